What follows belongs to an exercise in optimizing a design on an open flow for small area and a short achievable clock period; a production flow would make more cautious choices.
The RTL was checked by simulation tests, not by an equivalence proof against the original design.
Order is by start time. A run may have started before the one above it ended, and the first run may already hold edits.
Some runs may be left out. An edit can pass the tests and still lose a function that they never use.
The clock port is modelled as an ideal driver; clocking choices that lean on that would not hold on a real chip.
No activity file was given, so power comes from the tool's default toggle rates.

## run.sh

```bash
#!/bin/bash
# synth_recipe.tcl (not shown) runs the flow's synth.tcl, then flattens the netlist and writes it again
# the make line also repeats each setting of config.mk as NAME=value (left out here)
make -C /OpenROAD-flow-scripts/flow DESIGN_CONFIG=/design/flow/config.mk WORK_HOME=/design/flow/orfs CLKGATE_MAP_FILE= SYNTH_SCRIPT=/design/flow/synth_recipe.tcl finish
```

## config.mk

```make
export PLATFORM = sky130hd
export DESIGN_NAME = exec_stage
export DESIGN_NICKNAME = exec_stage
export VERILOG_FILES = /design/flow/design.v
export SDC_FILE = /design/flow/constraint.sdc
export NUM_CORES = 8
export LEC_CHECK = 0
export CAP_MARGIN = 20
export CORE_MARGIN = 2
export CORE_UTILIZATION = 40
export SETUP_SLACK_MARGIN = 0.3
export SLEW_MARGIN = 20
```

## constraint.sdc

```tcl
create_clock -name core_clock -period 10.0 [get_ports {clk}]
set_input_delay 2.0000 -clock core_clock [delete_from_list [all_inputs] [get_ports {clk}]]
set_output_delay 2.0000 -clock core_clock [all_outputs]
set_load 0.01 [all_outputs]
```

## design.v

```verilog
package exec_cfg_pkg;
    localparam int XLEN   = 32;  
    localparam int REG_AW = 5;   
    localparam logic [2:0] OPC_CLS_ALU    = 3'd0;  
    localparam logic [2:0] OPC_CLS_UPPER  = 3'd1;  
    localparam logic [2:0] OPC_CLS_JUMP   = 3'd2;  
    localparam logic [2:0] OPC_CLS_BRANCH = 3'd3;  
    localparam logic [2:0] OPC_CLS_HALT   = 3'd4;  
    localparam logic [2:0] OPC_CLS_NONE   = 3'd5;  
endpackage
package rv_isa_pkg;
    localparam logic [6:0] OPC_OP     = 7'b0110011;  
    localparam logic [6:0] OPC_OP_IMM = 7'b0010011;  
    localparam logic [6:0] OPC_LUI    = 7'b0110111;
    localparam logic [6:0] OPC_AUIPC  = 7'b0010111;
    localparam logic [6:0] OPC_JAL    = 7'b1101111;
    localparam logic [6:0] OPC_JALR   = 7'b1100111;
    localparam logic [6:0] OPC_BRANCH = 7'b1100011;
    localparam logic [6:0] OPC_SYSTEM = 7'b1110011;  
    localparam logic [2:0] F3_ADD  = 3'b000;  
    localparam logic [2:0] F3_SLL  = 3'b001;
    localparam logic [2:0] F3_SLT  = 3'b010;
    localparam logic [2:0] F3_SLTU = 3'b011;
    localparam logic [2:0] F3_XOR  = 3'b100;
    localparam logic [2:0] F3_SR   = 3'b101;  
    localparam logic [2:0] F3_OR   = 3'b110;
    localparam logic [2:0] F3_AND  = 3'b111;
    localparam logic [2:0] F3_BEQ  = 3'b000;
    localparam logic [2:0] F3_BNE  = 3'b001;
    localparam logic [2:0] F3_BLT  = 3'b100;
    localparam logic [2:0] F3_BGE  = 3'b101;
    localparam logic [2:0] F3_BLTU = 3'b110;
    localparam logic [2:0] F3_BGEU = 3'b111;
    localparam logic [31:0] NOP_INSTR = 32'h0000_0013;  
    typedef struct packed {
        logic [6:0] funct7;
        logic [4:0] rs2;
        logic [4:0] rs1;
        logic [2:0] funct3;
        logic [4:0] rd;
        logic [6:0] opcode;
    } rv_r_fmt_t;
    typedef struct packed {
        logic [11:0] imm;      
        logic [4:0]  rs1;
        logic [2:0]  funct3;
        logic [4:0]  rd;
        logic [6:0]  opcode;
    } rv_i_fmt_t;
    typedef struct packed {
        logic [6:0] imm_11_5;
        logic [4:0] rs2;
        logic [4:0] rs1;
        logic [2:0] funct3;
        logic [4:0] imm_4_0;
        logic [6:0] opcode;
    } rv_s_fmt_t;
    typedef struct packed {
        logic       imm_12;    
        logic [5:0] imm_10_5;
        logic [4:0] rs2;
        logic [4:0] rs1;
        logic [2:0] funct3;
        logic [3:0] imm_4_1;
        logic       imm_11;
        logic [6:0] opcode;
    } rv_b_fmt_t;
    typedef struct packed {
        logic [19:0] imm_31_12;
        logic [4:0]  rd;
        logic [6:0]  opcode;
    } rv_u_fmt_t;
    typedef struct packed {
        logic       imm_20;    
        logic [9:0] imm_10_1;
        logic       imm_11;
        logic [7:0] imm_19_12;
        logic [4:0] rd;
        logic [6:0] opcode;
    } rv_j_fmt_t;
    typedef union packed {
        rv_r_fmt_t r;
        rv_i_fmt_t i;
        rv_s_fmt_t s;
        rv_b_fmt_t b;
        rv_u_fmt_t u;
        rv_j_fmt_t j;
    } rv_instr_u;
endpackage
module operand_fetch #(
    parameter int NUM_REGS = 32
) (
    input  logic                             clk,
    input  logic                             rst_n,
    input  logic [exec_cfg_pkg::XLEN-1:0]    instr_i,
    input  logic [exec_cfg_pkg::XLEN-1:0]    pc_i,
    input  logic                             wb_advance,   
    input  logic                             wb_rd_we,     
    input  logic [exec_cfg_pkg::REG_AW-1:0]  wb_rd_addr,
    input  logic [exec_cfg_pkg::XLEN-1:0]    wb_rd_data,
    output logic [exec_cfg_pkg::XLEN-1:0]    ops_rs1_val,
    output logic [exec_cfg_pkg::XLEN-1:0]    ops_rs2_val,
    output logic [exec_cfg_pkg::XLEN-1:0]    ops_imm,      
    output logic [exec_cfg_pkg::XLEN-1:0]    ops_pc,
    output logic [2:0]                       ops_funct3,
    output logic                             ops_alt,      
    output logic                             ops_use_imm,  
    output logic [2:0]                       ops_op_cls,
    output logic [exec_cfg_pkg::REG_AW-1:0]  ops_rd_addr,
    input  logic [exec_cfg_pkg::REG_AW-1:0]  dbg_addr_i,
    output logic [exec_cfg_pkg::XLEN-1:0]    dbg_data_o
);
    localparam int XLEN   = exec_cfg_pkg::XLEN;
    localparam int REG_AW = exec_cfg_pkg::REG_AW;
    localparam int IDX_W  = $clog2(NUM_REGS);  
    rv_isa_pkg::rv_instr_u instr_q;          
    logic [XLEN-1:0] pc_q;
    logic [XLEN-1:0] rf_q [NUM_REGS];        
    logic [REG_AW-1:0] rs1;
    logic [REG_AW-1:0] rs2;
    logic [XLEN-1:0]   imm_i;
    logic [XLEN-1:0]   imm_b;
    logic [XLEN-1:0]   imm_u;
    logic [XLEN-1:0]   imm_j;
    always_ff @(posedge clk or negedge rst_n) begin
        if (!rst_n) begin
            instr_q <= rv_isa_pkg::NOP_INSTR;
            pc_q    <= '0;
        end else if (wb_advance) begin        
            instr_q <= instr_i;
            pc_q    <= pc_i;
        end
    end
    always_ff @(posedge clk or negedge rst_n) begin
        if (!rst_n) begin
            for (int k = 0; k < NUM_REGS; k++) begin
                rf_q[k] <= '0;
            end
        end else if (wb_advance && wb_rd_we && wb_rd_addr != '0 && wb_rd_addr < NUM_REGS) begin
            rf_q[wb_rd_addr[IDX_W-1:0]] <= wb_rd_data;
        end
    end
    assign rs1 = instr_q.r.rs1;
    assign rs2 = instr_q.r.rs2;
    assign ops_rs1_val = (rs1 < NUM_REGS) ? rf_q[rs1[IDX_W-1:0]] : '0;
    assign ops_rs2_val = (rs2 < NUM_REGS) ? rf_q[rs2[IDX_W-1:0]] : '0;
    assign dbg_data_o  = (dbg_addr_i < NUM_REGS) ? rf_q[dbg_addr_i[IDX_W-1:0]] : '0;
    assign imm_i = {{(XLEN-12){instr_q.i.imm[11]}}, instr_q.i.imm};
    assign imm_b = {{(XLEN-13){instr_q.b.imm_12}}, instr_q.b.imm_12, instr_q.b.imm_11,
                    instr_q.b.imm_10_5, instr_q.b.imm_4_1, 1'b0};
    assign imm_u = {instr_q.u.imm_31_12, 12'b0};             
    assign imm_j = {{(XLEN-21){instr_q.j.imm_20}}, instr_q.j.imm_20, instr_q.j.imm_19_12,
                    instr_q.j.imm_11, instr_q.j.imm_10_1, 1'b0};
    assign ops_pc      = pc_q;
    assign ops_funct3  = instr_q.r.funct3;
    assign ops_rd_addr = instr_q.r.rd;
    always_comb begin
        ops_op_cls  = exec_cfg_pkg::OPC_CLS_NONE;
        ops_use_imm = 1'b0;
        ops_alt     = 1'b0;
        ops_imm     = '0;
        case (instr_q.r.opcode)
            rv_isa_pkg::OPC_OP: begin
                ops_op_cls = exec_cfg_pkg::OPC_CLS_ALU;
                ops_alt    = instr_q.r.funct7[5];        
            end
            rv_isa_pkg::OPC_OP_IMM: begin
                ops_op_cls  = exec_cfg_pkg::OPC_CLS_ALU;
                ops_use_imm = 1'b1;
                ops_imm     = imm_i;
                ops_alt     = (instr_q.i.funct3 == rv_isa_pkg::F3_SR) && instr_q.i.imm[10];  
            end
            rv_isa_pkg::OPC_LUI: begin
                ops_op_cls = exec_cfg_pkg::OPC_CLS_UPPER;
                ops_imm    = imm_u;
                ops_alt    = 1'b1;                       
            end
            rv_isa_pkg::OPC_AUIPC: begin
                ops_op_cls = exec_cfg_pkg::OPC_CLS_UPPER;
                ops_imm    = imm_u;
            end
            rv_isa_pkg::OPC_JAL: begin
                ops_op_cls = exec_cfg_pkg::OPC_CLS_JUMP;
                ops_imm    = imm_j;
            end
            rv_isa_pkg::OPC_JALR: begin
                ops_op_cls = exec_cfg_pkg::OPC_CLS_JUMP;
                ops_imm    = imm_i;
                ops_alt    = 1'b1;                       
            end
            rv_isa_pkg::OPC_BRANCH: begin
                ops_op_cls = exec_cfg_pkg::OPC_CLS_BRANCH;
                ops_imm    = imm_b;
            end
            rv_isa_pkg::OPC_SYSTEM: ops_op_cls = exec_cfg_pkg::OPC_CLS_HALT;       
            default: ops_op_cls = exec_cfg_pkg::OPC_CLS_NONE;
        endcase
    end
endmodule
module alu (
    input  logic [exec_cfg_pkg::XLEN-1:0]  rs1_val,
    input  logic [exec_cfg_pkg::XLEN-1:0]  rs2_val,
    input  logic [exec_cfg_pkg::XLEN-1:0]  imm,
    input  logic [2:0]                     funct3,
    input  logic                           alt,
    input  logic                           use_imm,
    output logic [exec_cfg_pkg::XLEN-1:0]  alu_result_o
);
    localparam int XLEN = exec_cfg_pkg::XLEN;
    logic [XLEN-1:0] op_a;
    logic [XLEN-1:0] op_b;
    logic [4:0]      shamt;      
    logic            lt_s;
    logic            lt_u;
    assign op_a  = rs1_val;
    assign op_b  = use_imm ? imm : rs2_val;
    assign shamt = op_b[4:0];
    assign lt_s = $signed(op_a) < $signed(op_b);
    assign lt_u = op_a < op_b;   
    always_comb begin
        case (funct3)
            rv_isa_pkg::F3_ADD: begin
                if (alt) begin
                    alu_result_o = op_a - op_b;          
                end else begin
                    alu_result_o = op_a + op_b;          
                end
            end
            rv_isa_pkg::F3_SLL: alu_result_o = op_a << shamt;
            rv_isa_pkg::F3_SLT: alu_result_o = {{(XLEN-1){1'b0}}, lt_s};
            rv_isa_pkg::F3_SLTU: alu_result_o = {{(XLEN-1){1'b0}}, lt_u};
            rv_isa_pkg::F3_XOR: alu_result_o = op_a ^ op_b;
            rv_isa_pkg::F3_SR: begin
                if (alt) begin
                    alu_result_o = $signed(op_a) >>> shamt;  
                end else begin
                    alu_result_o = op_a >> shamt;
                end
            end
            rv_isa_pkg::F3_OR: alu_result_o = op_a | op_b;
            rv_isa_pkg::F3_AND: alu_result_o = op_a & op_b;
            default: alu_result_o = '0;
        endcase
    end
endmodule
module branch_unit (
    input  logic [exec_cfg_pkg::XLEN-1:0]  rs1_val,
    input  logic [exec_cfg_pkg::XLEN-1:0]  rs2_val,
    input  logic [exec_cfg_pkg::XLEN-1:0]  imm,
    input  logic [exec_cfg_pkg::XLEN-1:0]  pc,
    input  logic [2:0]                     funct3,
    input  logic                           alt,
    input  logic [2:0]                     op_cls,
    output logic                           taken_o,
    output logic [exec_cfg_pkg::XLEN-1:0]  target_o
);
    localparam int XLEN = exec_cfg_pkg::XLEN;
    logic            eq;
    logic            lt_s;
    logic            lt_u;
    logic            cond;       
    logic [XLEN-1:0] pc_rel;     
    logic [XLEN-1:0] reg_rel;    
    assign eq   = rs1_val == rs2_val;
    assign lt_s = $signed(rs1_val) < $signed(rs2_val);
    assign lt_u = rs1_val < rs2_val;
    always_comb begin
        case (funct3)
            rv_isa_pkg::F3_BEQ:  cond = eq;
            rv_isa_pkg::F3_BNE:  cond = !eq;
            rv_isa_pkg::F3_BLT:  cond = lt_s;
            rv_isa_pkg::F3_BGE:  cond = !lt_s;
            rv_isa_pkg::F3_BLTU: cond = lt_u;
            rv_isa_pkg::F3_BGEU: cond = !lt_u;   
            default: cond = 1'b0;    
        endcase
    end
    assign pc_rel  = pc + imm;
    assign reg_rel = rs1_val + imm;
    assign taken_o = (op_cls == exec_cfg_pkg::OPC_CLS_JUMP) ||
                     (op_cls == exec_cfg_pkg::OPC_CLS_BRANCH && cond);
    assign target_o = (op_cls == exec_cfg_pkg::OPC_CLS_JUMP && alt)
                      ? {reg_rel[XLEN-1:1], 1'b0}      
                      : pc_rel;
endmodule
module writeback_ctrl (
    input  logic                           clk,
    input  logic                           rst_n,
    input  logic                           valid_i,
    input  logic [exec_cfg_pkg::XLEN-1:0]  ops_imm,
    input  logic [exec_cfg_pkg::XLEN-1:0]  ops_pc,
    input  logic                           ops_alt,
    input  logic [2:0]                     ops_op_cls,
    input  logic [exec_cfg_pkg::REG_AW-1:0] ops_rd_addr,
    input  logic [exec_cfg_pkg::XLEN-1:0]  alu_result_i,
    input  logic                           taken_i,
    input  logic [exec_cfg_pkg::XLEN-1:0]  target_i,
    output logic                           wb_advance,   
    output logic                           wb_rd_we,     
    output logic [exec_cfg_pkg::REG_AW-1:0] wb_rd_addr,
    output logic [exec_cfg_pkg::XLEN-1:0]  wb_rd_data,
    output logic                           accept_o,
    output logic                           jump_o,
    output logic [exec_cfg_pkg::XLEN-1:0]  jump_pc_o,
    output logic                           halted_o
);
    localparam int XLEN = exec_cfg_pkg::XLEN;
    logic jump_pending_q;    
    logic halted_q;          
    logic is_halt;
    logic writes_rd;
    assign is_halt = ops_op_cls == exec_cfg_pkg::OPC_CLS_HALT;
    assign jump_o    = taken_i && !jump_pending_q;
    assign jump_pc_o = target_i;
    assign accept_o = valid_i && !jump_o && !is_halt && !halted_q;
    assign halted_o = halted_q;
    always_ff @(posedge clk or negedge rst_n) begin
        if (!rst_n) begin
            jump_pending_q <= 1'b0;
            halted_q       <= 1'b0;
        end else begin
            if (jump_o) begin
                jump_pending_q <= 1'b1;
            end else if (accept_o) begin
                jump_pending_q <= 1'b0;      
            end
            if (is_halt) begin
                halted_q <= 1'b1;
            end
        end
    end
    assign writes_rd = (ops_op_cls == exec_cfg_pkg::OPC_CLS_ALU) ||
                       (ops_op_cls == exec_cfg_pkg::OPC_CLS_UPPER) ||
                       (ops_op_cls == exec_cfg_pkg::OPC_CLS_JUMP);
    assign wb_advance = accept_o;
    assign wb_rd_we   = accept_o && writes_rd;   
    assign wb_rd_addr = ops_rd_addr;
    always_comb begin
        case (ops_op_cls)
            exec_cfg_pkg::OPC_CLS_ALU: wb_rd_data = alu_result_i;
            exec_cfg_pkg::OPC_CLS_UPPER: begin
                if (ops_alt) begin
                    wb_rd_data = ops_imm;                
                end else begin
                    wb_rd_data = ops_pc + ops_imm;       
                end
            end
            exec_cfg_pkg::OPC_CLS_JUMP: wb_rd_data = ops_pc + XLEN'(4);  
            default: wb_rd_data = '0;                    
        endcase
    end
endmodule
module exec_stage #(
    parameter int NUM_REGS = 32      
) (
    input  logic                             clk,
    input  logic                             rst_n,
    input  logic [exec_cfg_pkg::XLEN-1:0]    instr_i,
    input  logic [exec_cfg_pkg::XLEN-1:0]    pc_i,
    input  logic                             valid_i,
    input  logic [exec_cfg_pkg::REG_AW-1:0]  dbg_addr_i,
    output logic                             accept_o,
    output logic                             jump_o,
    output logic [exec_cfg_pkg::XLEN-1:0]    jump_pc_o,
    output logic                             halted_o,
    output logic [exec_cfg_pkg::XLEN-1:0]    dbg_data_o
);
    localparam int XLEN   = exec_cfg_pkg::XLEN;
    localparam int REG_AW = exec_cfg_pkg::REG_AW;
    logic [XLEN-1:0]   ops_rs1_val;
    logic [XLEN-1:0]   ops_rs2_val;
    logic [XLEN-1:0]   ops_imm;
    logic [XLEN-1:0]   ops_pc;
    logic [2:0]        ops_funct3;
    logic              ops_alt;
    logic              ops_use_imm;
    logic [2:0]        ops_op_cls;
    logic [REG_AW-1:0] ops_rd_addr;
    logic              wb_advance;
    logic              wb_rd_we;
    logic [REG_AW-1:0] wb_rd_addr;
    logic [XLEN-1:0]   wb_rd_data;
    logic [XLEN-1:0] alu_result;
    logic            br_taken;
    logic [XLEN-1:0] br_target;
    operand_fetch #(
        .NUM_REGS (NUM_REGS)
    ) u_operand_fetch (
        .clk         (clk),
        .rst_n       (rst_n),
        .instr_i     (instr_i),
        .pc_i        (pc_i),
        .wb_advance  (wb_advance),
        .wb_rd_we    (wb_rd_we),
        .wb_rd_addr  (wb_rd_addr),
        .wb_rd_data  (wb_rd_data),
        .ops_rs1_val (ops_rs1_val),
        .ops_rs2_val (ops_rs2_val),
        .ops_imm     (ops_imm),
        .ops_pc      (ops_pc),
        .ops_funct3  (ops_funct3),
        .ops_alt     (ops_alt),
        .ops_use_imm (ops_use_imm),
        .ops_op_cls  (ops_op_cls),
        .ops_rd_addr (ops_rd_addr),
        .dbg_addr_i  (dbg_addr_i),
        .dbg_data_o  (dbg_data_o)
    );
    alu u_alu (
        .rs1_val      (ops_rs1_val),
        .rs2_val      (ops_rs2_val),
        .imm          (ops_imm),
        .funct3       (ops_funct3),
        .alt          (ops_alt),
        .use_imm      (ops_use_imm),
        .alu_result_o (alu_result)
    );
    branch_unit u_branch_unit (
        .rs1_val  (ops_rs1_val),
        .rs2_val  (ops_rs2_val),
        .imm      (ops_imm),
        .pc       (ops_pc),
        .funct3   (ops_funct3),
        .alt      (ops_alt),
        .op_cls   (ops_op_cls),
        .taken_o  (br_taken),
        .target_o (br_target)
    );
    writeback_ctrl u_writeback_ctrl (
        .clk          (clk),
        .rst_n        (rst_n),
        .valid_i      (valid_i),
        .ops_imm      (ops_imm),
        .ops_pc       (ops_pc),
        .ops_alt      (ops_alt),
        .ops_op_cls   (ops_op_cls),
        .ops_rd_addr  (ops_rd_addr),
        .alu_result_i (alu_result),
        .taken_i      (br_taken),
        .target_i     (br_target),
        .wb_advance   (wb_advance),
        .wb_rd_we     (wb_rd_we),
        .wb_rd_addr   (wb_rd_addr),
        .wb_rd_data   (wb_rd_data),
        .accept_o     (accept_o),
        .jump_o       (jump_o),
        .jump_pc_o    (jump_pc_o),
        .halted_o     (halted_o)
    );
endmodule
```

==> metrics.md, run 1 <==
| Metric | Value |
|---|---|
| Family with the most delay on the worst path | `simple AND/OR/NAND/NOR gates` |
| Wire length of the first global-routing pass | `728000 um` |
| Capturing point of the worst reg2reg path | `u_operand_fetch.rf_q[13][30]` |
| CTS Buffer Depth | `3` |
| Post-detail-place hpwl | `367000 um` |
| Post-synth design cell area | `74700 um^2` |
| Number of instances in the synthesized netlist | `8007` |
| CTS buffer count | `131` |
| Unique masters post-synth | `105` |
| Register area share after synthesis | `36.5%` |
| Min Tclk post-route | `9.78 ns` |
| List of cells traversed by the critical path | `or3b_1 -> nor2_4 -> buf_4 -> a22oi_1 -> nand2_1 -> nor4_1 -> a21oi_1 -> inv_1 -> ha_1 -> nand4_1 -> nor4_1 -> buf_4 -> a211o_1 -> mux2i_1 -> nand2_1 -> mux2_2 -> and3_1 -> a21oi_1 -> clkdlybuf4s50_1` |
| Number of slew-limit violations in the final report | `0` |
| Via count of the routed design | `86.8k` |
| Yosys Warn Count | `5` |
| Max-capacitance violation count | `0` |
| Iteration count of the initial detailed-routing pass | `22` |
| Leading register cell type out of synthesis | `sky130_fd_sc_hd__dfrtp_1` |
| Area of the multi-input gates | `44600 um^2` |
| Post-Route WL | `554000 um` |
| Combined buffer and inverter count along the critical path | `4` |
| Die outline height | `436 um` |
| Max incr delay on CP | `0.79 ns` |
| Area occupied by registers | `27300 um^2` |
| Worst-case hold path end point | `u_operand_fetch.rf_q[0][18]` |
| Pin slew with the least headroom to its limit | `1.37 ns` |
| WHS Path Cells | `0` |
| Standard cell core area | `185000 um^2` |
| Wire per inst | `51.7 um` |
| GRT Util Overall | `56.1%` |
| Horizontal die dimension | `436 um` |
| Via count of the first global-routing pass | `78.2k` |
| Drt via density | `8.10` |
| CP Launch Type | `flip-flop` |
| RD Place Congestion | `1.13` |
| Least setup slack across all paths after layout | `0.222 ns` |
| Hold crit path type | `flip-flop to flip-flop` |
| Number of cell rows | `158` |
| Starting DRT DRC Count | `18.8k` |
| H-Tree Level Count | `4` |
| Hold buffer count at CTS | `0` |
| Total chip power | `21.4 mW` |
| Effective utilization at floorplan | `40.3%` |
| Crit share post-route | `97.8%` |
| Setup violators final | `0` |
| Fraction of layout cells with a size suffix above 1 | `24.5%` |
| # fillers | `17.8k` |
| Headroom to the max-slew limit | `8.14%` |
| Fin util | `47.0%` |
| Crit path required time | `8.00 ns` |
| Synthesized net count | `8274` |
| Setup Skew | `0.0473 ns` |
| Drc violations | `0` |
| Clock tree from TritonCTS | `built` |
| Die area | `190000 um^2` |
| Worst IR drop on VDD | `298 uV` |
| CTS sink count | `1090` |
| Critical path arrival | `7.78 ns` |
| Clock Root Buffer | `sky130_fd_sc_hd__clkbuf_16` |
| Largest net degree at the start of global routing | `177` |
| Peak Freq | `102 MHz` |
| Start point of the worst hold path | `u_operand_fetch.rf_q[0][18]` |
| Global-route congestion overflow total | `0` |
| Master of the slowest instance on the critical path | `sky130_fd_sc_hd__a21oi_1` |
| Pre-CTS setup slack | `0.765 ns` |
| Highest net fanout along the worst path | `18` |
| Power density over the cells | `246 nW/um^2` |
| Startpoint of the worst register-to-register path | `u_operand_fetch.instr_q[20]` |
| Post-synthesis to final-layout area growth | `16.5%` |
| Flop2flop setup slack | `1.01 ns` |
| Unrepaired setup endpoints after global routing | `true` |
| Worst Reg2Reg Path Length in Cells | `26` |
| Critical setup path kind | `flip-flop to output port` |
| Antenna violations before repair | `76` |
| Result of the run | `complete, no violations` |
| Clock latency reported for the late side of the worst-skew pair | `0.87 ns` |
| Antenna viol nets, final | `0` |
| Net total in the final layout | `8335` |
| Number of synthesized register bits | `1090` |
| Clock transition at the registers of the reported paths | `0.07 ns` |
| Number of enable flip-flop cells after synthesis | `0` |
| Standby leakage power | `40.3 nW` |
| Crit. End Element | `output port` |
| Setup_tns | `0 ns` |
| Buffers on Ports | `138` |
| I/O pin total | `139` |
| Average footprint of a synthesized cell | `9.33 um^2` |
| Final Hold Vio Count | `0` |
| Proportion of synthesized flip-flops having asynchronous set or reset | `100%` |
## Yosys cell counts (all sizes together), types with 42 or more instances
cell / n / area (um^2)
mux2: 991 / 11200
nor2b: 49 / 314
a21oi: 278 / 1390
dfrtp: 1087 / 27200
nor2: 315 / 1200
nand3: 710 / 3560
xnor2: 70 / 613
a31oi: 43 / 269
buf: 267 / 1360
a221oi: 194 / 1710
nand2: 579 / 2180
mux2i: 119 / 1210
xor2: 42 / 368
clkbuf: 511 / 1920
nor3: 100 / 521
a22o: 211 / 1850
nand4: 277 / 1730
o32a: 44 / 440
a21o: 70 / 526
nor4: 78 / 503
inv: 182 / 683
o21ai: 261 / 1320
a22oi: 692 / 5190
and3: 121 / 762
ha: 191 / 2390
## metrics by stage
stage	instance area, um^2	cells	hold WS, ns
2_1_floorplan	74700	8007	0.458
3_3_place_gp	81200	10326	0.424
3_5_place_dp	81200	10329	0.426
4_1_cts	85800	10577	0.440
5_1_grt	86900	10664	0.456
6_report	87100	10717	0.445
## power by group
group	switching, mW	internal, mW	total [mW]	leakage [nW]
registers	0.443	4.57	5.02	15.0
logic	8.34	2.90	11.2	23.2
clock network	2.23	2.89	5.11	2.17
total	11.0	10.4	21.4	40.3
## timing repair
action                     4_1_cts  5_1_grt
gates cloned                     0        2
pin swaps                        4       23
gates resized for setup          9       54
setup buffers                   11       68
setup endpoints to repair        4        7
## routing by layer
layer / GRT usage (%) / up-vias / part of all wire, %
met5: 2.19 / - / 0.24
met2: 73.6 / 9481 / 37
met4: 43.4 / 70 / 11
met3: 31.8 / 3618 / 16
li1: - / 30801 / -
met1: 66.4 / 42843 / 35
## cells in the final DEF (no fill, tap or decap), drive strengths merged, types with 191 or more instances in the layout
master  synthesis  routed
o21ai         261     261
nand3         710     710
nor2          315     315
nand4         277     277
a22o          211     211
mux2          991     991
inv           182     191
ha            191     191
buf           267     566
a221oi        194     194
nand2         579     579
dfrtp        1087    1087
a21oi         278     278
a22oi         692     692
## logic make-up (layout without fill, tap and decap cells)
kind of cell | Yosys count | in the layout | synth area share [%]
and+or+nand+nor | 2412 | 2414 | 16.2
AOI/OAI and AO/OA | 2127 | 2127 | 20.8
muxes | 1110 | 1110 | 16.6
DFF | 1090 | 1090 | 36.5
buffers and inverters | 961 | 1124 | 5.31
adders and majority gates | 195 | 195 | 3.31
xor gates and xnor gates | 112 | 112 | 1.31
other | 0 | 65 | 0
## sequential cells by signal (all words and copies together) (netlist names)
register                         flops
u_operand_fetch.instr_q             32
u_operand_fetch.pc_q                32
u_operand_fetch.rf_q              1024
u_writeback_ctrl.halted_q            1
u_writeback_ctrl.jump_pending_q      1
## layout make-up
type                       instances  area share, %
sequential                      1090           31.4
inverter                         183          0.798
multi-input combinational       5958           51.3
clock inverter                    59          0.849
clock buffer                     178           4.29
timing repair buffer             704           7.69
tap                             2480           3.56
antenna                           65          0.187
## worst max-delay path by stage
stage | depth (start not counted) | endpoint | startpoint | slack (ns)
floorplan | 29 | accept_o | u_operand_fetch.instr_q[21] | 2.64
global placement | 26 | jump_pc_o[30] | u_operand_fetch.instr_q[18] | 0.35
detailed placement | 24 | jump_pc_o[30] | u_operand_fetch.instr_q[16] | 0.76
CTS | 20 | jump_o | u_operand_fetch.instr_q[20] | 0.30
global route | 27 | jump_pc_o[30] | u_operand_fetch.instr_q[18] | 0.26
finish | 19 | jump_o | u_operand_fetch.instr_q[20] | 0.22
==> run 2: changes to the inputs <==
==> design.v (replaced) <==
package exec_cfg_pkg;
    localparam int XLEN   = 32;  
    localparam int REG_AW = 5;   
    localparam logic [2:0] OPC_CLS_ALU    = 3'd0;  
    localparam logic [2:0] OPC_CLS_UPPER  = 3'd1;  
    localparam logic [2:0] OPC_CLS_JUMP   = 3'd2;  
    localparam logic [2:0] OPC_CLS_BRANCH = 3'd3;  
    localparam logic [2:0] OPC_CLS_HALT   = 3'd4;  
    localparam logic [2:0] OPC_CLS_NONE   = 3'd5;  
endpackage
package rv_isa_pkg;
    localparam logic [6:0] OPC_OP     = 7'b0110011;  
    localparam logic [6:0] OPC_OP_IMM = 7'b0010011;  
    localparam logic [6:0] OPC_LUI    = 7'b0110111;
    localparam logic [6:0] OPC_AUIPC  = 7'b0010111;
    localparam logic [6:0] OPC_JAL    = 7'b1101111;
    localparam logic [6:0] OPC_JALR   = 7'b1100111;
    localparam logic [6:0] OPC_BRANCH = 7'b1100011;
    localparam logic [6:0] OPC_SYSTEM = 7'b1110011;  
    localparam logic [2:0] F3_ADD  = 3'b000;  
    localparam logic [2:0] F3_SLL  = 3'b001;
    localparam logic [2:0] F3_SLT  = 3'b010;
    localparam logic [2:0] F3_SLTU = 3'b011;
    localparam logic [2:0] F3_XOR  = 3'b100;
    localparam logic [2:0] F3_SR   = 3'b101;  
    localparam logic [2:0] F3_OR   = 3'b110;
    localparam logic [2:0] F3_AND  = 3'b111;
    localparam logic [2:0] F3_BEQ  = 3'b000;
    localparam logic [2:0] F3_BNE  = 3'b001;
    localparam logic [2:0] F3_BLT  = 3'b100;
    localparam logic [2:0] F3_BGE  = 3'b101;
    localparam logic [2:0] F3_BLTU = 3'b110;
    localparam logic [2:0] F3_BGEU = 3'b111;
    localparam logic [31:0] NOP_INSTR = 32'h0000_0013;  
    typedef struct packed {
        logic [6:0] funct7;
        logic [4:0] rs2;
        logic [4:0] rs1;
        logic [2:0] funct3;
        logic [4:0] rd;
        logic [6:0] opcode;
    } rv_r_fmt_t;
    typedef struct packed {
        logic [11:0] imm;      
        logic [4:0]  rs1;
        logic [2:0]  funct3;
        logic [4:0]  rd;
        logic [6:0]  opcode;
    } rv_i_fmt_t;
    typedef struct packed {
        logic [6:0] imm_11_5;
        logic [4:0] rs2;
        logic [4:0] rs1;
        logic [2:0] funct3;
        logic [4:0] imm_4_0;
        logic [6:0] opcode;
    } rv_s_fmt_t;
    typedef struct packed {
        logic       imm_12;    
        logic [5:0] imm_10_5;
        logic [4:0] rs2;
        logic [4:0] rs1;
        logic [2:0] funct3;
        logic [3:0] imm_4_1;
        logic       imm_11;
        logic [6:0] opcode;
    } rv_b_fmt_t;
    typedef struct packed {
        logic [19:0] imm_31_12;
        logic [4:0]  rd;
        logic [6:0]  opcode;
    } rv_u_fmt_t;
    typedef struct packed {
        logic       imm_20;    
        logic [9:0] imm_10_1;
        logic       imm_11;
        logic [7:0] imm_19_12;
        logic [4:0] rd;
        logic [6:0] opcode;
    } rv_j_fmt_t;
    typedef union packed {
        rv_r_fmt_t r;
        rv_i_fmt_t i;
        rv_s_fmt_t s;
        rv_b_fmt_t b;
        rv_u_fmt_t u;
        rv_j_fmt_t j;
    } rv_instr_u;
endpackage
module regfile (
    input  logic        clk,
    input  logic        rst_n,
    input  logic        we,
    input  logic [4:0]  wa,
    input  logic [31:0] wd,
    input  logic [4:0]  ra1,
    input  logic [4:0]  ra2,
    input  logic [4:0]  ra3,
    output logic [31:0] rd1,
    output logic [31:0] rd2,
    output logic [31:0] rd3
);
    logic [31:0] rf_q [1:31];
    logic [31:1] rv_q;
    always_ff @(posedge clk) begin
        for (int k = 1; k < 32; k++)
            if (we && wa == 5'(k)) rf_q[k] <= wd;
    end
    always_ff @(posedge clk or negedge rst_n) begin
        if (!rst_n) rv_q <= '0;
        else for (int k = 1; k < 32; k++)
            if (we && wa == 5'(k)) rv_q[k] <= 1'b1;
    end
    function automatic logic [31:1] onehot(input logic [4:0] a, input logic [31:1] v);
        logic [3:0] hi;
        logic [7:0] lo;
        for (int i = 0; i < 4; i++) hi[i] = a[4:3] == 2'(i);
        for (int i = 0; i < 8; i++) lo[i] = a[2:0] == 3'(i);
        for (int k = 1; k < 32; k++) onehot[k] = hi[k/8] & lo[k%8] & v[k];
    endfunction
    logic [31:1] s1, s2, s3;
    assign s1 = onehot(ra1, rv_q);
    assign s2 = onehot(ra2, rv_q);
    assign s3 = onehot(ra3, rv_q);
    for (genvar b = 0; b < 32; b++) begin : g_bit
        logic [30:0] col;
        for (genvar k = 1; k < 32; k++) begin : g_col
            assign col[k-1] = rf_q[k][b];
        end
        ao_mux31 u_rd1 (.s(s1), .d(col), .y(rd1[b]));
        ao_mux31 u_rd2 (.s(s2), .d(col), .y(rd2[b]));
        ao_mux31 u_rd3 (.s(s3), .d(col), .y(rd3[b]));
    end
endmodule
module ao_mux31 (
    input  logic [30:0] s,
    input  logic [30:0] d,
    output logic        y
);
    assign y = |(s & d);
endmodule
module alu (
    input  logic [31:0] a,
    input  logic [31:0] b,
    input  logic        sub,
    input  logic        sra,
    input  logic [2:0]  funct3,
    output logic [31:0] res_o
);
    logic [31:0] bx, p, g, c, sum;
    logic        cout, left, lt, ltu;
    logic [31:0] sh_in, sh_out, sh_res;
    assign bx = sub ? ~b : b;
    assign p  = a ^ bx;
    assign g  = a & bx;
    bk_carry u_bk (.p(p), .g(g), .cin(sub), .c(c), .cout(cout));
    assign sum = p ^ c;
    assign ltu = !cout;
    assign lt  = (a[31] == b[31]) ? sum[31] : a[31];
    assign left = funct3 == 3'b001;
    always_comb begin
        for (int k = 0; k < 32; k++) sh_in[k] = left ? a[31-k] : a[k];
    end
    assign sh_out = 32'($signed({sra && !left && a[31], sh_in}) >>> b[4:0]);
    always_comb begin
        for (int k = 0; k < 32; k++) sh_res[k] = left ? sh_out[31-k] : sh_out[k];
    end
    always_comb begin
        case (funct3)
            3'b000: res_o = sum;
            3'b001: res_o = sh_res;
            3'b010: res_o = {31'd0, lt};
            3'b011: res_o = {31'd0, ltu};
            3'b100: res_o = p;
            3'b101: res_o = sh_res;
            3'b110: res_o = p | g;
            default: res_o = g;
        endcase
    end
endmodule
module bk_carry (
    input  logic [31:0] p,
    input  logic [31:0] g,
    input  logic        cin,
    output logic [31:0] c,       
    output logic        cout
);
    logic [31:0] gg [0:5];
    logic [31:0] pp [0:5];
    logic [31:0] G;              
    always_comb begin
        gg[0] = g;
        pp[0] = p;
        gg[0][0] = g[0] | (p[0] & cin);
        for (int l = 1; l <= 5; l++) begin
            gg[l] = gg[l-1];
            pp[l] = pp[l-1];
            for (int k = 0; k < 32; k++) begin
                if ((k % (1 << l)) == (1 << l) - 1) begin
                    gg[l][k] = gg[l-1][k] | (pp[l-1][k] & gg[l-1][k - (1 << (l-1))]);
                    pp[l][k] = pp[l-1][k] & pp[l-1][k - (1 << (l-1))];
                end
            end
        end
        G = gg[5];
        for (int l = 4; l >= 1; l--) begin
            for (int k = 0; k < 32; k++) begin
                if ((k % (1 << l)) == (1 << (l-1)) - 1 && k >= (1 << l)) begin
                    G[k] = G[k] | (pp[l-1][k] & G[k - (1 << (l-1))]);
                end
            end
        end
    end
    assign c    = {G[30:0], cin};
    assign cout = G[31];
endmodule
module branch_cmp (
    input  logic [31:0] a,
    input  logic [31:0] b,
    output logic        eq_o,
    output logic        lt_o,
    output logic        ltu_o
);
    logic lo_lt;
    assign lo_lt = a[30:0] < b[30:0];
    assign eq_o  = a == b;
    assign lt_o  = (a[31] == b[31]) ? lo_lt : a[31];
    assign ltu_o = (a[31] == b[31]) ? lo_lt : b[31];
endmodule
module exec_stage #(
    parameter int NUM_REGS = 32
) (
    input  logic                             clk,
    input  logic                             rst_n,
    input  logic [exec_cfg_pkg::XLEN-1:0]    instr_i,
    input  logic [exec_cfg_pkg::XLEN-1:0]    pc_i,
    input  logic                             valid_i,
    input  logic [exec_cfg_pkg::REG_AW-1:0]  dbg_addr_i,
    output logic                             accept_o,
    output logic                             jump_o,
    output logic [exec_cfg_pkg::XLEN-1:0]    jump_pc_o,
    output logic                             halted_o,
    output logic [exec_cfg_pkg::XLEN-1:0]    dbg_data_o
);
    logic c_op_q, c_opimm_q, c_lui_q, c_auipc_q, c_jal_q, c_jalr_q, c_sys_q;
    logic b_eq_q, b_ne_q, b_lt_q, b_ge_q, b_ltu_q, b_geu_q;  
    logic wr_q;                  
    logic [31:7]  ir_q;          
    logic [31:0]  pc_q;
    logic [31:0]  op1_q, op2_q;  
    logic         jp_q;          
    logic         halted_q;
    logic [6:0] opc_i;
    logic [2:0] f3_i;
    logic d_op, d_opimm, d_lui, d_auipc, d_jal, d_jalr, d_br, d_sys;
    assign opc_i   = instr_i[6:0];
    assign f3_i    = instr_i[14:12];
    assign d_op    = opc_i == rv_isa_pkg::OPC_OP;
    assign d_opimm = opc_i == rv_isa_pkg::OPC_OP_IMM;
    assign d_lui   = opc_i == rv_isa_pkg::OPC_LUI;
    assign d_auipc = opc_i == rv_isa_pkg::OPC_AUIPC;
    assign d_jal   = opc_i == rv_isa_pkg::OPC_JAL;
    assign d_jalr  = opc_i == rv_isa_pkg::OPC_JALR;
    assign d_br    = opc_i == rv_isa_pkg::OPC_BRANCH;
    assign d_sys   = opc_i == rv_isa_pkg::OPC_SYSTEM;
    logic taken;
    logic wb_we;
    logic [31:0] wb_data;
    assign jump_o   = taken && !jp_q;
    assign accept_o = valid_i && !jump_o && !c_sys_q && !halted_q;
    assign halted_o = halted_q;
    assign wb_we    = accept_o && wr_q;
    always_ff @(posedge clk or negedge rst_n) begin
        if (!rst_n) begin
            c_op_q <= 1'b0; c_opimm_q <= 1'b0; c_lui_q <= 1'b0; c_auipc_q <= 1'b0;
            c_jal_q <= 1'b0; c_jalr_q <= 1'b0; c_sys_q <= 1'b0;
            b_eq_q <= 1'b0; b_ne_q <= 1'b0; b_lt_q <= 1'b0;
            b_ge_q <= 1'b0; b_ltu_q <= 1'b0; b_geu_q <= 1'b0;
            wr_q     <= 1'b0;
            jp_q     <= 1'b0;
            halted_q <= 1'b0;
        end else begin
            if (accept_o) begin
                c_op_q <= d_op; c_opimm_q <= d_opimm; c_lui_q <= d_lui; c_auipc_q <= d_auipc;
                c_jal_q <= d_jal; c_jalr_q <= d_jalr; c_sys_q <= d_sys;
                b_eq_q  <= d_br && f3_i == 3'b000;
                b_ne_q  <= d_br && f3_i == 3'b001;
                b_lt_q  <= d_br && f3_i == 3'b100;
                b_ge_q  <= d_br && f3_i == 3'b101;
                b_ltu_q <= d_br && f3_i == 3'b110;
                b_geu_q <= d_br && f3_i == 3'b111;
                wr_q <= (d_op || d_opimm || d_lui || d_auipc || d_jal || d_jalr) &&
                        instr_i[11:7] != 5'd0;
            end
            if (jump_o) jp_q <= 1'b1;
            else if (accept_o) jp_q <= 1'b0;
            if (c_sys_q) halted_q <= 1'b1;
        end
    end
    always_ff @(posedge clk) begin
        if (accept_o) begin
            ir_q <= instr_i[31:7];
            pc_q <= pc_i;
        end
    end
    logic [4:0]  rs1_a, rs2_a;
    logic        fwd1, fwd2, use_imm;
    logic [31:0] imm2;
    logic [31:0] rd1, rd2;
    assign rs1_a   = valid_i ? instr_i[19:15] : ir_q[19:15];
    assign rs2_a   = valid_i ? instr_i[24:20] : ir_q[24:20];
    assign fwd1    = valid_i && wr_q && ir_q[11:7] == instr_i[19:15];
    assign fwd2    = valid_i && wr_q && ir_q[11:7] == instr_i[24:20];
    assign use_imm = valid_i ? d_opimm : c_opimm_q;
    assign imm2    = valid_i ? {{20{instr_i[31]}}, instr_i[31:20]} : {{20{ir_q[31]}}, ir_q[31:20]};
    regfile u_regfile (
        .clk      (clk),
        .rst_n    (rst_n),
        .we       (wb_we),
        .wa       (ir_q[11:7]),
        .wd       (wb_data),
        .ra1      (rs1_a),
        .ra2      (rs2_a),
        .ra3      (dbg_addr_i),
        .rd1      (rd1),
        .rd2      (rd2),
        .rd3      (dbg_data_o)
    );
    always_ff @(posedge clk) begin
        op1_q <= fwd1 ? wb_data : rd1;
        op2_q <= use_imm ? imm2 : fwd2 ? wb_data : rd2;
    end
    logic [2:0]  f3;
    logic [31:0] imm_i, imm_b, imm_u, imm_j;
    assign f3    = ir_q[14:12];
    assign imm_i = {{20{ir_q[31]}}, ir_q[31:20]};
    assign imm_b = {{20{ir_q[31]}}, ir_q[7], ir_q[30:25], ir_q[11:8], 1'b0};
    assign imm_u = {ir_q[31:12], 12'b0};
    assign imm_j = {{12{ir_q[31]}}, ir_q[19:12], ir_q[20], ir_q[30:21], 1'b0};
    logic [31:0] alu_res;
    alu u_alu (
        .a      (op1_q),
        .b      (op2_q),
        .sub    ((c_op_q && ir_q[30] && f3 == 3'b000) || f3[2:1] == 2'b01),
        .sra    (ir_q[30]),
        .funct3 (f3),
        .res_o  (alu_res)
    );
    logic eq, lt, ltu;
    branch_cmp u_branch_cmp (
        .a     (op1_q),
        .b     (op2_q),
        .eq_o  (eq),
        .lt_o  (lt),
        .ltu_o (ltu)
    );
    assign taken = c_jal_q || c_jalr_q ||
                   (b_eq_q && eq) || (b_ne_q && !eq) || (b_lt_q && lt) ||
                   (b_ge_q && !lt) || (b_ltu_q && ltu) || (b_geu_q && !ltu);
    logic [31:0] pc_imm, pc_sum, jalr_sum, link;
    assign pc_imm    = (b_eq_q || b_ne_q || b_lt_q || b_ge_q || b_ltu_q || b_geu_q) ? imm_b :
                       c_jal_q ? imm_j : imm_u;
    assign pc_sum    = pc_q + pc_imm;
    assign jalr_sum  = op1_q + imm_i;
    assign link      = {pc_q[31:2] + 30'd1, pc_q[1:0]};
    assign jump_pc_o = c_jalr_q ? {jalr_sum[31:1], 1'b0} : pc_sum;
    always_comb begin
        if (c_op_q || c_opimm_q) wb_data = alu_res;
        else if (c_lui_q)        wb_data = imm_u;
        else if (c_auipc_q)      wb_data = pc_sum;
        else                     wb_data = link;
    end
endmodule
--- a/config.mk
+++ b/config.mk
@@ -8,5 +8,8 @@
 export CAP_MARGIN = 20
 export CORE_MARGIN = 2
 export CORE_UTILIZATION = 40
-export SETUP_SLACK_MARGIN = 0.3
+export CTS_CLUSTER_DIAMETER = 100
+export CTS_CLUSTER_SIZE = 20
+export SETUP_SLACK_MARGIN = 4.0
 export SLEW_MARGIN = 20
+export SYNTH_HIERARCHICAL = 1
==> metrics.md, run 2 <==
| Metric | Value |
|---|---|
| Proportion of total power due to net switching | `28.2%` |
| I/O pin total | `139` |
| Most frequent standard cell in the layout excluding fill and tap cells | `sky130_fd_sc_hd__a22oi_1` |
| Hold crit path type | `flip-flop to flip-flop` |
| Starting DRT DRC Count | `12.8k` |
| Die area | `163000 um^2` |
| Post-synth design cell area | `63800 um^2` |
| Clock tree from TritonCTS | `built` |
| Crit share post-route | `63.2%` |
| Number of enable flip-flop cells after synthesis | `1049` |
| Global-route congestion overflow total | `0` |
| Leading cell types by count after synthesis | `sky130_fd_sc_hd__a22oi_1, sky130_fd_sc_hd__edfxtp_1, sky130_fd_sc_hd__nand3_1, sky130_fd_sc_hd__nand4_1, sky130_fd_sc_hd__nand2_1` |
| Iteration count of the initial detailed-routing pass | `15` |
| Clock transition at the registers of the reported paths | `0.08 ns` |
| Synthesized net count | `5527` |
| Yosys top cell area share | `49.4%` |
| GRT Util Overall | `38.4%` |
| RD Place Congestion | `1.01` |
| Critical setup path kind | `input port to output port` |
| Via count of the routed design | `60.8k` |
| Crit path required time | `8.00 ns` |
| Post-Route WL | `327000 um` |
| Proportion of synthesized flip-flops having asynchronous set or reset | `4.05%` |
| Leading register cell type out of synthesis | `sky130_fd_sc_hd__edfxtp_1` |
| Worst IR drop on VDD | `136 uV` |
| Fraction of layout cells with a size suffix above 1 | `20.1%` |
| Power density over the cells | `135 nW/um^2` |
| Result of the run | `complete, no violations` |
| Number of cell rows | `146` |
| Area contributors post-synth | `sky130_fd_sc_hd__edfxtp_1, sky130_fd_sc_hd__a22oi_1, sky130_fd_sc_hd__ha_1, sky130_fd_sc_hd__a221oi_2, sky130_fd_sc_hd__nand4_1` |
| Standby leakage power | `26.3 nW` |
| Effective utilization at floorplan | `40.3%` |
| Drc violations | `0` |
| Portion of total power attributed to combinational logic | `16.7%` |
| CTS sink count | `1160` |
| Horizontal die dimension | `403 um` |
| Via count of the first global-routing pass | `55.8k` |
| Wire length of the first global-routing pass | `438000 um` |
| Pin slew with the least headroom to its limit | `1.11 ns` |
| CTS buffer count | `69` |
| Sequential Power Share | `54.1%` |
| Setup_tns | `0 ns` |
| Top cell type by total area after synthesis | `sky130_fd_sc_hd__edfxtp_1` |
| Final Hold Vio Count | `0` |
| Die outline height | `403 um` |
| Internal power contribution | `7.38 mW` |
| Highest net fanout along the worst path | `7` |
| Number of cells in the finished layout apart from fillers | `7921` |
| Flop2flop setup slack | `3.99 ns` |
| Setup Skew | `0.0543 ns` |
| Clock Root Buffer | `sky130_fd_sc_hd__clkbuf_16` |
| Pre-CTS setup slack | `2.62 ns` |
| Dpl cells | `7560` |
| CTS Buffer Depth | `3` |
| Register area share after synthesis | `53.3%` |
| Largest register FFs | `992` |
| Top-count cell post-synth | `sky130_fd_sc_hd__a22oi_1` |
| Antenna viol nets, final | `0` |
| Largest net degree at the start of global routing | `62` |
| Largest register by flop count | `u_regfile.rf_q` |
| Crit. End Element | `output port` |
| Number of synthesized register bits | `1160` |
| Non-Filler Cell Area, Final | `75800 um^2` |
| Peak Freq | `158 MHz` |
| Wire per inst | `41.3 um` |
| Relative contribution of the clock network to total power | `29.3%` |
| Max-capacitance violation count | `0` |
| Yosys Warn Count | `13` |
| Unique masters post-synth | `96` |
| Drt via density | `7.67` |
| Average footprint of a synthesized cell | `12.0 um^2` |
| Post-synthesis to final-layout area growth | `18.9%` |
| Number of slew-limit violations in the final report | `0` |
| Instance area at placement | `69000 um^2` |
| Buffers on Ports | `138` |
| H-Tree Level Count | `3` |
| Standard cell core area | `158000 um^2` |
| # fillers | `13.9k` |
| Clock latency reported for the late side of the worst-skew pair | `0.74 ns` |
| Net load switching power | `2.89 mW` |
| Highest-count cells in the layout ignoring fill and taps | `sky130_fd_sc_hd__a22oi_1, sky130_fd_sc_hd__edfxtp_1, sky130_fd_sc_hd__buf_4` |
| Unrepaired setup endpoints after global routing | `true` |
| Post-detail-place hpwl | `201000 um` |
| Least setup slack across all paths after layout | `3.68 ns` |
| Critical path arrival | `4.32 ns` |
| Net total in the final layout | `6027` |
| Setup violators final | `0` |
| Number of instances in the synthesized netlist | `5294` |
| Headroom to the max-slew limit | `26.1%` |
| Min Tclk post-route | `6.32 ns` |
| Antenna violations before repair | `29` |
| CP Launch Type | `input port` |
run 2: repair_timing:
item,4_1_cts,5_1_grt
hold buffers,0,0
resized for setup,620,186
pin swaps,179,146
setup buffers,123,86
gates cloned,19,6
endpoints found under the setup margin,1277,573
run 2: final cells by class:
class	instances	area, um^2	area share, %
clock inverters	11	158	0.208
diodes	22	55.1	0.0726
inverters	152	593	0.782
well taps	2072	2590	3.42
flip-flops and latches	1160	34000	44.9
repair inverters	5	37.5	0.0495
clock buffers	93	1820	2.40
multi-input cells	3859	30900	40.8
repair buffers	547	5620	7.42
run 2: final timing paths:
path	cells after the start	endpoint	startpoint
setup / recovery	11	dbg_data_o[5]	dbg_addr_i[2]
hold / removal	1	c_sys_q	c_sys_q
setup reg to reg	16	u_regfile.rf_q[12][21]	op1_q[8]
hold reg to reg	1	c_sys_q	c_sys_q
max in group asynchronous	2	c_op_q	rst_n
min in group asynchronous	2	u_regfile.rv_q[13]	rst_n
run 2: modules after synthesis (local to each module, per instance):
module,flops+latches,cell area [um^2],cells inside
bk_carry,0,539,82
ao_mux31,0,154,20
regfile,1023,32000,1253
alu,0,5380,737
branch_cmp,0,815,114
exec_stage,137,10300,1188
run 2: critical path, cell delays in order:
cell and delay (ns):
sky130_fd_sc_hd__buf_12 0.11, sky130_fd_sc_hd__and3b_2 0.23, sky130_fd_sc_hd__and3_4 0.25, sky130_fd_sc_hd__buf_12 0.15
sky130_fd_sc_hd__buf_16 0.14, sky130_fd_sc_hd__buf_4 0.14, sky130_fd_sc_hd__a22o_1 0.21, sky130_fd_sc_hd__a221oi_2 0.21
sky130_fd_sc_hd__nand3_2 0.17, sky130_fd_sc_hd__or4_4 0.55, sky130_fd_sc_hd__buf_6 0.15
run 2: logic make-up (layout without fill, tap and decap cells):
| kind of cell | after synthesis | in the layout | share of synthesized area, % |
|---|---|---|---|
| compound gates | 2168 | 2168 | 26.3 |
| xor+xnor | 128 | 128 | 1.76 |
| fa+ha+maj | 161 | 161 | 3.18 |
| buf+inv | 276 | 808 | 1.70 |
| flops | 1160 | 1160 | 53.3 |
| mux | 146 | 146 | 3.12 |
| other cells | 0 | 22 | 0 |
| simple gates | 1255 | 1256 | 10.7 |
run 2: per-stage QoR:
stage	hold slack, ns	total power, mW	util, %
after detailed placement	0.461	7.01	43.6
after global routing	0.497	10.5	47.8
final	0.479	10.3	47.9
after floorplan	0.442	6.35	-
after global placement	0.455	7.01	43.6
after CTS	0.481	10.1	46.7
run 2: per-layer routing:
metal | GRT usage, % | routed length (um) | vias to the layer above
met2 | 55.2 | 134000 | 6051
met1 | 45.8 | 109000 | 29448
met5 | 0.654 | 398 | -
met3 | 15.9 | 52300 | 1682
li1 | - | - | 23552
met4 | 28.5 | 30800 | 26
run 2: power groups by stage:
stage | sequential (mW) | combinational (mW) | clock [mW]
after global placement | 5.66 | 1.35 | 0
after CTS | 5.55 | 1.52 | 3.00
after floorplan | 5.63 | 0.723 | 0
after global routing | 5.55 | 1.76 | 3.16
after detailed placement | 5.66 | 1.36 | 0
final | 5.55 | 1.71 | 3.01
==> run 3: changes to the inputs <==
--- a/design.v
+++ b/design.v
@@ -137,26 +137,45 @@
     input  logic [30:0] d,
     output logic        y
 );
-    assign y = |(s & d);
+    logic [3:0] gn;
+    ao8n u_g0 (.s(s[7:0]),   .d(d[7:0]),   .yn(gn[0]));
+    ao8n u_g1 (.s(s[15:8]),  .d(d[15:8]),  .yn(gn[1]));
+    ao8n u_g2 (.s(s[23:16]), .d(d[23:16]), .yn(gn[2]));
+    ao7n u_g3 (.s(s[30:24]), .d(d[30:24]), .yn(gn[3]));
+    assign y = ~&gn;
+endmodule
+module ao7n (
+    input  logic [6:0] s,
+    input  logic [6:0] d,
+    output logic       yn
+);
+    assign yn = ~|(s & d);
+endmodule
+module ao8n (
+    input  logic [7:0] s,
+    input  logic [7:0] d,
+    output logic       yn
+);
+    assign yn = ~|(s & d);
 endmodule
 module alu (
     input  logic [31:0] a,
     input  logic [31:0] b,
     input  logic        sub,
+    input  logic        lt,          
+    input  logic        ltu,         
     input  logic        sra,
     input  logic [2:0]  funct3,
     output logic [31:0] res_o
 );
     logic [31:0] bx, p, g, c, sum;
-    logic        cout, left, lt, ltu;
+    logic        cout, left;
     logic [31:0] sh_in, sh_out, sh_res;
     assign bx = sub ? ~b : b;
     assign p  = a ^ bx;
     assign g  = a & bx;
-    bk_carry u_bk (.p(p), .g(g), .cin(sub), .c(c), .cout(cout));
+    bk_carry u_bk (.p(p), .g(g), .cin(sub), .c(c), .cout(cout));   
     assign sum = p ^ c;
-    assign ltu = !cout;
-    assign lt  = (a[31] == b[31]) ? sum[31] : a[31];
     assign left = funct3 == 3'b001;
     always_comb begin
         for (int k = 0; k < 32; k++) sh_in[k] = left ? a[31-k] : a[k];
@@ -227,6 +246,18 @@
     assign lt_o  = (a[31] == b[31]) ? lo_lt : a[31];
     assign ltu_o = (a[31] == b[31]) ? lo_lt : b[31];
 endmodule
+module stage_ctl (
+    input  logic taken,      
+    input  logic jp_q,       
+    input  logic valid_i,
+    input  logic sys_q,      
+    input  logic halted_q,
+    output logic jump,
+    output logic accept
+);
+    assign jump   = taken && !jp_q;
+    assign accept = valid_i && !jump && !sys_q && !halted_q;
+endmodule
 module exec_stage #(
     parameter int NUM_REGS = 32
 ) (
@@ -243,10 +274,12 @@
     output logic [exec_cfg_pkg::XLEN-1:0]    dbg_data_o
 );
     logic c_op_q, c_opimm_q, c_lui_q, c_auipc_q, c_jal_q, c_jalr_q, c_sys_q;
+    logic sub_q;                 
     logic b_eq_q, b_ne_q, b_lt_q, b_ge_q, b_ltu_q, b_geu_q;  
     logic wr_q;                  
     logic [31:7]  ir_q;          
     logic [31:0]  pc_q;
+    logic [31:0]  tgt_q;         
     logic [31:0]  op1_q, op2_q;  
     logic         jp_q;          
     logic         halted_q;
@@ -266,23 +299,42 @@
     logic taken;
     logic wb_we;
     logic [31:0] wb_data;
-    assign jump_o   = taken && !jp_q;
-    assign accept_o = valid_i && !jump_o && !c_sys_q && !halted_q;
+    logic jump, accept;
+    stage_ctl u_ctl_port (
+        .taken    (taken),
+        .jp_q     (jp_q),
+        .valid_i  (valid_i),
+        .sys_q    (c_sys_q),
+        .halted_q (halted_q),
+        .jump     (jump_o),
+        .accept   (accept_o)
+    );
+    stage_ctl u_ctl (
+        .taken    (taken),
+        .jp_q     (jp_q),
+        .valid_i  (valid_i),
+        .sys_q    (c_sys_q),
+        .halted_q (halted_q),
+        .jump     (jump),
+        .accept   (accept)
+    );
     assign halted_o = halted_q;
-    assign wb_we    = accept_o && wr_q;
+    assign wb_we    = accept && wr_q;
     always_ff @(posedge clk or negedge rst_n) begin
         if (!rst_n) begin
             c_op_q <= 1'b0; c_opimm_q <= 1'b0; c_lui_q <= 1'b0; c_auipc_q <= 1'b0;
             c_jal_q <= 1'b0; c_jalr_q <= 1'b0; c_sys_q <= 1'b0;
+            sub_q <= 1'b0;
             b_eq_q <= 1'b0; b_ne_q <= 1'b0; b_lt_q <= 1'b0;
             b_ge_q <= 1'b0; b_ltu_q <= 1'b0; b_geu_q <= 1'b0;
             wr_q     <= 1'b0;
             jp_q     <= 1'b0;
             halted_q <= 1'b0;
         end else begin
-            if (accept_o) begin
+            if (accept) begin
                 c_op_q <= d_op; c_opimm_q <= d_opimm; c_lui_q <= d_lui; c_auipc_q <= d_auipc;
                 c_jal_q <= d_jal; c_jalr_q <= d_jalr; c_sys_q <= d_sys;
+                sub_q <= d_op && instr_i[30] && f3_i == 3'b000;
                 b_eq_q  <= d_br && f3_i == 3'b000;
                 b_ne_q  <= d_br && f3_i == 3'b001;
                 b_lt_q  <= d_br && f3_i == 3'b100;
@@ -292,13 +344,13 @@
                 wr_q <= (d_op || d_opimm || d_lui || d_auipc || d_jal || d_jalr) &&
                         instr_i[11:7] != 5'd0;
             end
-            if (jump_o) jp_q <= 1'b1;
-            else if (accept_o) jp_q <= 1'b0;
+            if (jump) jp_q <= 1'b1;
+            else if (accept) jp_q <= 1'b0;
             if (c_sys_q) halted_q <= 1'b1;
         end
     end
     always_ff @(posedge clk) begin
-        if (accept_o) begin
+        if (accept) begin
             ir_q <= instr_i[31:7];
             pc_q <= pc_i;
         end
@@ -330,22 +382,21 @@
         op1_q <= fwd1 ? wb_data : rd1;
         op2_q <= use_imm ? imm2 : fwd2 ? wb_data : rd2;
     end
+    logic [31:0] t_imm, t_sum;
+    always_comb begin
+        if (d_br)         t_imm = {{20{instr_i[31]}}, instr_i[7], instr_i[30:25], instr_i[11:8], 1'b0};
+        else if (d_auipc) t_imm = {instr_i[31:12], 12'b0};
+        else              t_imm = {{12{instr_i[31]}}, instr_i[19:12], instr_i[20], instr_i[30:21], 1'b0};
+    end
+    assign t_sum = pc_i + t_imm;
+    always_ff @(posedge clk) begin
+        if (accept) tgt_q <= t_sum;
+    end
     logic [2:0]  f3;
-    logic [31:0] imm_i, imm_b, imm_u, imm_j;
+    logic [31:0] imm_i, imm_u;
     assign f3    = ir_q[14:12];
     assign imm_i = {{20{ir_q[31]}}, ir_q[31:20]};
-    assign imm_b = {{20{ir_q[31]}}, ir_q[7], ir_q[30:25], ir_q[11:8], 1'b0};
     assign imm_u = {ir_q[31:12], 12'b0};
-    assign imm_j = {{12{ir_q[31]}}, ir_q[19:12], ir_q[20], ir_q[30:21], 1'b0};
-    logic [31:0] alu_res;
-    alu u_alu (
-        .a      (op1_q),
-        .b      (op2_q),
-        .sub    ((c_op_q && ir_q[30] && f3 == 3'b000) || f3[2:1] == 2'b01),
-        .sra    (ir_q[30]),
-        .funct3 (f3),
-        .res_o  (alu_res)
-    );
     logic eq, lt, ltu;
     branch_cmp u_branch_cmp (
         .a     (op1_q),
@@ -354,20 +405,28 @@
         .lt_o  (lt),
         .ltu_o (ltu)
     );
+    logic [31:0] alu_res;
+    alu u_alu (
+        .a      (op1_q),
+        .b      (op2_q),
+        .sub    (sub_q),
+        .lt     (lt),
+        .ltu    (ltu),
+        .sra    (ir_q[30]),
+        .funct3 (f3),
+        .res_o  (alu_res)
+    );
     assign taken = c_jal_q || c_jalr_q ||
                    (b_eq_q && eq) || (b_ne_q && !eq) || (b_lt_q && lt) ||
                    (b_ge_q && !lt) || (b_ltu_q && ltu) || (b_geu_q && !ltu);
-    logic [31:0] pc_imm, pc_sum, jalr_sum, link;
-    assign pc_imm    = (b_eq_q || b_ne_q || b_lt_q || b_ge_q || b_ltu_q || b_geu_q) ? imm_b :
-                       c_jal_q ? imm_j : imm_u;
-    assign pc_sum    = pc_q + pc_imm;
+    logic [31:0] jalr_sum, link;
     assign jalr_sum  = op1_q + imm_i;
     assign link      = {pc_q[31:2] + 30'd1, pc_q[1:0]};
-    assign jump_pc_o = c_jalr_q ? {jalr_sum[31:1], 1'b0} : pc_sum;
+    assign jump_pc_o = c_jalr_q ? {jalr_sum[31:1], 1'b0} : tgt_q;
     always_comb begin
         if (c_op_q || c_opimm_q) wb_data = alu_res;
         else if (c_lui_q)        wb_data = imm_u;
-        else if (c_auipc_q)      wb_data = pc_sum;
+        else if (c_auipc_q)      wb_data = tgt_q;
         else                     wb_data = link;
     end
 endmodule
==> flow/run.sh (new file) <==
#!/bin/bash
# The standard layout (standard.sh), with the input and output ports
# buffered by buf_4 cells instead of the buffer the flow picks by default
# (a delay cell). make's own output goes to standard.log; each ORFS step
# writes its log under orfs/logs/.
set -euo pipefail
bash standard.sh "BUFFER_PORTS_ARGS=-buffer_cell sky130_fd_sc_hd__buf_4" finish > standard.log 2>&1
==> standard.sh (new file) <==
#!/bin/bash
# synth_recipe.tcl (not shown) runs the flow's synth.tcl, then flattens the netlist and writes it again
# the make line also repeats each setting of config.mk as NAME=value (left out here)
make -C /OpenROAD-flow-scripts/flow DESIGN_CONFIG=/design/flow/config.mk WORK_HOME=/design/flow/orfs CLKGATE_MAP_FILE= SYNTH_SCRIPT=/design/flow/synth_recipe.tcl "${@:-finish}"
--- a/config.mk
+++ b/config.mk
@@ -7,7 +7,7 @@
 export LEC_CHECK = 0
 export CAP_MARGIN = 20
 export CORE_MARGIN = 2
-export CORE_UTILIZATION = 40
+export CORE_UTILIZATION = 50
 export CTS_CLUSTER_DIAMETER = 100
 export CTS_CLUSTER_SIZE = 20
 export SETUP_SLACK_MARGIN = 4.0
removed: run.sh
==> metrics.md, run 3 <==
| Metric | Value |
|---|---|
| Synthesized net count | `5515` |
| Result of the run | `complete, no violations` |
| Min Tclk post-route | `6.22 ns` |
| Largest register by flop count | `u_regfile.rf_q` |
| Post-detail-place hpwl | `211000 um` |
| Area of the multi-input gates | `29500 um^2` |
| Proportion of total power due to net switching | `24.8%` |
| Horizontal die dimension | `363 um` |
| Antenna violations before repair | `36` |
| Highest-count cells in the layout ignoring fill and taps | `sky130_fd_sc_hd__a22oi_1, sky130_fd_sc_hd__edfxtp_1, sky130_fd_sc_hd__buf_4` |
| Drc violations | `0` |
| Unrepaired setup endpoints after global routing | `true` |
| Post-Route WL | `332000 um` |
| Relative contribution of the clock network to total power | `32.8%` |
| Via count of the routed design | `60.9k` |
| Standard cell core area | `128000 um^2` |
| CP Launch Type | `input port` |
| Highest net fanout along the worst path | `8` |
| Crit path required time | `8.00 ns` |
| Clock Root Buffer | `sky130_fd_sc_hd__clkbuf_16` |
| Starting DRT DRC Count | `14.1k` |
| # fillers | `10.7k` |
| Post-synth design cell area | `64500 um^2` |
| Max-capacitance violation count | `0` |
| Final Hold Vio Count | `0` |
| Fraction of layout cells with a size suffix above 1 | `15.5%` |
| Global-route congestion overflow total | `0` |
| Clock transition at the registers of the reported paths | `0.08 ns` |
| Headroom to the max-slew limit | `15.9%` |
| Antenna viol nets, final | `0` |
| Die area | `132000 um^2` |
| Area occupied by registers | `34900 um^2` |
| Dpl cells | `7149` |
| Yosys Warn Count | `13` |
| Setup violators final | `0` |
| Setup Skew | `0.0536 ns` |
| Hold buffer count at CTS | `0` |
| Via count of the first global-routing pass | `55.8k` |
| Wire per inst | `44.9 um` |
| Standby leakage power | `23.0 nW` |
| Post-synthesis to final-layout area growth | `13.6%` |
| Portion of total power attributed to combinational logic | `8.5%` |
| H-Tree Level Count | `3` |
| Buffers on Ports | `138` |
| Pin slew with the least headroom to its limit | `1.25 ns` |
| Setup_tns | `0 ns` |
| Number of cells in the finished layout apart from fillers | `7397` |
| Fin util | `57.3%` |
| Power density over the cells | `128 nW/um^2` |
| I/O pin total | `139` |
| Wire length of the first global-routing pass | `447000 um` |
| Die outline height | `363 um` |
| Sequential Power Share | `58.7%` |
| RD Place Congestion | `1.03` |
| Crit share post-route | `62.2%` |
| Number of cell rows | `131` |
| Number of slew-limit violations in the final report | `0` |
| Drt via density | `8.23` |
| Clock latency reported for the late side of the worst-skew pair | `0.73 ns` |
| Clock tree from TritonCTS | `built` |
| Hold crit path type | `flip-flop to flip-flop` |
| Average footprint of a synthesized cell | `12.2 um^2` |
| Internal power contribution | `7.05 mW` |
| Crit. End Element | `output port` |
| CTS buffer count | `70` |
| Number of instances in the synthesized netlist | `5284` |
| Most frequent standard cell in the layout excluding fill and tap cells | `sky130_fd_sc_hd__a22oi_1` |
| Peak Freq | `161 MHz` |
| Net load switching power | `2.32 mW` |
| GRT Util Overall | `48.9%` |
| Critical path arrival | `4.22 ns` |
| Critical setup path kind | `input port to output port` |
| CTS sink count | `1192` |
| Worst IR drop on VDD | `152 uV` |
| Effective utilization at floorplan | `50.5%` |
| Largest net degree at the start of global routing | `76` |
| Iteration count of the initial detailed-routing pass | `12` |
| CTS Buffer Depth | `3` |
| Net total in the final layout | `5913` |
| Largest register FFs | `992` |
==> run 3: what timing repair did <==
action                                  in CTS  in global routing
gates resized for setup                    144                 48
endpoints found under the setup margin    1037                 98
gates cloned                                20                  1
hold endpoints to repair                     0                  0
setup buffers                               89                 13
pin swaps                                   55                 27
==> run 3: power by group through the flow <==
stage / Clock, mW / Combinational, mW / Sequential, mW
after floorplan: 0 / 0.411 / 5.60
after global placement: 0 / 0.722 / 5.61
after detailed placement: 0 / 0.722 / 5.61
after CTS: 3.05 / 0.747 / 5.50
after global routing: 3.23 / 0.826 / 5.50
final: 3.07 / 0.799 / 5.50
==> run 3: cell type report <==
cell class	count	area share, %
diodes	19	0.0649
repair buffers	438	5.70
well taps	1662	2.84
multi-input cells	3829	40.3
clock buffers	98	2.56
clock inverters	8	0.114
flip-flops and latches	1192	47.7
inverters	151	0.775
==> run 3: layer usage <==
layer	routed length, um	global-route usage (%)	vias to the layer above
met2	134000	68.4	6289
met3	57100	23.6	1670
met5	280	1.02	-
met4	29100	32.7	36
met1	112000	59.6	29598
li1	-	-	23281
==> run 3: per-stage QoR <==
step | area, um^2 | worst slack [ns] | total power, mW | hold slack, ns
floorplan | 64800 | 2.84 | 6.01 | 0.454
global placement | 69000 | 2.59 | 6.33 | 0.509
detailed placement | 69000 | 2.63 | 6.33 | 0.508
CTS | 72800 | 4.00 | 9.29 | 0.531
global route | 73200 | 3.95 | 9.55 | 0.567
finish | 73300 | 3.78 | 9.37 | 0.541
==> run 3: final timing paths <==
kind | slack, ns | endpoint | from | cells past startpoint
worst min-delay path | 0.54 | c_jal_q | c_jal_q | 2
max in group asynchronous | 8.20 | u_regfile.rv_q[23] | rst_n | 1
min in group asynchronous | 1.29 | c_auipc_q | rst_n | 1
worst max register to register | 3.93 | op2_q[19] | sub_q | 21
worst min register to register | 0.54 | c_jal_q | c_jal_q | 2
worst max-delay path | 3.78 | dbg_data_o[8] | dbg_addr_i[1] | 8
==> run 3: worst max-delay path, stage by stage <==
cell	delay (ns)
sky130_fd_sc_hd__buf_12	0.12
sky130_fd_sc_hd__and3_4	0.20
sky130_fd_sc_hd__and3_4	0.24
sky130_fd_sc_hd__buf_12	0.18
sky130_fd_sc_hd__a222oi_1	0.37
sky130_fd_sc_hd__and3_1	0.26
sky130_fd_sc_hd__nand4_1	0.48
sky130_fd_sc_hd__buf_4	0.35
==> run 4: changes to the inputs <==
--- a/design.v
+++ b/design.v
@@ -111,17 +111,11 @@
         else for (int k = 1; k < 32; k++)
             if (we && wa == 5'(k)) rv_q[k] <= 1'b1;
     end
-    function automatic logic [31:1] onehot(input logic [4:0] a, input logic [31:1] v);
-        logic [3:0] hi;
-        logic [7:0] lo;
-        for (int i = 0; i < 4; i++) hi[i] = a[4:3] == 2'(i);
-        for (int i = 0; i < 8; i++) lo[i] = a[2:0] == 3'(i);
-        for (int k = 1; k < 32; k++) onehot[k] = hi[k/8] & lo[k%8] & v[k];
-    endfunction
-    logic [31:1] s1, s2, s3;
-    assign s1 = onehot(ra1, rv_q);
-    assign s2 = onehot(ra2, rv_q);
-    assign s3 = onehot(ra3, rv_q);
+    logic [31:1] s1, s2, s3a, s3b;
+    sel_dec u_dec1  (.a(ra1), .v(rv_q), .s(s1));
+    sel_dec u_dec2  (.a(ra2), .v(rv_q), .s(s2));
+    sel_dec u_dec3a (.a(ra3), .v(rv_q), .s(s3a));
+    sel_dec u_dec3b (.a(ra3), .v(rv_q), .s(s3b));
     for (genvar b = 0; b < 32; b++) begin : g_bit
         logic [30:0] col;
         for (genvar k = 1; k < 32; k++) begin : g_col
@@ -129,7 +123,20 @@
         end
         ao_mux31 u_rd1 (.s(s1), .d(col), .y(rd1[b]));
         ao_mux31 u_rd2 (.s(s2), .d(col), .y(rd2[b]));
-        ao_mux31 u_rd3 (.s(s3), .d(col), .y(rd3[b]));
+        ao_mux31 u_rd3 (.s(b < 16 ? s3a : s3b), .d(col), .y(rd3[b]));
+    end
+endmodule
+module sel_dec (
+    input  logic [4:0]  a,
+    input  logic [31:1] v,
+    output logic [31:1] s
+);
+    logic [3:0] hi;
+    logic [7:0] lo;
+    always_comb begin
+        for (int i = 0; i < 4; i++) hi[i] = a[4:3] == 2'(i);
+        for (int i = 0; i < 8; i++) lo[i] = a[2:0] == 3'(i);
+        for (int k = 1; k < 32; k++) s[k] = hi[k/8] & lo[k%8] & v[k];
     end
 endmodule
 module ao_mux31 (
--- a/config.mk
+++ b/config.mk
@@ -7,9 +7,9 @@
 export LEC_CHECK = 0
 export CAP_MARGIN = 20
 export CORE_MARGIN = 2
-export CORE_UTILIZATION = 50
+export CORE_UTILIZATION = 58
 export CTS_CLUSTER_DIAMETER = 100
 export CTS_CLUSTER_SIZE = 20
-export SETUP_SLACK_MARGIN = 4.0
+export SETUP_SLACK_MARGIN = 4.5
 export SLEW_MARGIN = 20
 export SYNTH_HIERARCHICAL = 1
==> metrics.md, run 4 <==
| Metric | Value |
|---|---|
| # fillers | `8188` |
| Result of the run | `complete, no violations` |
| Max-capacitance violation count | `0` |
| Standby leakage power | `23.6 nW` |
| H-Tree Level Count | `3` |
| Wire length of the first global-routing pass | `424000 um` |
| Setup_tns | `0 ns` |
| Net load switching power | `2.19 mW` |
| Clock tree from TritonCTS | `built` |
| CTS Buffer Depth | `3` |
| Pin slew with the least headroom to its limit | `1.39 ns` |
| Clock latency reported for the late side of the worst-skew pair | `0.72 ns` |
| Number of instances in the synthesized netlist | `5338` |
| Post-synth design cell area | `65100 um^2` |
| CP Launch Type | `input port` |
| Via count of the first global-routing pass | `55.3k` |
| Portion of total power attributed to combinational logic | `7.5%` |
| Hold buffer count at CTS | `0` |
| Largest net degree at the start of global routing | `75` |
| Effective utilization at floorplan | `58.7%` |
| Final Hold Vio Count | `0` |
| Post-detail-place hpwl | `193000 um` |
| Min Tclk post-route | `5.93 ns` |
| Start point of the worst hold path | `b_lt_q` |
| Via count of the routed design | `61.3k` |
| CTS sink count | `1192` |
| Number of cell rows | `122` |
| I/O pin total | `139` |
| Iteration count of the initial detailed-routing pass | `13` |
| Standard cell core area | `111000 um^2` |
| Post-synthesis to final-layout area growth | `15.3%` |
| CTS buffer count | `70` |
| Hold crit path type | `flip-flop to flip-flop` |
| Number of slew-limit violations in the final report | `0` |
| WHS Path Cells | `1` |
| Peak Freq | `169 MHz` |
| Fin util | `67.7%` |
| Synthesized net count | `5569` |
| Clock Root Buffer | `sky130_fd_sc_hd__clkbuf_16` |
| Critical path arrival | `3.93 ns` |
| Sequential Power Share | `59.6%` |
| Highest net fanout along the worst path | `6` |
| Crit path required time | `8.00 ns` |
| Global-route congestion overflow total | `0` |
| Horizontal die dimension | `339 um` |
| Proportion of total power due to net switching | `23.7%` |
| Crit. End Element | `output port` |
| Unrepaired setup endpoints after global routing | `true` |
| Drt via density | `8.38` |
| Highest-count cells in the layout ignoring fill and taps | `sky130_fd_sc_hd__a22oi_1, sky130_fd_sc_hd__edfxtp_1, sky130_fd_sc_hd__buf_4` |
| Buffers on Ports | `138` |
| Capturing point of the worst reg2reg path | `u_regfile.rf_q[1][12]` |
| Startpoint of the worst register-to-register path | `sub_q` |
| Clock transition at the registers of the reported paths | `0.09 ns` |
| RD Place Congestion | `1.04` |
| Net total in the final layout | `6004` |
| Die outline height | `339 um` |
| Critical setup path kind | `input port to output port` |
| Antenna violations before repair | `18` |
| Power density over the cells | `123 nW/um^2` |
| Internal power contribution | `7.03 mW` |
| Crit share post-route | `59.3%` |
| Fraction of layout cells with a size suffix above 1 | `19.4%` |
| Antenna viol nets, final | `0` |
| Most frequent standard cell in the layout excluding fill and tap cells | `sky130_fd_sc_hd__a22oi_1` |
| Flop2flop setup slack | `4.39 ns` |
| Setup violators final | `0` |
| Headroom to the max-slew limit | `7.51%` |
| Wire per inst | `42.0 um` |
| Largest register FFs | `992` |
| Largest register by flop count | `u_regfile.rf_q` |
| Setup Skew | `0.0482 ns` |
| Worst IR drop on VDD | `171 uV` |
| Post-Route WL | `307000 um` |
| Drc violations | `0` |
| Starting DRT DRC Count | `14.8k` |
| Average footprint of a synthesized cell | `12.2 um^2` |
| Worst Reg2Reg Path Length in Cells | `17` |
| Relative contribution of the clock network to total power | `32.9%` |
| Die area | `115000 um^2` |
| GRT Util Overall | `51.5%` |
| Worst-case hold path end point | `b_lt_q` |
| Yosys Warn Count | `14` |
-- run 4: critical path: stages --
cell	delay (ns)
sky130_fd_sc_hd__buf_16	0.12
sky130_fd_sc_hd__buf_12	0.13
sky130_fd_sc_hd__and3_4	0.17
sky130_fd_sc_hd__and3_4	0.24
sky130_fd_sc_hd__a222oi_1	0.36
sky130_fd_sc_hd__and3_4	0.30
sky130_fd_sc_hd__nand4_1	0.32
sky130_fd_sc_hd__buf_4	0.28
-- run 4: metrics by stage --
| stage | power (mW) | worst slack, ns | cells | area, um^2 | hold WS (ns) |
|---|---|---|---|---|---|
| finish | 9.22 | 4.07 | 7311 | 75100 | 0.507 |
| global route | 9.39 | 4.03 | 7302 | 75100 | 0.512 |
| CTS | 9.13 | 4.28 | 7244 | 73800 | 0.500 |
| detailed placement | 6.19 | 3.61 | 6973 | 68900 | 0.478 |
| global placement | 6.18 | 3.66 | 6968 | 68700 | 0.475 |
| floorplan | 5.93 | 2.89 | 5338 | 65400 | 0.454 |
-- run 4: worst max path at each step --
stage,slack (ns),endpoint,startpoint
floorplan,2.89,u_regfile.rf_q[20][0],valid_i
detailed placement,3.61,dbg_data_o[19],dbg_addr_i[2]
CTS,4.28,dbg_data_o[6],dbg_addr_i[4]
finish,4.07,dbg_data_o[6],dbg_addr_i[1]
global route,4.03,dbg_data_o[25],dbg_addr_i[1]
global placement,3.66,dbg_data_o[19],dbg_addr_i[2]
-- run 4: layout make-up --
type	count	area, um^2	area share [%]
Inverter	159	616	0.819
Antenna cell	10	25.0	0.0333
Clock buffer	104	1900	2.53
Sequential cell	1192	35000	46.6
Timing Repair inverter	5	37.5	0.0500
Multi-Input combinational cell	3887	31100	41.4
Clock inverter	8	82.6	0.110
Timing Repair Buffer	458	4480	5.96
Tap cell	1488	1860	2.48
-- run 4: repair_timing --
item	4_1_cts	5_1_grt
pin swaps	153	104
cloned	29	5
setup endpoints to repair	464	532
gates resized for setup	385	173
setup buffers	130	48
-- run 4: power by group through the flow --
stage	clock [mW]	combinational [mW]	sequential [mW]
final	3.04	0.690	5.50
after global placement	0	0.560	5.61
after global routing	3.18	0.715	5.50
after floorplan	0	0.322	5.61
after CTS	3.00	0.631	5.50
after detailed placement	0	0.572	5.62
-- run 4: routing by layer --
layer  vias to the layer above  part of all wire [%]  global-route usage (%)
met5                         -                  0.10                   0.163
met4                        22                   9.7                    34.6
met3                      1779                    18                    22.8
li1                      23608                     -                       -
met1                     29191                    33                    65.6
met2                      6653                    39                    70.5
==> run 5: changes to the inputs <==
--- a/design.v
+++ b/design.v
@@ -111,19 +111,21 @@
         else for (int k = 1; k < 32; k++)
             if (we && wa == 5'(k)) rv_q[k] <= 1'b1;
     end
-    logic [31:1] s1, s2, s3a, s3b;
-    sel_dec u_dec1  (.a(ra1), .v(rv_q), .s(s1));
-    sel_dec u_dec2  (.a(ra2), .v(rv_q), .s(s2));
-    sel_dec u_dec3a (.a(ra3), .v(rv_q), .s(s3a));
-    sel_dec u_dec3b (.a(ra3), .v(rv_q), .s(s3b));
+    logic [31:1] s1, s2;
+    logic [31:1] s3 [4];
+    sel_dec u_dec1 (.a(ra1), .v(rv_q), .s(s1));
+    sel_dec u_dec2 (.a(ra2), .v(rv_q), .s(s2));
+    for (genvar i = 0; i < 4; i++) begin : g_dec3
+        sel_dec u_dec3 (.a(ra3), .v(rv_q), .s(s3[i]));
+    end
     for (genvar b = 0; b < 32; b++) begin : g_bit
         logic [30:0] col;
         for (genvar k = 1; k < 32; k++) begin : g_col
             assign col[k-1] = rf_q[k][b];
         end
-        ao_mux31 u_rd1 (.s(s1), .d(col), .y(rd1[b]));
-        ao_mux31 u_rd2 (.s(s2), .d(col), .y(rd2[b]));
-        ao_mux31 u_rd3 (.s(b < 16 ? s3a : s3b), .d(col), .y(rd3[b]));
+        ao_mux31s u_rd1 (.s(s1), .d(col), .y(rd1[b]));
+        ao_mux31s u_rd2 (.s(s2), .d(col), .y(rd2[b]));
+        ao_mux31 u_rd3 (.s(s3[b/8]), .d(col), .y(rd3[b]));
     end
 endmodule
 module sel_dec (
@@ -165,6 +167,25 @@
 );
     assign yn = ~|(s & d);
 endmodule
+module ao_mux31s (
+    input  logic [30:0] s,
+    input  logic [30:0] d,
+    output logic        y
+);
+    logic [10:0] gn;
+    for (genvar i = 0; i < 10; i++) begin : g_grp
+        ao3n u_g (.s(s[3*i+2:3*i]), .d(d[3*i+2:3*i]), .yn(gn[i]));
+    end
+    assign gn[10] = ~(s[30] & d[30]);
+    assign y = ~&gn;
+endmodule
+module ao3n (
+    input  logic [2:0] s,
+    input  logic [2:0] d,
+    output logic       yn
+);
+    assign yn = ~|(s & d);
+endmodule
 module alu (
     input  logic [31:0] a,
     input  logic [31:0] b,
@@ -280,12 +301,11 @@
     output logic                             halted_o,
     output logic [exec_cfg_pkg::XLEN-1:0]    dbg_data_o
 );
-    logic c_op_q, c_opimm_q, c_lui_q, c_auipc_q, c_jal_q, c_jalr_q, c_sys_q;
+    logic c_op_q, c_opimm_q, c_lui_q, c_jal_q, c_jalr_q, c_sys_q;
     logic sub_q;                 
     logic b_eq_q, b_ne_q, b_lt_q, b_ge_q, b_ltu_q, b_geu_q;  
     logic wr_q;                  
     logic [31:7]  ir_q;          
-    logic [31:0]  pc_q;
     logic [31:0]  tgt_q;         
     logic [31:0]  op1_q, op2_q;  
     logic         jp_q;          
@@ -329,7 +349,7 @@
     assign wb_we    = accept && wr_q;
     always_ff @(posedge clk or negedge rst_n) begin
         if (!rst_n) begin
-            c_op_q <= 1'b0; c_opimm_q <= 1'b0; c_lui_q <= 1'b0; c_auipc_q <= 1'b0;
+            c_op_q <= 1'b0; c_opimm_q <= 1'b0; c_lui_q <= 1'b0;
             c_jal_q <= 1'b0; c_jalr_q <= 1'b0; c_sys_q <= 1'b0;
             sub_q <= 1'b0;
             b_eq_q <= 1'b0; b_ne_q <= 1'b0; b_lt_q <= 1'b0;
@@ -339,7 +359,7 @@
             halted_q <= 1'b0;
         end else begin
             if (accept) begin
-                c_op_q <= d_op; c_opimm_q <= d_opimm; c_lui_q <= d_lui; c_auipc_q <= d_auipc;
+                c_op_q <= d_op; c_opimm_q <= d_opimm; c_lui_q <= d_lui;
                 c_jal_q <= d_jal; c_jalr_q <= d_jalr; c_sys_q <= d_sys;
                 sub_q <= d_op && instr_i[30] && f3_i == 3'b000;
                 b_eq_q  <= d_br && f3_i == 3'b000;
@@ -359,7 +379,6 @@
     always_ff @(posedge clk) begin
         if (accept) begin
             ir_q <= instr_i[31:7];
-            pc_q <= pc_i;
         end
     end
     logic [4:0]  rs1_a, rs2_a;
@@ -386,23 +405,24 @@
         .rd3      (dbg_data_o)
     );
     always_ff @(posedge clk) begin
-        op1_q <= fwd1 ? wb_data : rd1;
+        op1_q <= (valid_i && d_jal) ? pc_i : fwd1 ? wb_data : rd1;
         op2_q <= use_imm ? imm2 : fwd2 ? wb_data : rd2;
     end
     logic [31:0] t_imm, t_sum;
     always_comb begin
         if (d_br)         t_imm = {{20{instr_i[31]}}, instr_i[7], instr_i[30:25], instr_i[11:8], 1'b0};
         else if (d_auipc) t_imm = {instr_i[31:12], 12'b0};
-        else              t_imm = {{12{instr_i[31]}}, instr_i[19:12], instr_i[20], instr_i[30:21], 1'b0};
+        else              t_imm = 32'd4;
     end
     assign t_sum = pc_i + t_imm;
     always_ff @(posedge clk) begin
         if (accept) tgt_q <= t_sum;
     end
     logic [2:0]  f3;
-    logic [31:0] imm_i, imm_u;
+    logic [31:0] imm_i, imm_u, imm_j;
     assign f3    = ir_q[14:12];
     assign imm_i = {{20{ir_q[31]}}, ir_q[31:20]};
+    assign imm_j = {{12{ir_q[31]}}, ir_q[19:12], ir_q[20], ir_q[30:21], 1'b0};
     assign imm_u = {ir_q[31:12], 12'b0};
     logic eq, lt, ltu;
     branch_cmp u_branch_cmp (
@@ -426,14 +446,12 @@
     assign taken = c_jal_q || c_jalr_q ||
                    (b_eq_q && eq) || (b_ne_q && !eq) || (b_lt_q && lt) ||
                    (b_ge_q && !lt) || (b_ltu_q && ltu) || (b_geu_q && !ltu);
-    logic [31:0] jalr_sum, link;
-    assign jalr_sum  = op1_q + imm_i;
-    assign link      = {pc_q[31:2] + 30'd1, pc_q[1:0]};
-    assign jump_pc_o = c_jalr_q ? {jalr_sum[31:1], 1'b0} : tgt_q;
+    logic [31:0] jsum;
+    assign jsum      = op1_q + (c_jal_q ? imm_j : imm_i);
+    assign jump_pc_o = (c_jal_q || c_jalr_q) ? {jsum[31:1], jsum[0] && c_jal_q} : tgt_q;
     always_comb begin
         if (c_op_q || c_opimm_q) wb_data = alu_res;
         else if (c_lui_q)        wb_data = imm_u;
-        else if (c_auipc_q)      wb_data = tgt_q;
-        else                     wb_data = link;
+        else                     wb_data = tgt_q;       
     end
 endmodule
==> flow/run.sh (replaced) <==
#!/bin/bash
# The standard layout (standard.sh), with two changes:
#  - the input and output ports are buffered by buf_4 cells instead of the
#    buffer the flow picks by default (a delay cell);
#  - after CTS, flow/eco_cts.tcl upsizes cells along the worst setup paths
#    (same cells, larger drive strengths) and legalizes the placement.
# make's own output goes to standard.log; each ORFS step writes its log
# under orfs/logs/.
set -euo pipefail
here=$(pwd)
bash standard.sh "BUFFER_PORTS_ARGS=-buffer_cell sky130_fd_sc_hd__buf_4" \
    "POST_CTS_TCL=$here/flow/eco_cts.tcl" finish > standard.log 2>&1
==> flow/eco_cts.tcl (new file) <==
# Post-CTS step (POST_CTS_TCL): upsize cells along the worst setup paths,
# re-estimating placement parasitics after every trial, then legalize.
source [file join [file dirname [info script]] eco_size.tcl]
set ::eco_par_mode -placement
estimate_parasitics -placement
puts "eco: worst slack before [sta::worst_slack -max]"
set eco_n [eco_upsize 40 6.0 0.002]
puts "eco: $eco_n cells upsized, worst slack [sta::worst_slack -max]"
detailed_placement
check_placement -verbose
estimate_parasitics -placement
puts "eco: after legalization, worst slack [sta::worst_slack -max]"
==> flow/eco_size.tcl (new file) <==
# Greedy upsizing along the worst setup paths, with parasitics re-estimated
# after every trial. Each pass takes the worst endpoint not yet found stuck,
# tries the larger drive strengths of the cells on its worst path, and keeps
# the change that raises that endpoint's slack most without lowering the
# design's worst slack. An endpoint with no such change is marked stuck.
# Slacks in ns.
proc eco_cell_variants {master} {
  if {![regexp {^(sky130_fd_sc_hd__[a-z0-9]+)_([0-9]+)$} $master -> base drv]} { return {} }
  set out {}
  foreach lc [get_lib_cells */${base}_*] {
    set n [get_name $lc]
    if {[regexp "^${base}_(\[0-9\]+)$" $n -> d] && $d > $drv} { lappend out [list $d $n] }
  }
  return [lsort -integer -index 0 $out]
}

proc eco_est {} {
  estimate_parasitics $::eco_par_mode
}

proc eco_ep_slack {ep} {
  set pe [lindex [find_timing_paths -path_delay max -to $ep] 0]
  return [expr {[$pe slack] * 1e9}]
}

proc eco_upsize {max_passes target min_gain} {
  set changed 0
  set stuck {}
  eco_est
  for {set pass 0} {$pass < $max_passes} {incr pass} {
    set wns [sta::worst_slack -max]
    set pe ""
    foreach p [find_timing_paths -path_delay max -group_path_count 200 -endpoint_path_count 1 -sort_by_slack] {
      set ep [get_full_name [[$p path] pin]]
      if {[lsearch -exact $stuck $ep] < 0} { set pe $p; break }
    }
    if {$pe eq ""} { break }
    set ep [get_full_name [[$pe path] pin]]
    set s0 [expr {[$pe slack] * 1e9}]
    if {$s0 > $target} { break }
    set insts {}
    foreach pin [[$pe path] pins] {
      if {[$pin is_top_level_port]} { continue }
      set inst [get_name [get_cells -of_objects $pin]]
      if {[lsearch -exact $insts $inst] < 0} { lappend insts $inst }
    }
    set best_gain 0; set best_inst ""; set best_cell ""
    foreach inst $insts {
      set orig [get_property [get_cells $inst] ref_name]
      if {[string match "*clkbuf*" $orig] || [string match "*_1\[26\]" $orig]} { continue }
      foreach v [eco_cell_variants $orig] {
        set cand [lindex $v 1]
        replace_cell [get_cells $inst] $cand
        eco_est
        set gain [expr {[eco_ep_slack $ep] - $s0}]
        set w [sta::worst_slack -max]
        replace_cell [get_cells $inst] $orig
        if {$w < $wns - 0.0005} { continue }
        if {$gain > $best_gain} { set best_gain $gain; set best_inst $inst; set best_cell $cand }
      }
    }
    if {$best_gain < $min_gain} { lappend stuck $ep; eco_est; continue }
    replace_cell [get_cells $best_inst] $best_cell
    eco_est
    incr changed
  }
  return $changed
}
--- a/config.mk
+++ b/config.mk
@@ -7,7 +7,7 @@
 export LEC_CHECK = 0
 export CAP_MARGIN = 20
 export CORE_MARGIN = 2
-export CORE_UTILIZATION = 58
+export CORE_UTILIZATION = 50
 export CTS_CLUSTER_DIAMETER = 100
 export CTS_CLUSTER_SIZE = 20
 export SETUP_SLACK_MARGIN = 4.5
==> metrics.md, run 5 <==
| Metric | Value |
|---|---|
| Number of cell rows | `130` |
| Peak Freq | `175 MHz` |
| Hold crit path type | `flip-flop to flip-flop` |
| Area occupied by registers | `34100 um^2` |
| Effective utilization at floorplan | `50.2%` |
| Critical path arrival | `3.72 ns` |
| Fin util | `58.8%` |
| Clock tree from TritonCTS | `built` |
| Number of instances in the synthesized netlist | `5000` |
| Instance area at placement | `67000 um^2` |
| Non-Filler Cell Area, Final | `73500 um^2` |
| Via count of the first global-routing pass | `55.5k` |
| Fraction of layout cells with a size suffix above 1 | `22.4%` |
| Standby leakage power | `25.2 nW` |
| Final Hold Vio Count | `0` |
| Yosys Warn Count | `16` |
| I/O pin total | `139` |
| Largest register by flop count | `u_regfile.rf_q` |
| Dpl cells | `6777` |
| Antenna viol nets, final | `0` |
| GRT Util Overall | `51.7%` |
| Min Tclk post-route | `5.72 ns` |
| Worst IR drop on VDD | `156 uV` |
| Drc violations | `0` |
| Number of cells in the finished layout apart from fillers | `7071` |
| Setup_tns | `0 ns` |
| Hold slack | `0.539 ns` |
| Area of the multi-input gates | `30600 um^2` |
| Post-detail-place hpwl | `235000 um` |
| Horizontal die dimension | `358 um` |
| Crit path required time | `8.00 ns` |
| Highest-count cells in the layout ignoring fill and taps | `sky130_fd_sc_hd__edfxtp_1, sky130_fd_sc_hd__a222oi_1, sky130_fd_sc_hd__a22oi_1` |
| Average footprint of a synthesized cell | `12.6 um^2` |
| Antenna violations before repair | `32` |
| Unrepaired setup endpoints after global routing | `true` |
| Wire length of the first global-routing pass | `457000 um` |
| Crit. End Element | `output port` |
| Setup Skew | `0.0346 ns` |
| Crit share post-route | `57.2%` |
| RD Place Congestion | `1.11` |
| CP Launch Type | `input port` |
| Critical setup path kind | `input port to output port` |
| CTS sink count | `1160` |
| Pre-CTS setup slack | `3.36 ns` |
| Power density over the cells | `138 nW/um^2` |
| Standard cell core area | `125000 um^2` |
| Starting DRT DRC Count | `18.0k` |
| Max-capacitance violation count | `0` |
| Largest net degree at the start of global routing | `67` |
| Least setup slack across all paths after layout | `4.28 ns` |
| Buffers on Ports | `138` |
| Total chip power | `10.1 mW` |
| Drt via density | `8.65` |
| Number of slew-limit violations in the final report | `0` |
| Iteration count of the initial detailed-routing pass | `22` |
| Result of the run | `complete, no violations` |
| Setup violators final | `0` |
| Post-synthesis to final-layout area growth | `17.0%` |
| # fillers | `9990` |
| Net total in the final layout | `5579` |
| Clock latency reported for the late side of the worst-skew pair | `0.74 ns` |
| Pin slew with the least headroom to its limit | `1.33 ns` |
| Post-synth design cell area | `62800 um^2` |
| Via count of the routed design | `61.2k` |
| Die area | `129000 um^2` |
| Highest net fanout along the worst path | `8` |
| Wire per inst | `48.6 um` |
| Die outline height | `358 um` |
| Headroom to the max-slew limit | `10.4%` |
| Synthesized net count | `5231` |
| Clock transition at the registers of the reported paths | `0.08 ns` |
| Most frequent standard cell in the layout excluding fill and tap cells | `sky130_fd_sc_hd__edfxtp_1` |
| Largest register FFs | `992` |
| Post-Route WL | `344000 um` |
| Global-route congestion overflow total | `0` |
[run 5: report_power, final]
group | leakage, nW | internal [mW] | switching [mW]
Combinational | 13.5 | 0.448 | 0.982
Clock | 1.03 | 1.42 | 1.73
Sequential | 10.6 | 5.41 | 0.151
Total | 25.2 | 7.28 | 2.86
[run 5: final timing paths]
path	slack, ns	depth (start not counted)	end	from
setup / recovery	4.28	8	dbg_data_o[16]	dbg_addr_i[2]
hold / removal	0.54	1	c_op_q	c_op_q
setup reg to reg	4.42	14	op2_q[1]	ir_q[14]
hold reg to reg	0.54	1	c_op_q	c_op_q
max in group asynchronous	8.15	1	u_regfile.rv_q[10]	rst_n
min in group asynchronous	1.29	1	halted_q	rst_n
[run 5: area by class of cell]
cell class                 instances  area share [%]
clock inverter                    13           0.274
inverter                         136           0.703
sequential                      1160            46.3
clock buffer                      99            2.63
multi-input combinational       3576            41.6
tap                             1650            2.81
antenna                           33           0.112
timing repair buffer             404            5.53
[run 5: critical path: stages]
cell	delay (ns)
sky130_fd_sc_hd__buf_16	0.12
sky130_fd_sc_hd__buf_12	0.17
sky130_fd_sc_hd__nor3b_4	0.06
sky130_fd_sc_hd__and3_4	0.21
sky130_fd_sc_hd__a222oi_1	0.55
sky130_fd_sc_hd__and3_4	0.33
sky130_fd_sc_hd__nand4_4	0.12
sky130_fd_sc_hd__buf_6	0.16
[run 5: metal layers]
layer	track usage, %	share of wire [%]
met4	43.0	11
met2	73.5	40
met1	60.0	32
met5	4.81	0.24
met3	22.3	16
==> run 6: changes to the inputs <==
--- a/design.v
+++ b/design.v
@@ -123,8 +123,8 @@
         for (genvar k = 1; k < 32; k++) begin : g_col
             assign col[k-1] = rf_q[k][b];
         end
-        ao_mux31s u_rd1 (.s(s1), .d(col), .y(rd1[b]));
-        ao_mux31s u_rd2 (.s(s2), .d(col), .y(rd2[b]));
+        ao_mux31 u_rd1 (.s(s1), .d(col), .y(rd1[b]));
+        ao_mux31 u_rd2 (.s(s2), .d(col), .y(rd2[b]));
         ao_mux31 u_rd3 (.s(s3[b/8]), .d(col), .y(rd3[b]));
     end
 endmodule
@@ -166,25 +166,6 @@
     output logic       yn
 );
     assign yn = ~|(s & d);
-endmodule
-module ao_mux31s (
-    input  logic [30:0] s,
-    input  logic [30:0] d,
-    output logic        y
-);
-    logic [10:0] gn;
-    for (genvar i = 0; i < 10; i++) begin : g_grp
-        ao3n u_g (.s(s[3*i+2:3*i]), .d(d[3*i+2:3*i]), .yn(gn[i]));
-    end
-    assign gn[10] = ~(s[30] & d[30]);
-    assign y = ~&gn;
-endmodule
-module ao3n (
-    input  logic [2:0] s,
-    input  logic [2:0] d,
-    output logic       yn
-);
-    assign yn = ~|(s & d);
 endmodule
 module alu (
     input  logic [31:0] a,
==> metrics.md, run 6 <==
| Metric | Value |
|---|---|
| Buffers on Ports | `138` |
| Die area | `132000 um^2` |
| Peak Freq | `173 MHz` |
| Unrepaired setup endpoints after global routing | `true` |
| Clock tree from TritonCTS | `built` |
| Horizontal die dimension | `363 um` |
| CP most frequent cell | `sky130_fd_sc_hd__buf_6` |
| Critical path arrival | `3.78 ns` |
| Yosys Warn Count | `16` |
| Number of instances in the synthesized netlist | `5384` |
| CTS sink count | `1160` |
| Iteration count of the initial detailed-routing pass | `15` |
| Via count of the routed design | `62.0k` |
| Number of cells in the finished layout apart from fillers | `7486` |
| Min Tclk post-route | `5.78 ns` |
| Instance area at placement | `68600 um^2` |
| Antenna viol nets, final | `0` |
| Headroom to the max-slew limit | `13.9%` |
| I/O pin total | `139` |
| Final Hold Vio Count | `0` |
| Drc violations | `0` |
| Critical setup path kind | `input port to output port` |
| Crit share post-route | `57.8%` |
| Global-route congestion overflow total | `0` |
| CP Launch Type | `input port` |
| Most frequent standard cell in the layout excluding fill and tap cells | `sky130_fd_sc_hd__a22oi_1` |
| Starting DRT DRC Count | `13.9k` |
| Clock latency reported for the late side of the worst-skew pair | `0.75 ns` |
| Pin slew with the least headroom to its limit | `1.29 ns` |
| Post-Route WL | `341000 um` |
| # fillers | `10.5k` |
| Crit path required time | `8.00 ns` |
| Via count of the first global-routing pass | `55.5k` |
| Hold slack | `0.507 ns` |
| Pre-CTS setup slack | `2.72 ns` |
| Fraction of layout cells with a size suffix above 1 | `21.4%` |
| List of cells traversed by the critical path | `buf_16 -> nor3b_4 -> and3_4 -> buf_6 -> buf_6 -> a222oi_1 -> and3_4 -> nand4_4 -> buf_6` |
| RD Place Congestion | `1.07` |
| Largest register FFs | `992` |
| Wire length of the first global-routing pass | `456000 um` |
| Crit. End Element | `output port` |
| Drt via density | `8.29` |
| Dpl cells | `7174` |
| Largest register by flop count | `u_regfile.rf_q` |
| Setup violators final | `0` |
| Effective utilization at floorplan | `50.5%` |
| Number of slew-limit violations in the final report | `0` |
| Setup_tns | `0 ns` |
| Highest net fanout along the worst path | `6` |
| Die outline height | `363 um` |
| Max-capacitance violation count | `0` |
| Master of the slowest instance on the critical path | `sky130_fd_sc_hd__a222oi_1` |
| Result of the run | `complete, no violations` |
| Power density over the cells | `135 nW/um^2` |
| Worst IR drop on VDD | `154 uV` |
| Synthesized net count | `5615` |
| Standby leakage power | `23.9 nW` |
| Non-Filler Cell Area, Final | `75400 um^2` |
| Least setup slack across all paths after layout | `4.22 ns` |
| Wire per inst | `45.6 um` |
| Post-detail-place hpwl | `227000 um` |
| Hold crit path type | `flip-flop to flip-flop` |
| Max incr delay on CP | `0.36 ns` |
| Post-synthesis to final-layout area growth | `16.8%` |
| Largest net degree at the start of global routing | `49` |
| Number of cell rows | `131` |
| Standard cell core area | `128000 um^2` |
| Clock transition at the registers of the reported paths | `0.09 ns` |
| GRT Util Overall | `49.9%` |
| Average footprint of a synthesized cell | `12.0 um^2` |
| Post-synth design cell area | `64500 um^2` |
| Setup Skew | `0.0578 ns` |
| Net total in the final layout | `5996` |
| Highest-count cells in the layout ignoring fill and taps | `sky130_fd_sc_hd__a22oi_1, sky130_fd_sc_hd__edfxtp_1, sky130_fd_sc_hd__buf_4` |
| Antenna violations before repair | `26` |
-- run 6: per-stage QoR --
stage / power, mW / util (%)
floorplan: 6.24 / -
global placement: 6.90 / 53.5
detailed placement: 6.90 / 53.7
global route: 10.3 / 58.9
finish: 10.2 / 58.9
-- run 6: layer usage --
| metal | global-route usage [%] | share of wire, % | up-vias |
|---|---|---|---|
| li1 | - | - | 23699 |
| met5 | 2.58 | 0.20 | - |
| met4 | 35.2 | 9.9 | 34 |
| met2 | 69.7 | 40 | 6569 |
| met1 | 60.2 | 33 | 29999 |
| met3 | 23.6 | 17 | 1722 |
-- run 6: final timing paths --
kind                                    start            endpoint  slack (ns)  cells after the start
worst max-delay path            dbg_addr_i[0]       dbg_data_o[4]        4.22                      9
worst min-delay path                  b_ltu_q             b_ltu_q        0.51                      1
worst max register to register       ir_q[13]           op2_q[29]        4.45                     13
worst min register to register        b_ltu_q             b_ltu_q        0.51                      1
max in group asynchronous               rst_n  u_regfile.rv_q[22]        8.09                      1
min in group asynchronous               rst_n            halted_q        1.31                      1
-- run 6: power by group --
part,switching [mW],internal (mW),total (mW)
registers,0.135,5.41,5.55
logic,1.02,0.466,1.49
clock network,1.77,1.35,3.12
-- run 6: area by class of cell --
cell class | count | area [um^2] | area share [%]
antenna | 16 | 40.0 | 0.0531
clock buffer | 102 | 1880 | 2.50
clock inverter | 12 | 191 | 0.254
inverter | 136 | 515 | 0.684
multi-input combinational | 3968 | 32300 | 42.9
sequential | 1160 | 34000 | 45.2
tap | 1662 | 2080 | 2.76
timing repair buffer | 430 | 4280 | 5.69
-- run 6: critical path, delay by kind of cell --
family / cells / cell delay, ns
AND/OR/NAND/NOR: 4 / 0.87
buffers and inverters: 4 / 0.52
AO/OA/AOI/OAI: 1 / 0.36
==> run 7: changes to the inputs <==
--- a/config.mk
+++ b/config.mk
@@ -13,3 +13,4 @@
 export SETUP_SLACK_MARGIN = 4.5
 export SLEW_MARGIN = 20
 export SYNTH_HIERARCHICAL = 1
+export TNS_END_PERCENT = 5
==> metrics.md, run 7 <==
| Metric | Value |
|---|---|
| Met2 wire length | `134000 um` |
| CTS sink count | `1160` |
| Highest-count cells in the layout ignoring fill and taps | `sky130_fd_sc_hd__a22oi_1, sky130_fd_sc_hd__edfxtp_1, sky130_fd_sc_hd__buf_4` |
| Synthesized net count | `5615` |
| Most frequent standard cell in the layout excluding fill and tap cells | `sky130_fd_sc_hd__a22oi_1` |
| Portion of total power attributed to combinational logic | `13.6%` |
| Highest routed layer | `met5` |
| Worst Reg2Reg Path Length in Cells | `15` |
| RD Place Congestion | `1.06` |
| Critical path arrival | `3.87 ns` |
| Pre-CTS setup slack | `3.57 ns` |
| Setup violators final | `0` |
| Standby leakage power | `22.9 nW` |
| Horizontal die dimension | `363 um` |
| Drc violations | `0` |
| Wire length of the first global-routing pass | `443000 um` |
| Crit path required time | `8.00 ns` |
| Final Hold Vio Count | `0` |
| Post-detail-place hpwl | `223000 um` |
| Critical setup path kind | `input port to output port` |
| Worst IR drop on VDD | `157 uV` |
| CP Launch Type | `input port` |
| Iteration count of the initial detailed-routing pass | `17` |
| Yosys Warn Count | `16` |
| Startpoint of the worst register-to-register path | `op1_q[28]` |
| Max-capacitance violation count | `0` |
| Flop2flop setup slack | `4.32 ns` |
| Clock transition at the registers of the reported paths | `0.09 ns` |
| Post-synthesis to final-layout area growth | `12.3%` |
| Global-route congestion overflow total | `0` |
| Power density over the cells | `140 nW/um^2` |
| Antenna viol nets, final | `0` |
| Via count of the first global-routing pass | `54.6k` |
| Peak Freq | `170 MHz` |
| Number of cell rows | `131` |
| WHS Path Cells | `1` |
| Die area | `132000 um^2` |
| Average footprint of a synthesized cell | `12.0 um^2` |
| Largest net degree at the start of global routing | `67` |
| Capturing point of the worst reg2reg path | `u_regfile.rf_q[28][11]` |
| Number of cells in the finished layout apart from fillers | `7350` |
| Sequential Power Share | `54.8%` |
| Min Tclk post-route | `5.87 ns` |
| Met3 wirelength from detailed routing | `51800 um` |
| Wire per inst | `44.6 um` |
| Drt via density | `8.23` |
| Post-Route WL | `328000 um` |
| Headroom to the max-slew limit | `14.4%` |
| Least setup slack across all paths after layout | `4.13 ns` |
| GRT Util Overall | `48.0%` |
| Clock latency reported for the late side of the worst-skew pair | `0.75 ns` |
| Highest net fanout along the worst path | `32` |
| Setup_tns | `0 ns` |
| Start point of the worst hold path | `b_geu_q` |
| Die outline height | `363 um` |
| Fraction of layout cells with a size suffix above 1 | `16.0%` |
| Dpl cells | `7168` |
| Antenna violations before repair | `32` |
| Hold crit path type | `flip-flop to flip-flop` |
| Number of instances in the synthesized netlist | `5384` |
| Relative contribution of the clock network to total power | `31.6%` |
| Internal power contribution | `7.23 mW` |
| Buffers on Ports | `138` |
| Post-synth design cell area | `64500 um^2` |
| Effective utilization at floorplan | `50.5%` |
| Crit. End Element | `output port` |
| Largest register by flop count | `u_regfile.rf_q` |
| Proportion of total power due to net switching | `28.7%` |
| Crit share post-route | `58.7%` |
| Wire length the detailed router placed on met1 | `109000 um` |
| Net total in the final layout | `5860` |
| Worst-case hold path end point | `b_geu_q` |
| Largest register FFs | `992` |
| Number of slew-limit violations in the final report | `0` |
| Via count of the routed design | `60.5k` |
| Net load switching power | `2.91 mW` |
| Result of the run | `complete, no violations` |
| Pin slew with the least headroom to its limit | `1.28 ns` |
| Starting DRT DRC Count | `12.3k` |
| Clock tree from TritonCTS | `built` |
| Setup Skew | `0.0645 ns` |
| Unrepaired setup endpoints after global routing | `true` |
| Standard cell core area | `128000 um^2` |
| I/O pin total | `139` |
run 7: worst max-delay path by stage:
stage	startpoint	to	slack, ns	cells past startpoint
after detailed placement	op2_q[4]	u_regfile.rf_q[12][30]	3.57	16
after floorplan	valid_i	u_regfile.rf_q[3][0]	3.64	9
after global routing	ir_q[14]	jump_pc_o[29]	4.12	12
final	dbg_addr_i[0]	dbg_data_o[31]	4.13	7
after global placement	op2_q[4]	u_regfile.rf_q[25][2]	3.63	15
run 7: metal layers:
metal / GRT usage, % / vias to the layer above
met2: 68.3 / 5987
li1: - / 23400
met4: 35.6 / 42
met5: 0 / -
met1: 57.5 / 29461
met3: 20.8 / 1636
run 7: final cells by class:
class / instances / area [um^2]
multi-input cells: 3958 / 30900
clock inverters: 17 / 314
fillers: 10794 / 55400
clock buffers: 104 / 1900
diodes: 11 / 27.5
flip-flops and latches: 1160 / 34000
inverters: 136 / 512
repair buffers: 302 / 2700
well taps: 1662 / 2080
run 7: worst max-delay path, cell delays in order:
cell and delay (ns):
sky130_fd_sc_hd__buf_12 0.15, sky130_fd_sc_hd__nor2_2 0.44, sky130_fd_sc_hd__and3_1 0.60, sky130_fd_sc_hd__a22oi_1 0.19
sky130_fd_sc_hd__and4_1 0.22, sky130_fd_sc_hd__nand4_4 0.11, sky130_fd_sc_hd__buf_4 0.13
run 7: stage by stage:
step	utilization, %	power, mW	hold slack (ns)	area, um^2
6_report	56.7	10.1	0.504	72400
5_1_grt	56.6	10.3	0.528	72400
3_5_place_dp	53.6	6.89	0.485	68500
3_3_place_gp	53.4	6.89	0.476	68300
2_1_floorplan	-	6.24	0.453	64800
run 7: power by group through the flow:
stage               Clock [mW]  Combinational (mW)  Sequential [mW]
global route              3.35                1.41             5.55
floorplan                    0               0.672             5.57
finish                    3.20                1.37             5.56
global placement             0                1.24             5.65
detailed placement           0                1.24             5.65
==> run 8: changes to the inputs <==
--- a/config.mk
+++ b/config.mk
@@ -10,7 +10,7 @@
 export CORE_UTILIZATION = 50
 export CTS_CLUSTER_DIAMETER = 100
 export CTS_CLUSTER_SIZE = 20
-export SETUP_SLACK_MARGIN = 4.5
+export SETUP_SLACK_MARGIN = 4.8
 export SLEW_MARGIN = 20
 export SYNTH_HIERARCHICAL = 1
 export TNS_END_PERCENT = 5
==> metrics.md, run 8 <==
| Metric | Value |
|---|---|
| Result of the run | `complete, no violations` |
| Number of instances in the synthesized netlist | `5384` |
| Fraction of layout cells with a size suffix above 1 | `19.8%` |
| Least setup slack across all paths after layout | `4.24 ns` |
| Crit path required time | `8.00 ns` |
| Wire per inst | `44.9 um` |
| Net total in the final layout | `5930` |
| Starting DRT DRC Count | `12.6k` |
| Yosys Warn Count | `16` |
| Drt via density | `8.25` |
| Drc violations | `0` |
| Horizontal die dimension | `363 um` |
| Via count of the first global-routing pass | `54.8k` |
| Post-synth design cell area | `64500 um^2` |
| Critical path arrival | `3.76 ns` |
| Max-capacitance violation count | `0` |
| Standby leakage power | `23.5 nW` |
| Buffers on Ports | `138` |
| Antenna viol nets, final | `0` |
| RD Place Congestion | `1.06` |
| Largest register by flop count | `u_regfile.rf_q` |
| Highest net fanout along the worst path | `8` |
| Crit share post-route | `57.6%` |
| Most frequent standard cell in the layout excluding fill and tap cells | `sky130_fd_sc_hd__a22oi_1` |
| Post-synthesis to final-layout area growth | `15.2%` |
| Number of cell rows | `131` |
| Number of cells in the finished layout apart from fillers | `7425` |
| Die area | `132000 um^2` |
| # fillers | `10.6k` |
| Peak Freq | `173 MHz` |
| Global-route congestion overflow total | `0` |
| Clock tree from TritonCTS | `built` |
| Die outline height | `363 um` |
| Antenna violations before repair | `38` |
| Headroom to the max-slew limit | `12.5%` |
| GRT Util Overall | `48.4%` |
| Max incr delay on CP | `0.45 ns` |
| Final Hold Vio Count | `0` |
| Effective utilization at floorplan | `50.5%` |
| Crit. path cell count | `7` |
| Unrepaired setup endpoints after global routing | `true` |
| Average footprint of a synthesized cell | `12.0 um^2` |
| Clock transition at the registers of the reported paths | `0.09 ns` |
| I/O pin total | `139` |
| Post-Route WL | `333000 um` |
| Hold crit path type | `flip-flop to flip-flop` |
| Fin util | `58.1%` |
| Family with the most delay on the worst path | `simple AND/OR/NAND/NOR gates` |
| WHS Path Cells | `1` |
| Iteration count of the initial detailed-routing pass | `13` |
| Largest net degree at the start of global routing | `67` |
| Pre-CTS setup slack | `3.57 ns` |
| Pin slew with the least headroom to its limit | `1.31 ns` |
| Via count of the routed design | `61.3k` |
| Number of slew-limit violations in the final report | `0` |
| Instance area at placement | `68500 um^2` |
| Standard cell core area | `128000 um^2` |
| List of cells traversed by the critical path | `bufbuf_16 -> nor2b_4 -> and3_2 -> a22oi_1 -> and4_2 -> nand4_4 -> buf_6` |
| CP Launch Type | `input port` |
| Crit. End Element | `output port` |
| Highest-count cells in the layout ignoring fill and taps | `sky130_fd_sc_hd__a22oi_1, sky130_fd_sc_hd__edfxtp_1, sky130_fd_sc_hd__buf_4` |
| Clock latency reported for the late side of the worst-skew pair | `0.75 ns` |
| Critical setup path kind | `input port to output port` |
| Setup_tns | `0 ns` |
| Non-Filler Cell Area, Final | `74300 um^2` |
| Combined buffer and inverter count along the critical path | `2` |
| Wire length of the first global-routing pass | `446000 um` |
| Dpl cells | `7168` |
| Power density over the cells | `138 nW/um^2` |
| Worst Reg2Reg Path Length in Cells | `15` |
| Synthesized net count | `5615` |
| Post-detail-place hpwl | `223000 um` |
| Flop2flop setup slack | `4.38 ns` |
| CTS sink count | `1160` |
| Largest register FFs | `992` |
| Worst IR drop on VDD | `156 uV` |
| Master of the slowest instance on the critical path | `sky130_fd_sc_hd__and4_2` |
| Setup violators final | `0` |
| Setup Skew | `0.0586 ns` |
| Min Tclk post-route | `5.76 ns` |
run 8: stage by stage:
step | hold slack (ns) | total power [mW]
2_1_floorplan | 0.453 | 6.24
3_3_place_gp | 0.476 | 6.89
3_5_place_dp | 0.485 | 6.89
5_1_grt | 0.528 | 10.4
6_report | 0.507 | 10.3
run 8: final timing paths:
kind                                     endpoint          start
max                                dbg_data_o[29]  dbg_addr_i[2]
min                                       b_ltu_q        b_ltu_q
max reg2reg                u_regfile.rf_q[21][16]      op1_q[28]
min reg2reg                               b_ltu_q        b_ltu_q
max in group asynchronous                   sub_q          rst_n
min in group asynchronous                  b_eq_q          rst_n
run 8: worst register-to-register path: cells and delay by family (launching register included):
kind | cells | cell delay (ns)
buffers and inverters | 2 | 0.54
adder cells (fa/ha/maj) | 1 | 0.23
flip-flops | 1 | 0.44
AND/OR/NAND/NOR | 6 | 2.90
AO/OA/AOI/OAI | 5 | 1.03
multiplexers | 1 | 0.20
run 8: report_power, final:
group,internal [mW],total [mW],switching (mW)
Clock,1.40,3.21,1.81
Combinational,0.484,1.51,1.03
Sequential,5.41,5.55,0.139
Total,7.30,10.3,2.97
run 8: metal layers:
| layer | wire, um | vias to the layer above | track usage (%) |
|---|---|---|---|
| met4 | 34300 | 40 | 37.1 |
| met5 | 274 | - | 0 |
| met1 | 111000 | 29680 | 58.2 |
| met3 | 52800 | 1704 | 20.8 |
| met2 | 135000 | 6295 | 68.4 |
| li1 | - | 23538 | - |
run 8: area by class of cell:
| cell class | count | area (um^2) | area share [%] |
|---|---|---|---|
| flip-flops and latches | 1160 | 34100 | 45.9 |
| multi-input cells | 3958 | 31900 | 42.9 |
| repair buffers | 372 | 3500 | 4.71 |
| well taps | 1662 | 2080 | 2.80 |
| clock buffers | 104 | 1900 | 2.56 |
| inverters | 136 | 512 | 0.688 |
| clock inverters | 17 | 314 | 0.423 |
| diodes | 16 | 40.0 | 0.0539 |
==> run 9: changes to the inputs <==
--- a/design.v
+++ b/design.v
@@ -123,8 +123,8 @@
         for (genvar k = 1; k < 32; k++) begin : g_col
             assign col[k-1] = rf_q[k][b];
         end
-        ao_mux31 u_rd1 (.s(s1), .d(col), .y(rd1[b]));
-        ao_mux31 u_rd2 (.s(s2), .d(col), .y(rd2[b]));
+        ao_mux31s u_rd1 (.s(s1), .d(col), .y(rd1[b]));
+        ao_mux31s u_rd2 (.s(s2), .d(col), .y(rd2[b]));
         ao_mux31 u_rd3 (.s(s3[b/8]), .d(col), .y(rd3[b]));
     end
 endmodule
@@ -166,6 +166,25 @@
     output logic       yn
 );
     assign yn = ~|(s & d);
+endmodule
+module ao_mux31s (
+    input  logic [30:0] s,
+    input  logic [30:0] d,
+    output logic        y
+);
+    logic [10:0] gn;
+    for (genvar i = 0; i < 10; i++) begin : g_grp
+        ao3n u_g (.s(s[3*i+2:3*i]), .d(d[3*i+2:3*i]), .yn(gn[i]));
+    end
+    assign gn[10] = ~(s[30] & d[30]);
+    assign y = ~&gn;
+endmodule
+module ao3n (
+    input  logic [2:0] s,
+    input  logic [2:0] d,
+    output logic       yn
+);
+    assign yn = ~|(s & d);
 endmodule
 module alu (
     input  logic [31:0] a,
==> metrics.md, run 9 <==
| Metric | Value |
|---|---|
| Net load switching power | `2.84 mW` |
| Drt via density | `8.73` |
| Met2 wire length | `137000 um` |
| Crit. End Element | `output port` |
| Peak Freq | `173 MHz` |
| Worst IR drop on VDD | `158 uV` |
| CP Launch Type | `input port` |
| Crit path required time | `8.00 ns` |
| Largest net degree at the start of global routing | `67` |
| Critical path origin | `dbg_addr_i[1]` |
| Die area | `129000 um^2` |
| Post-synthesis to final-layout area growth | `14.5%` |
| Iteration count of the initial detailed-routing pass | `21` |
| Fin util | `57.5%` |
| Met3 wirelength from detailed routing | `56900 um` |
| Antenna violations before repair | `18` |
| Number of slew-limit violations in the final report | `0` |
| Die outline height | `358 um` |
| Yosys Warn Count | `16` |
| Highest net fanout along the worst path | `18` |
| Sequential Power Share | `55.2%` |
| Starting DRT DRC Count | `17.2k` |
| Post-synth design cell area | `62800 um^2` |
| Clock transition at the registers of the reported paths | `0.09 ns` |
| Setup violators final | `0` |
| Hold crit path type | `flip-flop to flip-flop` |
| Min Tclk post-route | `5.77 ns` |
| Critical Path Sink | `dbg_data_o[16]` |
| Average footprint of a synthesized cell | `12.6 um^2` |
| Most frequent standard cell in the layout excluding fill and tap cells | `sky130_fd_sc_hd__edfxtp_1` |
| Clock tree from TritonCTS | `built` |
| Via count of the first global-routing pass | `55.3k` |
| Largest register FFs | `992` |
| Fraction of layout cells with a size suffix above 1 | `19.7%` |
| Wire length of the first global-routing pass | `454000 um` |
| Portion of total power attributed to combinational logic | `13.8%` |
| Standby leakage power | `24.5 nW` |
| Number of cell rows | `130` |
| Global-route congestion overflow total | `0` |
| Post-detail-place hpwl | `232000 um` |
| Critical path arrival | `3.77 ns` |
| Standard cell core area | `125000 um^2` |
| Least setup slack across all paths after layout | `4.23 ns` |
| Pre-CTS setup slack | `3.63 ns` |
| Post-Route WL | `342000 um` |
| Dpl cells | `6772` |
| Clock latency reported for the late side of the worst-skew pair | `0.73 ns` |
| Capturing point of the worst reg2reg path | `op1_q[8]` |
| Drc violations | `0` |
| Setup_tns | `0 ns` |
| Critical setup path kind | `input port to output port` |
| Pin slew with the least headroom to its limit | `1.37 ns` |
| Hold slack | `0.550 ns` |
| Result of the run | `complete, no violations` |
| Number of cells in the finished layout apart from fillers | `6999` |
| Wire per inst | `48.8 um` |
| RD Place Congestion | `1.07` |
| Largest register by flop count | `u_regfile.rf_q` |
| Crit share post-route | `57.7%` |
| Buffers on Ports | `138` |
| Headroom to the max-slew limit | `8.55%` |
| Startpoint of the worst register-to-register path | `ir_q[14]` |
| CTS sink count | `1160` |
| Highest-count cells in the layout ignoring fill and taps | `sky130_fd_sc_hd__edfxtp_1, sky130_fd_sc_hd__a222oi_1, sky130_fd_sc_hd__a22oi_1` |
| Flop2flop setup slack | `4.34 ns` |
| Relative contribution of the clock network to total power | `30.9%` |
| Antenna viol nets, final | `0` |
| Power density over the cells | `140 nW/um^2` |
| Net total in the final layout | `5522` |
| Synthesized net count | `5231` |
| Worst Reg2Reg Path Length in Cells | `12` |
| Final Hold Vio Count | `0` |
| Setup Skew | `0.0579 ns` |
| Internal power contribution | `7.22 mW` |
| GRT Util Overall | `51.4%` |
| # fillers | `10.3k` |
| I/O pin total | `139` |
| Number of instances in the synthesized netlist | `5000` |
| Via count of the routed design | `61.1k` |
| Wire length the detailed router placed on met1 | `109000 um` |
| Unrepaired setup endpoints after global routing | `true` |
| Proportion of total power due to net switching | `28.2%` |
| Max-capacitance violation count | `0` |
| Horizontal die dimension | `358 um` |
| Highest routed layer | `met5` |
| Effective utilization at floorplan | `50.2%` |
-- run 9: final cells by class --
class | count | area [um^2] | area share [%]
multi-input cells | 3574 | 30000 | 41.7
inverters | 136 | 514 | 0.715
clock buffers | 99 | 1900 | 2.64
diodes | 19 | 47.5 | 0.0661
well taps | 1650 | 2060 | 2.87
clock inverters | 12 | 188 | 0.261
repair buffers | 349 | 3200 | 4.44
flip-flops and latches | 1160 | 34000 | 47.3
-- run 9: per-stage QoR --
stage | cell area [um^2] | power (mW)
3_5_place_dp | 66800 | 6.84
5_1_grt | 71900 | 10.2
3_3_place_gp | 66700 | 6.84
6_report | 72000 | 10.1
2_1_floorplan | 63100 | 6.20
-- run 9: worst min path at each step --
| stage | start | endpoint | cells past startpoint |
|---|---|---|---|
| after global placement | c_opimm_q | c_opimm_q | 1 |
| after detailed placement | c_opimm_q | c_opimm_q | 1 |
| final | c_op_q | c_op_q | 1 |
| after floorplan | b_ltu_q | b_ltu_q | 1 |
| after global routing | c_op_q | c_op_q | 1 |
-- run 9: critical path: stages --
cell,delay [ns]
sky130_fd_sc_hd__buf_16,0.15
sky130_fd_sc_hd__and3_4,0.21
sky130_fd_sc_hd__and3_4,0.20
sky130_fd_sc_hd__a222oi_1,0.59
sky130_fd_sc_hd__and3_1,0.26
sky130_fd_sc_hd__nand4_1,0.15
sky130_fd_sc_hd__buf_4,0.19
-- run 9: power by group through the flow --
stage | registers, mW | logic, mW | clock network (mW)
finish | 5.56 | 1.39 | 3.11
global route | 5.55 | 1.42 | 3.25
detailed placement | 5.65 | 1.19 | 0
global placement | 5.65 | 1.18 | 0
floorplan | 5.57 | 0.634 | 0
-- run 9: routing by layer --
metal,up-vias,GRT usage (%)
met4,24,41.0
met2,7056,72.4
met3,1924,22.1
met1,29337,60.9
met5,-,3.93
li1,22732,-
==> run 10: changes to the inputs <==
--- a/config.mk
+++ b/config.mk
@@ -10,7 +10,7 @@
 export CORE_UTILIZATION = 50
 export CTS_CLUSTER_DIAMETER = 100
 export CTS_CLUSTER_SIZE = 20
-export SETUP_SLACK_MARGIN = 4.8
+export SETUP_SLACK_MARGIN = 4.5
 export SLEW_MARGIN = 20
 export SYNTH_HIERARCHICAL = 1
 export TNS_END_PERCENT = 5
==> metrics.md, run 10 <==
| Metric | Value |
|---|---|
| Standby leakage power | `24.0 nW` |
| Final Hold Vio Count | `0` |
| Hold crit path type | `flip-flop to flip-flop` |
| Horizontal die dimension | `358 um` |
| Critical setup path kind | `input port to output port` |
| Number of instances in the synthesized netlist | `5000` |
| Net total in the final layout | `5442` |
| Clock latency reported for the late side of the worst-skew pair | `0.73 ns` |
| Total chip power | `9.94 mW` |
| Via count of the routed design | `60.0k` |
| RD Place Congestion | `1.07` |
| Standard cell core area | `125000 um^2` |
| Max-capacitance violation count | `0` |
| Synthesized net count | `5231` |
| Antenna viol nets, final | `0` |
| Yosys Warn Count | `16` |
| CP Launch Type | `input port` |
| Crit path required time | `8.00 ns` |
| Non-Filler Cell Area, Final | `69400 um^2` |
| Crit. End Element | `output port` |
| Buffers on Ports | `138` |
| Antenna violations before repair | `24` |
| Die outline height | `358 um` |
| Post-synth design cell area | `62800 um^2` |
| Power density over the cells | `143 nW/um^2` |
| Post-synthesis to final-layout area growth | `10.5%` |
| Largest register by flop count | `u_regfile.rf_q` |
| Highest-count cells in the layout ignoring fill and taps | `sky130_fd_sc_hd__edfxtp_1, sky130_fd_sc_hd__a222oi_1, sky130_fd_sc_hd__a22oi_1` |
| Critical path arrival | `4.17 ns` |
| Setup_tns | `0 ns` |
| GRT Util Overall | `50.6%` |
| Crit share post-route | `61.7%` |
| Wire per inst | `48.4 um` |
| Setup Skew | `0.0600 ns` |
| Clock tree from TritonCTS | `built` |
| Die area | `129000 um^2` |
| Starting DRT DRC Count | `18.1k` |
| I/O pin total | `139` |
| Largest register FFs | `992` |
| Unrepaired setup endpoints after global routing | `true` |
| Wire length of the first global-routing pass | `447000 um` |
| Effective utilization at floorplan | `50.2%` |
| Min Tclk post-route | `6.17 ns` |
| Most frequent standard cell in the layout excluding fill and tap cells | `sky130_fd_sc_hd__edfxtp_1` |
| Iteration count of the initial detailed-routing pass | `20` |
| Via count of the first global-routing pass | `54.6k` |
| Fraction of layout cells with a size suffix above 1 | `12.7%` |
| Pin slew with the least headroom to its limit | `1.41 ns` |
| Drc violations | `0` |
| Average footprint of a synthesized cell | `12.6 um^2` |
| Highest net fanout along the worst path | `32` |
| Pre-CTS setup slack | `3.63 ns` |
| Headroom to the max-slew limit | `5.94%` |
| Result of the run | `complete, no violations` |
| Worst Reg2Reg Path Length in Cells | `15` |
| Peak Freq | `162 MHz` |
| Global-route congestion overflow total | `0` |
| # fillers | `10.5k` |
| Worst IR drop on VDD | `166 uV` |
| CTS sink count | `1160` |
| Fin util | `55.5%` |
| Clock transition at the registers of the reported paths | `0.09 ns` |
| Post-detail-place hpwl | `232000 um` |
| Number of cell rows | `130` |
| Drt via density | `8.66` |
| WHS Path Cells | `1` |
| Least setup slack across all paths after layout | `3.83 ns` |
| Number of slew-limit violations in the final report | `0` |
| Instance area at placement | `66800 um^2` |
| Post-Route WL | `335000 um` |
| Largest net degree at the start of global routing | `67` |
| Setup violators final | `0` |
run 10: changes by cell type in the layout (fill, tap and decap cells not counted), sizes merged:
cell    previous run  this run
diode             19        28
buf              345       269
clkbuf           103        99
run 10: metal layers:
| metal | up-vias | global-route usage, % | wire length [um] |
|---|---|---|---|
| met4 | 26 | 39.9 | 35700 |
| met1 | 28880 | 60.6 | 108000 |
| met3 | 1813 | 20.8 | 55700 |
| met5 | - | 3.04 | 633 |
| met2 | 6687 | 71.9 | 136000 |
| li1 | 22581 | - | - |
run 10: final cells by class:
type	count	area [um^2]	share of cell area (%)
inverters	136	517	0.745
flip-flops and latches	1160	34000	48.9
well taps	1650	2060	2.97
multi-input cells	3574	28600	41.2
clock inverters	12	188	0.270
diodes	28	70.1	0.101
repair buffers	269	2130	3.07
clock buffers	99	1900	2.74
run 10: per-stage QoR:
stage	std cells	hold slack, ns
final	6928	0.551
after global routing	6904	0.571
after detailed placement	6772	0.534
after global placement	6769	0.512
after floorplan	5000	0.453
run 10: critical path, stage by stage:
cell and delay (ns):
sky130_fd_sc_hd__buf_6 0.18, sky130_fd_sc_hd__and3_2 0.26, sky130_fd_sc_hd__and3_1 0.34, sky130_fd_sc_hd__a222oi_1 0.39, sky130_fd_sc_hd__and3_1 0.54, sky130_fd_sc_hd__nand4_2 0.22
sky130_fd_sc_hd__buf_4 0.20
run 10: final timing paths:
| path | to | startpoint | slack, ns |
|---|---|---|---|
| max | dbg_data_o[25] | dbg_addr_i[3] | 3.83 |
| max in group asynchronous | c_jal_q | rst_n | 8.12 |
| min | c_op_q | c_op_q | 0.55 |
| max reg2reg | op2_q[5] | ir_q[12] | 3.93 |
| min reg2reg | c_op_q | c_op_q | 0.55 |
| min in group asynchronous | c_op_q | rst_n | 1.31 |
run 10: power by group:
group | total, mW | internal (mW) | switching (mW)
Sequential | 5.56 | 5.41 | 0.147
Combinational | 1.26 | 0.355 | 0.908
Clock | 3.12 | 1.38 | 1.74
Total | 9.94 | 7.15 | 2.79

port drivers added, routing unchanged:
The flow's constraints put no driver on any port. The routed layouts listed below were extracted and timed again, unchanged, in two steps. Step 1 assumes that a clkbuf_16 drives the clock port and a buf_2 every other input. Step 2 adds t to the input delays and takes it off the output delays; t is the mean of the earliest and latest rising clock arrival at the registers after step 1. Input paths then give back, and output paths get back, about the clock's delay inside the block. Slacks: no drivers / after step 1 / after step 2; pairs: no drivers / after step 1.
| run | t (ns) | setup WS [ns] | hold WS [ns] | worst setup path after step 2 |
|---|---|---|---|---|
| run 1 | 0.944 | 0.222 / 0.124 / 1.013 | 0.445 / 0.445 / 0.445 | register to register |
| run 2 | 0.796 | 3.684 / 3.486 / 3.475 | 0.479 / 0.479 / 0.479 | input to register |
| run 3 | 0.788 | 3.782 / 3.718 / 3.323 | 0.541 / 0.541 / 0.541 | input to register |
| run 4 | 0.773 | 4.069 / 3.935 / 3.840 | 0.507 / 0.507 / 0.507 | input to register |
| run 5 | 0.800 | 4.276 / 3.953 / 3.591 | 0.539 / 0.539 / 0.539 | input to register |
| run 6 | 0.801 | 4.216 / 3.870 / 3.870 | 0.507 / 0.507 / 0.507 | input to output |
| run 7 | 0.793 | 4.128 / 3.885 / 3.662 | 0.504 / 0.504 / 0.504 | input to register |
| run 8 | 0.799 | 4.235 / 3.956 / 3.956 | 0.507 / 0.507 / 0.507 | input to output |
| run 9 | 0.783 | 4.228 / 3.967 / 3.539 | 0.550 / 0.550 / 0.550 | input to register |
| run 10 | 0.782 | 3.829 / 3.788 / 3.597 | 0.551 / 0.551 / 0.551 | input to register |
After both steps setup and hold are still met in every run listed. For run 9, which loses most, drivers alone change the setup slack by -0.261 ns; drivers and shift together by -0.689 ns.
